Context: an optimization exercise on an open-source flow, tuned for small area. The choices shown serve that exercise and are no tape-out recipe.
Where RTL was checked, it was by simulation tests only, not by an equivalence proof against the original.
Runs are listed by start time; runs that overlapped did not see each other's results, and the first one shown may already differ from the original design.
Not every run is shown, and edits may drop behaviour that the tests do not exercise.
The RTL of runs 3 and 4 was laid out without a check of its function.
Power figures rest on the tool's default switching activity, not on a simulated workload.

File: run.sh
#!/bin/bash
# synth_recipe.tcl (not shown) runs the flow's synth.tcl, then flattens the netlist and writes it again
# the make line also repeats each setting of config.mk as NAME=value (left out here)
make -C /OpenROAD-flow-scripts/flow DESIGN_CONFIG=/design/flow/config.mk WORK_HOME=/design/flow/orfs CLKGATE_MAP_FILE= SYNTH_SCRIPT=/design/flow/synth_recipe.tcl finish
File: config.mk
export PLATFORM = sky130hd
export DESIGN_NAME = anemometer_period_speed_meter_top
export DESIGN_NICKNAME = anemometer_period_speed_meter_top
export VERILOG_FILES = /design/flow/design.v
export SDC_FILE = /design/flow/constraint.sdc
export NUM_CORES = 4
export LEC_CHECK = 0
export CAP_MARGIN = 20
export CORE_MARGIN = 2
export CORE_UTILIZATION = 40
export SLEW_MARGIN = 20
File: constraint.sdc
create_clock -name core_clock -period 9.0 [get_ports {clk_i}]
set_input_delay 1.8000 -clock core_clock [delete_from_list [all_inputs] [get_ports {clk_i}]]
set_output_delay 1.8000 -clock core_clock [all_outputs]
set_load 0.01 [all_outputs]
File: design.v
package apm_pkg;
  localparam int unsigned DataBits   = 32;
  localparam int unsigned RpmBits    = 30;
  localparam int unsigned CfgIdxBits = 2;
  localparam logic [CfgIdxBits-1:0] CfgDebounce    = 2'd0;
  localparam logic [CfgIdxBits-1:0] CfgStopTimeout = 2'd1;
  localparam logic [CfgIdxBits-1:0] CfgSpeedScale  = 2'd2;
  localparam logic OpPulse = 1'b0;
  localparam logic OpPoll  = 1'b1;
  localparam logic [DataBits-1:0] DebounceReset = 32'd40000;
  localparam logic [DataBits-1:0] StopReset     = 32'd3000000;
  localparam logic [DataBits-1:0] ScaleReset    = 32'd558584000;
  localparam logic [DataBits-1:0] RpmQ4Num = 32'd960000000;
  localparam int unsigned     MphNumBits = 18;
  localparam int unsigned     MphDenBits = 17;
  localparam logic [MphNumBits-1:0] MphNum = 18'd223694;
  localparam logic [MphDenBits-1:0] MphDen = 17'd100000;
  localparam int unsigned     ProdBits     = DataBits + MphNumBits;
  localparam int unsigned     MphDigitBits = 4;
  localparam int unsigned     MphSteps     = (ProdBits + MphDigitBits - 1) / MphDigitBits;
  localparam int unsigned     MphQuotBits  = MphSteps * MphDigitBits;
  localparam int unsigned DivSteps = DataBits;
  localparam int unsigned CntBits  = $clog2(DivSteps);
  localparam int unsigned QueueDepth     = 2;
  localparam int unsigned QueuePtrBits   = $clog2(QueueDepth);
  localparam int unsigned QueueCountBits = $clog2(QueueDepth + 1);
  typedef struct packed {
    logic                operation;
    logic [DataBits-1:0] now_us;
  } in_word_t;
  typedef struct packed {
    logic                pulse_accepted;
    logic [DataBits-1:0] revolutions;
    logic [DataBits-1:0] period_us;
    logic [RpmBits-1:0]  rpm_q4;
    logic [DataBits-1:0] speed_mm_per_s;
    logic [DataBits-1:0] speed_milli_mph;
  } out_word_t;
  typedef struct packed {
    logic                pulse_accepted;
    logic [DataBits-1:0] revolutions;
    logic [DataBits-1:0] period_us;
  } job_t;
endpackage
module anemometer_period_speed_meter_top (
  input  logic                           clk_i,
  input  logic                           rst_ni,
  input  logic                           in_valid_i,
  output logic                           in_ready_o,
  input  apm_pkg::in_word_t              in_word_i,
  output logic                           out_valid_o,
  input  logic                           out_ready_i,
  output apm_pkg::out_word_t             out_word_o,
  input  logic                           cfg_we_i,
  input  logic [apm_pkg::CfgIdxBits-1:0] cfg_index_i,
  input  logic [apm_pkg::DataBits-1:0]   cfg_data_i
);
  localparam logic [2:0] PIdle = 3'd0;
  localparam logic [2:0] PRpm  = 3'd1;
  localparam logic [2:0] PMms  = 3'd2;
  localparam logic [2:0] PMul  = 3'd3;
  localparam logic [2:0] PMph  = 3'd4;
  localparam logic [2:0] POut  = 3'd5;
  localparam logic [31:0] RpmNum = 32'd960000000;
  localparam logic [31:0] MulK   = 32'd111847;
  localparam logic [16:0] MulD   = 17'd50000;
  logic [31:0] deb_q, stop_q, scale_q;
  logic [31:0] last_q, period_q, count_q;
  logic        pulse_q;
  logic [2:0]  ph_q;
  logic [4:0]  cnt_q;
  logic [61:0] u_q;     
  logic [31:0] r_q;     
  logic [16:0] x_q;     
  logic        sat_q;
  always_ff @(posedge clk_i or negedge rst_ni) begin
    if (!rst_ni) begin
      deb_q   <= apm_pkg::DebounceReset;
      stop_q  <= apm_pkg::StopReset;
      scale_q <= apm_pkg::ScaleReset;
    end else if (cfg_we_i) begin
      case (cfg_index_i)
        apm_pkg::CfgDebounce:    deb_q   <= cfg_data_i;
        apm_pkg::CfgStopTimeout: stop_q  <= cfg_data_i;
        apm_pkg::CfgSpeedScale:  scale_q <= cfg_data_i;
        default: ;
      endcase
    end
  end
  logic [31:0] now, elapsed;
  logic        accept, last_nz, counted, timeout;
  assign now        = in_word_i.now_us;
  assign in_ready_o = ph_q == PIdle;
  assign accept     = in_valid_i & in_ready_o;
  assign elapsed    = now - last_q;
  assign last_nz    = |last_q;
  assign counted    = (in_word_i.operation == apm_pkg::OpPulse) && (elapsed >= deb_q);
  assign timeout    = (in_word_i.operation == apm_pkg::OpPoll) && last_nz && (elapsed > stop_q);
  always_ff @(posedge clk_i or negedge rst_ni) begin
    if (!rst_ni) begin
      last_q   <= '0;
      period_q <= '0;
      count_q  <= '0;
    end else if (accept) begin
      if (counted) begin
        last_q  <= now;
        count_q <= count_q + 1'b1;
        if (last_nz) period_q <= elapsed;
      end else if (timeout) begin
        period_q <= '0;
      end
    end
  end
  always_ff @(posedge clk_i) begin
    if (accept) pulse_q <= counted;
  end
  logic        div, mul, mph, last_it, per_zero;
  logic        dbit, tin, ge, ge2, sat_now, q2;
  logic [32:0] a, b;
  logic [33:0] s;
  logic [16:0] t2;
  assign div      = (ph_q == PRpm) | (ph_q == PMms);
  assign mul      = ph_q == PMul;
  assign mph      = ph_q == PMph;
  assign last_it  = cnt_q == '0;
  assign per_zero = ~|period_q;
  assign dbit    = (ph_q == PRpm) ? RpmNum[cnt_q] : scale_q[cnt_q];
  assign t2      = {x_q[15:0], r_q[31]};
  assign ge2     = t2 >= MulD;
  assign sat_now = x_q >= MulD;
  assign q2      = ge2 | sat_q | sat_now;
  assign tin     = div ? dbit : (mph & q2);
  assign a  = {r_q, tin};
  assign b  = div ? {1'b1, ~period_q} : {1'b0, (MulK[cnt_q] ? u_q[31:0] : 32'd0)};
  assign s  = {1'b0, a} + {1'b0, b} + {33'd0, div};
  assign ge = s[33] & ~per_zero;
  always_ff @(posedge clk_i) begin
    if (accept) begin
      r_q <= '0;
    end else if (div) begin
      r_q <= last_it ? '0 : (ge ? s[31:0] : a[31:0]);
    end else if (mul) begin
      r_q <= s[31:0];
    end else if (mph) begin
      r_q <= a[31:0];
    end
  end
  always_ff @(posedge clk_i) begin
    if (div) u_q <= {u_q[60:0], ge};
  end
  always_ff @(posedge clk_i) begin
    if (mul)      x_q <= {x_q[15:0], s[32]} + {15'd0, s[33], 1'b0};
    else if (mph) x_q <= ge2 ? t2 - MulD : t2;
    else          x_q <= '0;
    sat_q <= mph & (sat_q | sat_now);
  end
  always_ff @(posedge clk_i or negedge rst_ni) begin
    if (!rst_ni) begin
      ph_q <= PIdle;
    end else begin
      case (ph_q)
        PIdle:   if (in_valid_i) ph_q <= PRpm;
        PRpm:    if (last_it) ph_q <= PMms;
        PMms:    if (last_it) ph_q <= PMul;
        PMul:    if (last_it) ph_q <= PMph;
        PMph:    if (last_it) ph_q <= POut;
        POut:    if (out_ready_i) ph_q <= PIdle;
        default: ph_q <= PIdle;
      endcase
    end
  end
  always_ff @(posedge clk_i) begin
    case (ph_q)
      PIdle:   cnt_q <= 5'd29;
      PRpm:    cnt_q <= last_it ? 5'd31 : cnt_q - 1'b1;
      PMms:    cnt_q <= last_it ? 5'd16 : cnt_q - 1'b1;
      PMul:    cnt_q <= last_it ? 5'd31 : cnt_q - 1'b1;
      default: cnt_q <= cnt_q - 1'b1;
    endcase
  end
  assign out_valid_o = ph_q == POut;
  assign out_word_o  = {pulse_q, count_q, period_q, u_q, r_q};
endmodule
==> results of run 1 <==
==> report_power, final <==
group          internal [mW]  switching (mW)
Clock                   1.03           0.635
Sequential              1.90           0.441
Combinational           2.31            2.89
Total                   5.24            3.97
==> cells in the mapped netlist, drive strengths merged, types with 9 or more instances <==
master and count:
o22ai 26, o21ai 193, a221oi 9, or3 13, nand2 191, buf 24, xor2 37, o21a 17
nand4 33, dfstp 25, a21o 64, a211oi 10, dfrtp 170, nand2b 13, nor2b 13, nor3 31
inv 133, nand3 27, nor4 23, nor2 100, ha 137, a31oi 15, xnor2 55, nor3b 11
mux2i 15, edfxtp 63, a21oi 112, clkbuf 64, a22o 34, mux2 79, dfxtp 55, and3 22
and2 14
==> per-stage QoR <==
stage                     power (mW)  hold slack [ns]  area (um^2)  cells
after global routing            9.92            0.458        22800   2772
after floorplan                 5.82            0.447        18600   1941
after CTS                       9.22            0.449        22800   2772
after detailed placement        7.50            0.435        21400   2702
final                           9.21            0.445        22800   2772
after global placement          7.39            0.436        21400   2702
==> flip-flops by register name, summed over array words and instances, names as in the netlist <==
| name | cells |
|---|---|
| last_q | 32 |
| sat_q | 1 |
| r_q | 32 |
| deb_q | 32 |
| cnt_q | 5 |
| scale_q | 32 |
| ph_q | 3 |
| stop_q | 32 |
| x_q | 17 |
| u_q | 62 |
| period_q | 32 |
| pulse_q | 1 |
| count_q | 32 |
==> layout make-up <==
type,count,area [um^2],share of cell area [%]
Clock buffer,57,1110,4.89
Clock inverter,13,236,1.04
Multi-Input combinational cell,1405,9810,43.1
Sequential cell,313,7900,34.7
Tap cell,600,751,3.30
Inverter,134,503,2.21
Timing Repair Buffer,250,2460,10.8
==> routing by layer <==
layer  wire, um  track usage (%)  share of wire, %  vias up
li1           -                -                 -     7438
met1      24200             30.4                43     7592
met2      26700             38.9                48      508
met3       3300             4.10               5.9      100
met4       1620             7.12               2.9        4
met5         20                0             0.036        -
==> critical path, stage by stage <==
cell             delay, ns
clkdlybuf4s50_1       0.45
inv_1                 0.09
ha_1                  0.23
inv_1                 0.07
fa_1                  0.22
a21oi_1               0.10
nand4b_1              0.20
and3_1                0.23
o41a_2                0.52
o21ai_2               0.25
nor2b_4               0.24
o221ai_1              0.15
xnor2_1               0.20
ha_1                  0.33
nand4_1               0.10
or3_1                 0.42
o32ai_2               0.57
and2_2                0.71
buf_4                 0.38
o21ai_0               0.12
==> worst min-delay path by stage <==
stage / from / depth (start not counted) / slack, ns / end
after global placement: u_q[43] / 0 / 0.44 / u_q[44]
after floorplan: x_q[14] / 1 / 0.45 / x_q[15]
final: u_q[45] / 0 / 0.45 / u_q[46]
after CTS: u_q[45] / 0 / 0.45 / u_q[46]
after detailed placement: u_q[54] / 0 / 0.43 / u_q[55]
after global routing: u_q[35] / 0 / 0.46 / u_q[36]
==> logic make-up after synthesis <==
kind of cell / share of synthesized area [%]
and+or+nand+nor: 13.4
DFF: 42.5
buffers and inverters: 4.75
xor gates and xnor gates: 4.38
adders and majority gates: 9.55
muxes: 6.20
AOI/OAI and AO/OA: 19.2
==> run summary, run 1 <==
* Outcome: finished clean
* VDD IR-drop max at approximately 0.2 mV
* Cts bufs inserted at 38
* Die Y at roughly 220 um
* Vias per std cell at approximately 5.6
* Syn Inst Count at approximately 1900
* F_max at roughly 140 MHz
* Cell row count at 78
* DR vias at 15642
* Flops & latches, synth at between 300 and 400
* Post-Syn Area at between 15000 and 20000 um^2
* Initial antenna violation count at 2
* Post-DR wirelength/cell at about 20 um
* Fin. max-slew vios at 0
* Worst-Margin Slew at between 1 and 1.5 ns
* Drt total wl at 55800 um
* Final setup violation count at 0
* Core area at approximately 46000 um^2
* Crit path to: last_q[4]
* Reg-to-Reg Start: cnt_q[0]
* First drt pass iteration count at 5
* Global-route wire length before repair at slightly below 90000 um
* Layout fillers at 4221
* Antenna-violating nets left at 0
* RSZ-0062 raised after global routing: no
* Sequential share of the synthesized area at approximately 43%
* Critical Path Sink Type: flip-flop
* Synth top area cells: dfrtp_1, edfxtp_1, ha_1
* Chip width at ~220 um
* Static leakage at around 9.8 nW
* Worst EP arrival at 7.42 ns
* Port Buf Inserts at between 200 and 250
* DR iter-0 viols at between 1000 and 1500
* Cells on worst reg2reg path at 24
* Largest buffer count on any clock path at 3
* Highest-count cells in the layout ignoring fill and taps: clkdlybuf4s50_1, nand2_1, o21ai_0, dfrtp_1, ha_1
* Gpl congestion at 0.900
* Vias in the first global route at 15391
* CP startpoint kind: input pin
* HPWL Detailed at roughly 42000 um
* Cts repair resizes at 0
* Worst slack, placed at 1.45 ns
* Final nets at between 2000 and 2500
* GRT Residual Overflow at 0
* CTS clk-pin slew, worst paths at about 0.060 ns
* Top cell type's share of synthesized area at a little under a quarter
* Maximum fanout along the worst path at 42
* Die area at about 48000 um^2
* Sum Neg Setup Slack at 0 ns
* Final period util at 77.6%
* Max Cap Violations at 0
* Count of cell types in the netlist at a little over 90
* Total clock sinks at approximately 310
* Yosys Warn Count at 1
* CTS tree: built
* Reg2Reg Setup Slack at 2.29 ns
* Ys async rst share at between 60% and 70%
* Share of cells above drive strength 1 at a little over a tenth
* Max_slew headroom at 32.1%
* Final min period at between 6 and 7 ns
* Postcts setup bufs at 0
* Syn Area/Cell at approximately 9.6 um^2
* CP startpoint: in_word_i[0]
* Area leader, netlist: dfrtp_1
* Final Hold Viols at 0
* Clock Skews at around 0.018 ns
* Data required, critical path at 9.44 ns
* Critical path class: input pin to flip-flop
* Syn_nets at about 2200
* Post-synth EDFFs at between 60 and 70
* Fin util at roughly 50%
* Ant. Diodes at 0
* CTS Root Cell: clkbuf_16
* Commonest non-fill, non-tap cell in the layout: clkdlybuf4s50_1
* Hold WC Path Type: flip-flop to flip-flop
* Pwr/cell area at about 400 nW/um^2
* Final worst slack at 2.02 ns
* GRT Util Overall at 23.1%
* H-tree Lvls at 2
* Worst skew pair latency at between 0.5 and 0.6 ns
* Dominant synthesized flop cell: dfrtp_1
* Area delta synth->final at 22.6%
* Top-level port count at 233
* Cts hold-fix bufs at 0
* Capturing point of the worst reg2reg path: x_q[14]
* DRC viols at 0
* Initial Util at around two fifths
* Largest net degree at the start of global routing at just under 80
==> run 2, diff against run 1 <==
--- a/design.v
+++ b/design.v
@@ -58,7 +58,9 @@
   localparam logic [2:0] PIdle = 3'd0;
-  localparam logic [2:0] PRpm  = 3'd1;
-  localparam logic [2:0] PMms  = 3'd2;
-  localparam logic [2:0] PMul  = 3'd3;
-  localparam logic [2:0] PMph  = 3'd4;
-  localparam logic [2:0] POut  = 3'd5;
+  localparam logic [2:0] PElap = 3'd1;
+  localparam logic [2:0] PAcc  = 3'd2;
+  localparam logic [2:0] PRpm  = 3'd3;
+  localparam logic [2:0] PMms  = 3'd4;
+  localparam logic [2:0] PMul  = 3'd5;
+  localparam logic [2:0] PMph  = 3'd6;
+  localparam logic [2:0] POut  = 3'd7;
   localparam logic [31:0] RpmNum = 32'd960000000;
@@ -70,6 +72,10 @@
   logic [2:0]  ph_q;
-  logic [4:0]  cnt_q;
-  logic [61:0] u_q;     
-  logic [31:0] r_q;     
-  logic [16:0] x_q;     
+  logic [4:0]  it_q;      
+  logic [1:0]  sl_q;      
+  logic        c_q;       
+  logic        m_q;       
+  logic        sg_q;      
+  logic [61:0] u_q;       
+  logic [31:0] r_q;       
+  logic [16:0] x_q;       
   logic        sat_q;
@@ -89,11 +95,26 @@
   end
-  logic [31:0] now, elapsed;
+  logic elap, acc, div, mul, mph, busy, first, k0, k3, it0;
+  assign elap  = ph_q == PElap;
+  assign acc   = ph_q == PAcc;
+  assign div   = (ph_q == PRpm) | (ph_q == PMms);
+  assign mul   = ph_q == PMul;
+  assign mph   = ph_q == PMph;
+  assign busy  = elap | div | mul | mph;
+  assign k0    = sl_q == 2'd0;
+  assign k3    = sl_q == 2'd3;
+  assign it0   = it_q == 5'd0;
+  assign first = (div | mul) & (it_q == 5'd31);
   logic        accept, last_nz, counted, timeout;
-  assign now        = in_word_i.now_us;
-  assign in_ready_o = ph_q == PIdle;
-  assign accept     = in_valid_i & in_ready_o;
-  assign elapsed    = now - last_q;
+  assign in_ready_o = acc;
+  assign accept     = acc & in_valid_i;
   assign last_nz    = |last_q;
-  assign counted    = (in_word_i.operation == apm_pkg::OpPulse) && (elapsed >= deb_q);
-  assign timeout    = (in_word_i.operation == apm_pkg::OpPoll) && last_nz && (elapsed > stop_q);
+  logic [31:0] cmpb; logic [32:0] cc; logic cres;
+  assign cmpb = in_word_i.operation ? stop_q : deb_q;
+  always_comb begin
+    cc[0] = ~in_word_i.operation;
+    for (int i = 0; i < 32; i++) cc[i+1] = (r_q[i] & ~cmpb[i]) | (cc[i] & (r_q[i] | ~cmpb[i]));
+  end
+  assign cres = cc[32];
+  assign counted    = (in_word_i.operation == apm_pkg::OpPulse) && cres;
+  assign timeout    = (in_word_i.operation == apm_pkg::OpPoll) && last_nz && cres;
   always_ff @(posedge clk_i or negedge rst_ni) begin
@@ -105,5 +126,5 @@
       if (counted) begin
-        last_q  <= now;
+        last_q  <= in_word_i.now_us;
         count_q <= count_q + 1'b1;
-        if (last_nz) period_q <= elapsed;
+        if (last_nz) period_q <= r_q;
       end else if (timeout) begin
@@ -116,13 +137,17 @@
   end
-  logic        div, mul, mph, last_it, per_zero;
-  logic        dbit, tin, ge, ge2, sat_now, q2;
-  logic [32:0] a, b;
-  logic [33:0] s;
+  logic [7:0]  now_k, last_k, per_k, mulk_k, a, d, b, sum;
+  logic        per_zero, dbit, in0, sub, inv, cin, co, sgn, q;
   logic [16:0] t2;
-  assign div      = (ph_q == PRpm) | (ph_q == PMms);
-  assign mul      = ph_q == PMul;
-  assign mph      = ph_q == PMph;
-  assign last_it  = cnt_q == '0;
+  logic        ge2, sat_now, q2;
+  always_comb begin
+    case (sl_q)
+      2'd0: begin now_k = in_word_i.now_us[7:0];   last_k = last_q[7:0];   per_k = period_q[7:0];   end
+      2'd1: begin now_k = in_word_i.now_us[15:8];  last_k = last_q[15:8];  per_k = period_q[15:8];  end
+      2'd2: begin now_k = in_word_i.now_us[23:16]; last_k = last_q[23:16]; per_k = period_q[23:16]; end
+      default: begin now_k = in_word_i.now_us[31:24]; last_k = last_q[31:24]; per_k = period_q[31:24]; end
+    endcase
+  end
+  assign mulk_k = MulK[{sl_q, 3'd0} +: 8];
   assign per_zero = ~|period_q;
-  assign dbit    = (ph_q == PRpm) ? RpmNum[cnt_q] : scale_q[cnt_q];
+  assign dbit     = (ph_q == PRpm) ? RpmNum[it_q] : scale_q[it_q];
   assign t2      = {x_q[15:0], r_q[31]};
@@ -131,25 +156,41 @@
   assign q2      = ge2 | sat_q | sat_now;
-  assign tin     = div ? dbit : (mph & q2);
-  assign a  = {r_q, tin};
-  assign b  = div ? {1'b1, ~period_q} : {1'b0, (MulK[cnt_q] ? u_q[31:0] : 32'd0)};
-  assign s  = {1'b0, a} + {1'b0, b} + {33'd0, div};
-  assign ge = s[33] & ~per_zero;
-  always_ff @(posedge clk_i) begin
-    if (accept) begin
-      r_q <= '0;
-    end else if (div) begin
-      r_q <= last_it ? '0 : (ge ? s[31:0] : a[31:0]);
-    end else if (mul) begin
-      r_q <= s[31:0];
+  assign in0 = div ? dbit : (mph & q2);
+  assign sub = div & (first | ~sg_q);
+  assign inv = elap | sub;
+  always_comb begin
+    if (elap)       a = now_k;
+    else if (first) a = {7'd0, k0 & in0};
+    else            a = {r_q[6:0], k0 ? in0 : m_q};
+  end
+  always_comb begin
+    if (elap)                d = last_k;
+    else if (div)            d = per_k;
+    else if (mul & u_q[31])  d = mulk_k;
+    else                     d = '0;
+  end
+  assign b   = d ^ {8{inv}};
+  assign cin = k0 ? inv : c_q;
+  assign {co, sum} = {1'b0, a} + {1'b0, b} + {8'd0, cin};
+  assign sgn = (first ? 1'b0 : r_q[7]) ^ sub ^ co;
+  assign q   = ~sgn & ~per_zero;
+  always_ff @(posedge clk_i) begin
+    if (busy) begin
+      r_q <= {sum, r_q[31:8]};
+      c_q <= co;
+      m_q <= r_q[7];
+    end
+    if (div & k3) sg_q <= sgn;
+  end
+  always_ff @(posedge clk_i) begin
+    if (div & k3)             u_q        <= {u_q[60:0], q};
+    else if (mul & k3)        u_q[31:0]  <= {u_q[30:0], u_q[31]};
+  end
+  always_ff @(posedge clk_i) begin
+    if (mul) begin
+      if (k3) x_q <= {x_q[15:0], first ? 1'b0 : r_q[7]} + {16'd0, co};
     end else if (mph) begin
-      r_q <= a[31:0];
-    end
-  end
-  always_ff @(posedge clk_i) begin
-    if (div) u_q <= {u_q[60:0], ge};
-  end
-  always_ff @(posedge clk_i) begin
-    if (mul)      x_q <= {x_q[15:0], s[32]} + {15'd0, s[33], 1'b0};
-    else if (mph) x_q <= ge2 ? t2 - MulD : t2;
-    else          x_q <= '0;
+      if (k0) x_q <= ge2 ? t2 - MulD : t2;
+    end else begin
+      x_q <= '0;
+    end
     sat_q <= mph & (sat_q | sat_now);
@@ -161,9 +202,10 @@
       case (ph_q)
-        PIdle:   if (in_valid_i) ph_q <= PRpm;
-        PRpm:    if (last_it) ph_q <= PMms;
-        PMms:    if (last_it) ph_q <= PMul;
-        PMul:    if (last_it) ph_q <= PMph;
-        PMph:    if (last_it) ph_q <= POut;
-        POut:    if (out_ready_i) ph_q <= PIdle;
-        default: ph_q <= PIdle;
+        PIdle:   if (in_valid_i) ph_q <= PElap;
+        PElap:   if (k3) ph_q <= PAcc;
+        PAcc:    ph_q <= in_valid_i ? PRpm : PIdle;
+        PRpm:    if (k3 & it0) ph_q <= PMms;
+        PMms:    if (k3 & it0) ph_q <= PMul;
+        PMul:    if (k3 & it0) ph_q <= PMph;
+        PMph:    if (k3 & it0) ph_q <= POut;
+        default: if (out_ready_i) ph_q <= PIdle;
       endcase
@@ -172,9 +214,5 @@
   always_ff @(posedge clk_i) begin
-    case (ph_q)
-      PIdle:   cnt_q <= 5'd29;
-      PRpm:    cnt_q <= last_it ? 5'd31 : cnt_q - 1'b1;
-      PMms:    cnt_q <= last_it ? 5'd16 : cnt_q - 1'b1;
-      PMul:    cnt_q <= last_it ? 5'd31 : cnt_q - 1'b1;
-      default: cnt_q <= cnt_q - 1'b1;
-    endcase
+    sl_q <= busy ? sl_q + 1'b1 : 2'd0;
+    if (!(div | mul | mph)) it_q <= 5'd31;
+    else if (k3)            it_q <= it_q - 1'b1;
   end
==> run 2 against run 1 <==
Compared with the run above: still clean on timing, DRC and antenna; clock-buffer cell count decreased by 2; non-clock buffer count increased by 2; area after synthesis decreased by 20%; worst setup slack improved by 0.50 ns; worst hold slack got worse by 0.0014 ns; synthesized cell count decreased by 38%; via count decreased by 30%; fmax increased by 7.7%; sequential cell count increased by 5; sequential power increased by 6%; combinational power decreased by 57%; utilization increased by 2.0 points; critical path type is now flip-flop to flip-flop; largest cell class is now registers; highest routed layer is now met4.
==> run summary, run 2 <==
* Outcome: finished clean
* Largest net degree at the start of global routing at 121 (+53%)
* Synth top area cells: dfrtp_1, edfxtp_1, mux2_2
* Count of cell types in the netlist at 75 (-18%)
* Initial Util at 40.7% (-0.070 points)
* Vias in the first global route at 10725 (-30%)
* Final Power at 6.36 mW (-31%)
* Final Hold Viols at 0 (unchanged)
* Worst skew pair latency at 0.55 ns (-0.02 ns)
* Max FFs per register at 62 (unchanged)
* CTS Root Cell: clkbuf_16
* Dominant synthesized flop cell: dfrtp_1
* Cells on worst reg2reg path at 29 (+21%)
* Post-Syn Area at 14900 um^2 (-20%)
* Antenna-violating nets left at 0 (unchanged)
* GRT Residual Overflow at 0 (unchanged)
* Placement Cell Area at 17700 um^2 (-17%)
* Min-Delay Path Depth at 0 (unchanged)
* Cts hold-fix bufs at 0 (unchanged)
* Final instance area at 19100 um^2 (-16%)
* Clock Skews at 0.0196 ns (+0.00134 ns)
* Worst EP arrival at 6.73 ns (-0.69 ns)
* Final worst slack at 2.52 ns (+0.501 ns)
* Worst hold slack at 0.444 ns (-0.00138 ns)
* Syn Area/Cell at 12.4 um^2 (+29%)
* Post-DR wirelength/cell at 21.9 um (+8.8%)
* Area delta synth->final at 27.8%
* GRT Util Overall at 21.6% (-1.5 points)
* Area leader, netlist: dfrtp_1
* Ant. Diodes at 0 (unchanged)
* DR iter-0 viols at 987 (-9.1%)
* Chip width at 197 um (-10%)
* Port Buf Inserts at 232 (unchanged)
* Fin. max-slew vios at 0 (unchanged)
* Cts bufs inserted at 38 (unchanged)
* Final period util at 72.0% (-5.6 points)
* Max_slew headroom at 33.3% (+1.1 points)
* Largest buffer count on any clock path at 3 (unchanged)
* Highest-count cells in the layout ignoring fill and taps: clkdlybuf4s50_1, dfrtp_1, mux2_2, edfxtp_1
* Maximum fanout along the worst path at 6 (-86%)
* Worst-Margin Slew at 0.999 ns (-0.0192 ns)
* Cts repair resizes at 0 (unchanged)
* H-tree Lvls at 2 (unchanged)
* Hold path endpoint: u_q[35]
* Reg2Reg Setup Slack at 2.52 ns (+0.23 ns)
* Post-synth EDFFs at 115 (+83%)
* Critical Path Sink Type: flip-flop
* Top cell type's share of synthesized area at 28.5% (+5.6 points)
* Sum Neg Setup Slack at 0 ns (unchanged)
* Post-synth top cells: dfrtp_1, mux2_2, edfxtp_1
* Die Y at 197 um (-10%)
* Critical path class: flip-flop to flip-flop
* Cell row count at 70 (-10%)
* CTS clk-pin slew, worst paths at 0.05 ns (about the same)
* Worst slack, placed at 2.29 ns (+0.841 ns)
* Data required, critical path at 9.25 ns (-0.19 ns)
* Max Cap Violations at 0 (unchanged)
* RSZ-0062 raised after global routing: no
* Syn Inst Count at 1208 (-38%)
* Core area at 36700 um^2 (-19%)
* Most common cell in the netlist: dfrtp_1
* Share of cells above drive strength 1 at 16.8% (+6.4 points)
* Top-level port count at 233 (unchanged)
* Final min period at 6.48 ns (-0.501 ns)
* Flops & latches, synth at 318 (+1.6%)
* HPWL Detailed at 29500 um (-30%)
* Final setup violation count at 0 (unchanged)
* Cell mode on critical path: nor2_1
* Sequential share of the synthesized area at 57.1% (+15 points)
* Capturing point of the worst reg2reg path: x_q[16]
* Largest Register: u_q
* Final nets at 1519 (-35%)
* F_max at 154 MHz (+7.7%)
* Static leakage at 7.44 nW (-24%)
* Syn_nets at 1301 (-40%)
* Ys async rst share at 61.3% (-0.98 points)
* Postcts setup bufs at 0 (unchanged)
* Max stage delay on crit path at 0.51 ns (-0.20 ns)
* VDD IR-drop max at 0.199 mV (-0.40%)
* Min-delay src: u_q[34]
* Initial antenna violation count at 0 (-2)
* DRC viols at 0 (unchanged)
* Placed cells at 1852 (-31%)
* CTS tree: built
* Commonest non-fill, non-tap cell in the layout: clkdlybuf4s50_1
* Slowest cell on crit path: fa_1
* Pwr/cell area at 333 nW/um^2 (-18%)
* Yosys Warn Count at 1 (unchanged)
* Gpl congestion at 0.855 (-5.0%)
* Vias per std cell at 5.73 (+1.6%)
* First drt pass iteration count at 6 (+1)
* Global-route wire length before repair at 64500 um (-26%)
* Hold WC Path Type: flip-flop to flip-flop
* Total clock sinks at 318 (+1.6%)
* Layout Cells excl Fill at 1924 (-31%)
* Drt total wl at 42100 um (-24%)
* CP startpoint kind: flip-flop
* Reg-to-Reg Start: x_q[4]
* DR vias at 11026 (-30%)
* Die area at 38900 um^2 (-19%)
* Fin util at 52.0% (+2.0 points)
[run 2: worst max-delay path: cells and delay by family, from the launching register on]
kind,cells,cell delay (ns)
flip-flops,1,0.44
AND/OR/NAND/NOR,12,1.84
adder cells (fa/ha/maj),4,1.38
AO/OA/AOI/OAI,11,2.25
buffers and inverters,1,0.10
XOR/XNOR,1,0.16
[run 2: cell families (layout without fill, tap and decap cells)]
kind of cell | after synthesis | after routing | share of synthesized area (%)
buffers and inverters | 101 | 349 | 2.88
multiplexers | 169 | 169 | 12.8
adder cells (fa/ha/maj) | 25 | 25 | 2.14
AO/OA/AOI/OAI | 289 | 289 | 13.7
flip-flops | 318 | 318 | 57.1
AND/OR/NAND/NOR | 250 | 250 | 8.14
XOR/XNOR | 56 | 56 | 3.28
[run 2: worst max-delay path by stage]
stage | from | to | slack (ns) | depth (start not counted)
floorplan | in_word_i[16] | x_q[16] | 3.31 | 24
global placement | in_word_i[16] | x_q[16] | 2.34 | 25
detailed placement | in_word_i[16] | x_q[16] | 2.29 | 25
CTS | x_q[4] | x_q[16] | 2.61 | 29
global route | x_q[4] | x_q[16] | 1.93 | 29
finish | x_q[4] | x_q[16] | 2.52 | 29
[run 2: cell type report]
cell class | count | area [um^2]
Timing Repair Buffer | 252 | 2520
Clock buffer | 55 | 1130
Clock inverter | 15 | 215
Multi-Input combinational cell | 789 | 6010
Fill cell | 3203 | 17600
Inverter | 27 | 101
Sequential cell | 318 | 8520
Tap cell | 468 | 586
[run 2: power breakdown]
part           internal (mW)  switching [mW]
sequential              2.01           0.462
clock                   1.02           0.610
combinational           1.02            1.24
[run 2: per-layer routing]
layer  vias up  GRT usage, %  routed length [um]
li1       5035             -                   -
met1      5505          30.3               18800
met2       417          33.4               19100
met3        69          5.29                3240
met4         0          6.35                 992
met5         -             0                   0
==> run 3, diff against run 2 <==
--- a/design.v
+++ b/design.v
@@ -105,3 +105,4 @@
   assign it0   = it_q == 5'd0;
-  assign first = (div | mul) & (it_q == 5'd31);
+  assign inc   = (ph_q == PRpm) & (it_q == 5'd31);
+  assign first = ((ph_q == PRpm) & (it_q == 5'd30)) | (ph_q == PMms | mul) & (it_q == 5'd31);
   logic        accept, last_nz, counted, timeout;
@@ -123,3 +124,2 @@
       period_q <= '0;
-      count_q  <= '0;
     end else if (accept) begin
@@ -127,3 +127,2 @@
         last_q  <= in_word_i.now_us;
-        count_q <= count_q + 1'b1;
         if (last_nz) period_q <= r_q;
@@ -137,12 +136,26 @@
   end
-  logic [7:0]  now_k, last_k, per_k, mulk_k, a, d, b, sum;
+  logic       inc;
+  logic [7:0] sum;
+  always_ff @(posedge clk_i or negedge rst_ni) begin
+    if (!rst_ni) begin
+      count_q <= '0;
+    end else if (inc & pulse_q) begin
+      case (sl_q)
+        2'd0: count_q[7:0]   <= sum;
+        2'd1: count_q[15:8]  <= sum;
+        2'd2: count_q[23:16] <= sum;
+        default: count_q[31:24] <= sum;
+      endcase
+    end
+  end
+  logic [7:0]  now_k, last_k, per_k, cnt_k, mulk_k, a, d, b;
   logic        per_zero, dbit, in0, sub, inv, cin, co, sgn, q;
-  logic [16:0] t2;
-  logic        ge2, sat_now, q2;
+  logic [16:0] t2, xadd;
+  logic        xbit, ge2, sat_now, q2;
   always_comb begin
     case (sl_q)
-      2'd0: begin now_k = in_word_i.now_us[7:0];   last_k = last_q[7:0];   per_k = period_q[7:0];   end
-      2'd1: begin now_k = in_word_i.now_us[15:8];  last_k = last_q[15:8];  per_k = period_q[15:8];  end
-      2'd2: begin now_k = in_word_i.now_us[23:16]; last_k = last_q[23:16]; per_k = period_q[23:16]; end
-      default: begin now_k = in_word_i.now_us[31:24]; last_k = last_q[31:24]; per_k = period_q[31:24]; end
+      2'd0: begin now_k = in_word_i.now_us[7:0];   last_k = last_q[7:0];   per_k = period_q[7:0];   cnt_k = count_q[7:0];   end
+      2'd1: begin now_k = in_word_i.now_us[15:8];  last_k = last_q[15:8];  per_k = period_q[15:8];  cnt_k = count_q[15:8];  end
+      2'd2: begin now_k = in_word_i.now_us[23:16]; last_k = last_q[23:16]; per_k = period_q[23:16]; cnt_k = count_q[23:16]; end
+      default: begin now_k = in_word_i.now_us[31:24]; last_k = last_q[31:24]; per_k = period_q[31:24]; cnt_k = count_q[31:24]; end
     endcase
@@ -152,3 +165,4 @@
   assign dbit     = (ph_q == PRpm) ? RpmNum[it_q] : scale_q[it_q];
-  assign t2      = {x_q[15:0], r_q[31]};
+  assign xbit    = mul ? (~first & r_q[7]) : r_q[31];
+  assign t2      = {x_q[15:0], xbit};
   assign ge2     = t2 >= MulD;
@@ -156,7 +170,9 @@
   assign q2      = ge2 | sat_q | sat_now;
+  assign xadd    = mul ? {16'd0, co} : (ge2 ? (17'd0 - MulD) : 17'd0);
   assign in0 = div ? dbit : (mph & q2);
   assign sub = div & (first | ~sg_q);
-  assign inv = elap | sub;
+  assign inv = elap | (sub & ~inc);
   always_comb begin
     if (elap)       a = now_k;
+    else if (inc)   a = cnt_k;
     else if (first) a = {7'd0, k0 & in0};
@@ -166,3 +182,3 @@
     if (elap)                d = last_k;
-    else if (div)            d = per_k;
+    else if (div & ~inc)     d = per_k;
     else if (mul & u_q[31])  d = mulk_k;
@@ -171,3 +187,3 @@
   assign b   = d ^ {8{inv}};
-  assign cin = k0 ? inv : c_q;
+  assign cin = k0 ? (inv | inc) : c_q;
   assign {co, sum} = {1'b0, a} + {1'b0, b} + {8'd0, cin};
@@ -188,9 +204,4 @@
   always_ff @(posedge clk_i) begin
-    if (mul) begin
-      if (k3) x_q <= {x_q[15:0], first ? 1'b0 : r_q[7]} + {16'd0, co};
-    end else if (mph) begin
-      if (k0) x_q <= ge2 ? t2 - MulD : t2;
-    end else begin
-      x_q <= '0;
-    end
+    if ((mul & k3) | (mph & k0)) x_q <= t2 + xadd;
+    else if (!(mul | mph))       x_q <= '0;
     sat_q <= mph & (sat_q | sat_now);
--- a/config.mk
+++ b/config.mk
@@ -10,2 +10,3 @@
 export CORE_UTILIZATION = 40
+export CTS_BUF_LIST = sky130_fd_sc_hd__clkbuf_4
 export SLEW_MARGIN = 20
==> run 3 against run 2 <==
Compared with the run above: area after synthesis decreased by 0.31%; worst hold slack got worse by 0.0041 ns; synthesized cell count down 5.5%; final cell count increased by 2.2%; wire length up 1.7%; clock power decreased by 17%; die area shrank 0.30%; first-iteration DRC count is 0.51% higher; critical path type unchanged; largest cell class unchanged; largest power group is now combinational logic.
==> run summary, run 3 <==
* Data required, critical path at 9.49 ns (+0.24 ns)
* Highest-count cells in the layout ignoring fill and taps: clkdlybuf4s50_1, dfrtp_1, clkbuf_4, mux2_2, edfxtp_1
* GRT Residual Overflow at 0 (unchanged)
* Yosys Warn Count at 1 (unchanged)
* Pwr/cell area at 369 nW/um^2 (+11%)
* CP startpoint: ph_q[2]
* Ys async rst share at 61.3% (unchanged)
* Max_slew headroom at 33.0% (-0.26 points)
* Sequential share of the synthesized area at 57.3% (+0.18 points)
* Worst skew pair latency at 0.79 ns (+0.24 ns)
* Die Y at 197 um (-0.15%)
* Layout fillers at 3242 (+1.2%)
* Drt total wl at 42900 um (+1.7%)
* Critical path class: flip-flop to flip-flop
* Clock Skews at 0.0625 ns (+0.0430 ns)
* CP bufs+invs at 0 (-1)
* Cts repair resizes at 0 (unchanged)
* Critical Path Sink Type: flip-flop
* Syn_nets at 1240 (-4.7%)
* Placement Cell Area at 17700 um^2 (-0.16%)
* Area delta synth->final at 26.5%
* Worst slack, placed at 1.44 ns (-0.844 ns)
* Final period util at 80.8% (+8.8 points)
* Max FFs per register at 62 (unchanged)
* Area leader, netlist: dfrtp_1
* Placed cells at 1801 (-2.8%)
* Antenna-violating nets left at 0 (unchanged)
* Final worst slack at 1.72 ns (-0.794 ns)
* Worst EP arrival at 7.76 ns (+1.03 ns)
* CP startpoint kind: flip-flop
* Static leakage at 7.59 nW (+2.1%)
* Slowest cell on crit path: dfrtp_1
* CTS Root Cell: clkbuf_4
* Core area at 36600 um^2 (-0.24%)
* WP depth at 28 (-3.4%)
* Fin util at 51.5% (-0.54 points)
* Total clock sinks at 318 (unchanged)
* Max Cap Violations at 0 (unchanged)
* Hold WC Path Type: flip-flop to flip-flop
* Final instance area at 18800 um^2 (-1.3%)
* Sum Neg Setup Slack at 0 ns (unchanged)
* Area occupied by multi-input gates at 6010 um^2 (about the same)
* Layout Cells excl Fill at 1967 (+2.2%)
* Synth top area cells: dfrtp_1, edfxtp_1, mux2_2
* Largest net degree at the start of global routing at 90 (-26%)
* Max stage delay on crit path at 0.73 ns (+0.22 ns)
* Post-Syn Area at 14900 um^2 (-0.31%)
* DR iter-0 viols at 992 (+0.51%)
* Post-synth EDFFs at 115 (unchanged)
* Global-route wire length before repair at 64400 um (-0.15%)
* Top cell type's share of synthesized area at 28.6% (+0.089 points)
* Postcts setup bufs at 0 (unchanged)
* Cell mode on critical path: nor2_1
* Reg2Reg Setup Slack at 1.72 ns (-0.79 ns)
* Final setup violation count at 0 (unchanged)
* CTS clk-pin slew, worst paths at 0.07 ns (+0.02 ns)
* Commonest non-fill, non-tap cell in the layout: clkdlybuf4s50_1
* Vias per std cell at 5.64 (-1.6%)
* VDD IR-drop max at 0.254 mV (+28%)
* GRT Util Overall at 21.9% (+0.30 points)
* Final min period at 7.28 ns (+0.794 ns)
* Initial antenna violation count at 3 (+3)
* Post-DR wirelength/cell at 21.8 um (-0.52%)
* DRC viols at 0 (unchanged)
* Critical path's top delay family: compound AO/OA/AOI/OAI gates
* Vias in the first global route at 10832 (+1.0%)
* Worst-Margin Slew at 1.00 ns (+0.00385 ns)
* CTS tree: built
* Share of cells above drive strength 1 at 24.5% (+7.7 points)
* Largest Register: u_q
* Cts hold-fix bufs at 0 (unchanged)
* Count of cell types in the netlist at 70 (-6.7%)
* Dominant synthesized flop cell: dfrtp_1
* Port Buf Inserts at 232 (unchanged)
* Post-synth top cells: dfrtp_1, mux2_2, edfxtp_1
* Flops & latches, synth at 318 (unchanged)
* Initial Util at 40.7% (about the same)
* Syn Inst Count at 1142 (-5.5%)
* Outcome: finished clean
* Capturing point of the worst reg2reg path: x_q[16]
* First drt pass iteration count at 7 (+1)
* HPWL Detailed at 30000 um (+1.7%)
* Fin. max-slew vios at 0 (unchanged)
* Cts bufs inserted at 89 (+130%)
* Maximum fanout along the worst path at 23 (+17)
* Reg-to-Reg Start: ph_q[2]
* Syn Area/Cell at 13.0 um^2 (+5.5%)
* F_max at 137 MHz (-11%)
* Final Hold Viols at 0 (unchanged)
* Most common cell in the netlist: dfrtp_1
* DR vias at 11096 (+0.63%)
* H-tree Lvls at 3 (+1)
* Gpl congestion at 0.849 (-0.69%)
* Final nets at 1522 (+0.20%)
* RSZ-0062 raised after global routing: no
* Top-level port count at 233 (unchanged)
* Cells on worst reg2reg path at 28 (-3.4%)
* Crit path to: x_q[16]
* Largest buffer count on any clock path at 3 (unchanged)
* Sequential cell area at 8520 um^2 (unchanged)
* Chip width at 197 um (-0.15%)
* Die area at 38800 um^2 (-0.30%)
* Cell row count at 70 (unchanged)
[run 3: changes by cell type in the layout (fill, tap and decap cells not counted), moves of 19 or more]
cell | previous run | this run
a21oi_1 | 62 | 41
a22o_1 | 2 | 33
a32o_1 | 33 | 0
clkbuf_16 | 42 | 0
clkbuf_4 | 0 | 139
mux2_1 | 19 | 0
mux2_4 | 1 | 30
[run 3: cell families (layout without fill, tap and decap cells)]
family | Yosys count | after routing | synth area share (%)
DFF | 318 | 318 | 57.3
AOI/OAI and AO/OA | 260 | 260 | 12.7
and+or+nand+nor | 222 | 222 | 7.04
muxes | 198 | 198 | 15.8
buffers and inverters | 78 | 432 | 2.55
xor gates and xnor gates | 38 | 38 | 2.24
adders and majority gates | 28 | 28 | 2.42
other | 0 | 3 | 0
[run 3: through the flow]
step           hold WS, ns  total power, mW
2_1_floorplan        0.433             4.22
3_3_place_gp         0.432             5.55
3_5_place_dp         0.434             5.57
4_1_cts              0.439             6.98
5_1_grt              0.455             7.35
6_report             0.440             6.94
[run 3: how the worst min path moves through the flow]
stage | startpoint | end | slack (ns) | cells past startpoint
finish | u_q[9] | u_q[10] | 0.44 | 0
global route | u_q[28] | u_q[29] | 0.46 | 0
CTS | u_q[9] | u_q[10] | 0.44 | 0
detailed placement | u_q[28] | u_q[29] | 0.43 | 0
global placement | u_q[32] | u_q[33] | 0.43 | 0
floorplan | sl_q[0] | sl_q[0] | 0.43 | 1
[run 3: power by group]
part           internal (mW)  total, mW  switching [mW]
registers               2.06       2.61           0.553
logic                   1.32       2.98            1.65
clock network          0.731       1.35           0.621
[run 3: routing by layer]
layer	wire, um	share of wire (%)	GRT usage (%)
met1	19200	45	30.5
met2	19100	45	32.8
met3	3170	7.4	5.77
met4	1400	3.3	8.77
met5	0	0	0
[run 3: worst reg2reg max path, delay by kind of cell, from the launching register on]
family	cells	cell delay [ns]
fa+ha+maj	4	1.36
simple gates	6	0.79
compound gates	15	3.03
xor+xnor	1	0.16
flops	1	0.73
mux	2	0.95
[run 3: final cells by class]
class	instances	share of cell area [%]
clock buffers	139	5.54
multi-input cells	746	31.9
diodes	3	0.0399
inverters	19	0.379
clock inverters	24	0.711
repair buffers	250	13.1
flip-flops and latches	318	45.3
well taps	468	3.11
==> run 4, diff against run 3 <==
==> flow/run.sh (new file) <==
#!/bin/bash
# The standard layout (standard.sh), with the port buffers made of the smallest
# buffer cell instead of the resizer's default pick. Everything else is the standard flow.
set -euo pipefail
bash standard.sh BUFFER_PORTS_ARGS="-buffer_cell sky130_fd_sc_hd__buf_1" finish > standard_flow.log 2>&1
==> standard.sh (new file) <==
#!/bin/bash
# synth_recipe.tcl (not shown) runs the flow's synth.tcl, then flattens the netlist and writes it again
# the make line also repeats each setting of config.mk as NAME=value (left out here)
make -C /OpenROAD-flow-scripts/flow DESIGN_CONFIG=/design/flow/config.mk WORK_HOME=/design/flow/orfs CLKGATE_MAP_FILE= SYNTH_SCRIPT=/design/flow/synth_recipe.tcl "${@:-finish}"
removed: run.sh
==> run 4 against run 3 <==
Compared with the run above: still clean; register-to-register slack got worse by 0.16 ns; sequential cell count did not move; combinational power down 9.4%; wire length down 0.41%; clock-buffer cell count down 3; via count is essentially flat; utilization down 3.9 points; worst hold slack improved by 0.0017 ns; sequential power is essentially flat; clock skew increased by 0.0056 ns; critical path depth unchanged; non-clock buffer count is the same; largest cell class unchanged.
==> run summary, run 4 <==
* Critical path class: flip-flop to flip-flop
* VDD IR-drop max at 0.254 mV (about the same)
* Largest Register: u_q
* Chip width at 197 um (unchanged)
* Syn_nets at 1240 (unchanged)
* Static leakage at 6.97 nW (-8.2%)
* Final worst slack at 1.57 ns (-0.155 ns)
* Clock power frac at 20.8% (+1.3 points)
* Worst skew pair latency at 0.79 ns (about the same)
* Final Hold Viols at 0 (unchanged)
* GRT Util Overall at 22.0% (+0.060 points)
* Max_slew headroom at 32.7% (-0.29 points)
* Reg2Reg Setup Slack at 1.57 ns (-0.16 ns)
* Flops & latches, synth at 318 (unchanged)
* Largest buffer count on any clock path at 3 (unchanged)
* Seq pwr share at 39.0% (+1.4 points)
* Post-Syn Area at 14900 um^2 (unchanged)
* Gpl congestion at 0.864 (+1.7%)
* Cts hold-fix bufs at 0 (unchanged)
* Initial Util at 40.7% (unchanged)
* Syn Inst Count at 1142 (unchanged)
* Area delta synth->final at 17.0%
* CTS clk-pin slew, worst paths at 0.06 ns (about the same)
* Psw at 2.82 mW (-0.18%)
* Global-route wire length before repair at 64700 um (+0.44%)
* Slowest cell on crit path: dfrtp_1
* Post-synth EDFFs at 115 (unchanged)
* Final nets at 1523 (+0.066%)
* CP startpoint kind: flip-flop
* Vias in the first global route at 10958 (+1.2%)
* Cell row count at 70 (unchanged)
* Fin. max-slew vios at 0 (unchanged)
* Hold WC Path Type: flip-flop to flip-flop
* Commonest non-fill, non-tap cell in the layout: buf_1
* HPWL Detailed at 30000 um (+0.10%)
* Min-delay src: u_q[5]
* Final period util at 82.6% (+1.7 points)
* Worst slack, placed at 1.67 ns (+0.230 ns)
* F_max at 135 MHz (-2.1%)
* Post-synth top cells: dfrtp_1, mux2_2, edfxtp_1
* GRT Residual Overflow at 0 (unchanged)
* Cts bufs inserted at 90 (+1.1%)
* Cts repair resizes at 0 (unchanged)
* Critical Path Sink Type: flip-flop
* Vias per std cell at 5.64 (about the same)
* Total clock sinks at 318 (unchanged)
* Highest-count cells in the layout ignoring fill and taps: buf_1, dfrtp_1, clkbuf_4, mux2_2, edfxtp_1
* Sw Ratio at 42.1% (+1.3 points)
* Maximum fanout along the worst path at 23 (unchanged)
* Drt total wl at 42700 um (-0.41%)
* Count of cell types in the netlist at 70 (unchanged)
* Data required, critical path at 9.47 ns (-0.02 ns)
* Share of cells above drive strength 1 at 24.6% (+0.10 points)
* Worst-Margin Slew at 1.01 ns (+0.00432 ns)
* Cells on worst reg2reg path at 28 (unchanged)
* Clock Skews at 0.0681 ns (+0.00561 ns)
* DRC viols at 0 (unchanged)
* Ys async rst share at 61.3% (unchanged)
* Port Buf Inserts at 232 (unchanged)
* Hold path endpoint: u_q[6]
* Area leader, netlist: dfrtp_1
* Pwr/cell area at 385 nW/um^2 (+4.5%)
* Die area at 38800 um^2 (unchanged)
* First drt pass iteration count at 8 (+1)
* Max Cap Violations at 0 (unchanged)
* Cell Int Power at 3.89 mW (-5.6%)
* CP startpoint: ph_q[2]
* Synth top area cells: dfrtp_1, edfxtp_1, mux2_2
* Die Y at 197 um (unchanged)
* DR iter-0 viols at 799 (-19%)
* Cell mode on critical path: nor2_1
* Reg-to-Reg Start: ph_q[2]
* Post-DR wirelength/cell at 21.7 um (-0.36%)
* RSZ-0062 raised after global routing: no
* Worst hold slack at 0.442 ns (+0.00170 ns)
* Placed cells at 1801 (unchanged)
* Worst EP arrival at 7.90 ns (+0.14 ns)
* Postcts setup bufs at 0 (unchanged)
* Largest net degree at the start of global routing at 61 (-32%)
* Syn Area/Cell at 13.0 um^2 (unchanged)
* H-tree Lvls at 3 (unchanged)
* Sum Neg Setup Slack at 0 ns (unchanged)
* Final min period at 7.43 ns (+0.155 ns)
* Logic pwr share at 40.2% (-2.7 points)
* Antenna-violating nets left at 0 (unchanged)
* Top-level port count at 233 (unchanged)
* Final setup violation count at 0 (unchanged)
* Outcome: finished clean
* Yosys Warn Count at 1 (unchanged)
* Sequential share of the synthesized area at 57.3% (unchanged)
* Max FFs per register at 62 (unchanged)
* Top cell type's share of synthesized area at 28.6% (unchanged)
* Core area at 36600 um^2 (unchanged)
* Max stage delay on crit path at 0.75 ns (+0.02 ns)
* Min-Delay Path Depth at 0 (unchanged)
* Capturing point of the worst reg2reg path: x_q[16]
* Layout Cells excl Fill at 1966 (-0.051%)
* DR vias at 11091 (-0.045%)
* CTS Root Cell: clkbuf_4
* CTS tree: built
* Most common cell in the netlist: dfrtp_1
* Initial antenna violation count at 5 (+2)
* Dominant synthesized flop cell: dfrtp_1
## run 4: area by class of cell
class	count	area (um^2)
clock inverter	25	190
antenna	4	10.0
timing repair buffer	250	1010
fill	3343	19200
sequential	318	8520
clock buffer	136	1020
multi-input combinational	746	6010
tap	468	586
inverter	19	71.3
## run 4: worst max path at each step
stage          endpoint  depth (start not counted)
3_5_place_dp    x_q[16]                         28
6_report        x_q[16]                         28
5_1_grt         x_q[16]                         28
3_3_place_gp    x_q[16]                         28
4_1_cts         x_q[16]                         28
2_1_floorplan   x_q[16]                         31
## run 4: critical path, delay by kind of cell, from the launching register on
kind / cells / cell delay [ns]
adder cells (fa/ha/maj): 4 / 1.37
multiplexers: 2 / 0.98
flip-flops: 1 / 0.75
AND/OR/NAND/NOR: 6 / 0.78
AO/OA/AOI/OAI: 15 / 3.12
XOR/XNOR: 1 / 0.16
## run 4: power by group through the flow
stage,clock [mW],combinational (mW),sequential (mW)
final,1.39,2.70,2.62
after global routing,1.53,2.94,2.67
after CTS,1.44,2.69,2.61
after detailed placement,0,2.67,2.63
after global placement,0,2.64,2.62
after floorplan,0,1.75,2.46
## run 4: routing by layer
layer / global-route usage, % / wire length (um)
met5: 0 / 29
met4: 9.19 / 1410
met3: 7.02 / 3330
met2: 33.0 / 19200
met1: 29.5 / 18700
## run 4: through the flow
stage	power (mW)	instance area, um^2	utilization, %
floorplan	4.22	14900	-
global placement	5.26	16200	44.3
detailed placement	5.29	16200	44.3
CTS	6.74	17400	47.6
global route	7.14	17400	47.6
finish	6.71	17400	47.6
## run 4: cells by family (layout without fill, tap and decap cells)
family	after synthesis	after routing	share of synthesized area (%)
compound gates	260	260	12.7
buf+inv	78	430	2.55
mux	198	198	15.8
xor+xnor	38	38	2.24
flops	318	318	57.3
simple gates	222	222	7.04
fa+ha+maj	28	28	2.42
other cells	0	4	0
==> run 5, diff against run 4 <==
--- a/design.v
+++ b/design.v
@@ -120,3 +120,3 @@
   assign timeout    = (in_word_i.operation == apm_pkg::OpPoll) && last_nz && cres;
-  always_ff @(posedge clk_i or negedge rst_ni) begin
+  always_ff @(posedge clk_i) begin
     if (!rst_ni) begin
@@ -138,3 +138,3 @@
   logic [7:0] sum;
-  always_ff @(posedge clk_i or negedge rst_ni) begin
+  always_ff @(posedge clk_i) begin
     if (!rst_ni) begin
--- a/config.mk
+++ b/config.mk
@@ -10,3 +10,5 @@
 export CORE_UTILIZATION = 40
-export CTS_BUF_LIST = sky130_fd_sc_hd__clkbuf_4
+export CTS_BUF_LIST = sky130_fd_sc_hd__clkbuf_8
+export CTS_CLUSTER_DIAMETER = 80
+export CTS_CLUSTER_SIZE = 16
 export SLEW_MARGIN = 20
==> run 5 against run 4 <==
Compared with the run above: critical path type unchanged; combinational power down 26%; clock-buffer cell count down 110; power down 25%; die area down 1.2%; clock power down 43%; first-iteration DRC count up 17%; final cell count up 0.36%; worst setup slack better by 0.29 ns; utilization down 2.6 points; largest power group is now sequential cells; global-route usage down 0.54 points.
==> run summary, run 5 <==
* Final min period at 7.14 ns (-0.291 ns)
* HPWL Detailed at 30500 um (+1.5%)
* GR peak layer: met2
* Syn Inst Count at 1286 (+13%)
* Syn_nets at 1384 (+12%)
* Fin. max-slew vios at 0 (unchanged)
* Most common cell in the netlist: nand2_1
* Final Hold Viols at 0 (unchanged)
* DR iter-0 viols at 934 (+17%)
* Vias in the first global route at 10489 (-4.3%)
* Post-DR wirelength/cell at 21.3 um (-1.9%)
* CTS Root Cell: clkbuf_8
* CP bufs+invs at 0 (unchanged)
* Final period util at 79.3% (-3.2 points)
* Maximum fanout along the worst path at 13 (-43%)
* Highest-count cells in the layout ignoring fill and taps: buf_1, nand2_1, edfxtp_1, dfxtp_1, mux2_2
* Post-Syn Area at 14700 um^2 (-1.2%)
* Max_slew headroom at 31.9% (-0.78 points)
* Hold WC Path Type: flip-flop to flip-flop
* Synth top area cells: edfxtp_1, dfxtp_1, dfrtp_1
* F_max at 140 MHz (+4.1%)
* Gpl congestion at 0.874 (+1.3%)
* Clock Skews at 0.0424 ns (-0.0257 ns)
* Post-synth top cells: nand2_1, edfxtp_1, dfxtp_1
* Share of cells above drive strength 1 at 13.1% (-12 points)
* Dominant synthesized flop cell: edfxtp_1
* Placement Cell Area at 15900 um^2 (-1.9%)
* Area leader, netlist: edfxtp_1
* Max FFs per register at 62 (unchanged)
* Final instance area at 16400 um^2 (-6.0%)
* Vias per std cell at 5.66 (+0.27%)
* Yosys Warn Count at 1 (unchanged)
* Critical path's top delay family: compound AO/OA/AOI/OAI gates
* GRT Util Overall at 21.5% (-0.54 points)
* Count of cell types in the netlist at 66 (-5.7%)
* Area occupied by multi-input gates at 6160 um^2 (+2.6%)
* DRC viols at 0 (unchanged)
* Drt total wl at 42000 um (-1.5%)
* Post-synth EDFFs at 115 (unchanged)
* H-tree Lvls at 1 (-2)
* Flops & latches, synth at 318 (unchanged)
* Outcome: finished clean
* GRT Residual Overflow at 0 (unchanged)
* Critical path class: flip-flop to flip-flop
* CP startpoint kind: flip-flop
* CTS tree: built
* Met3 global-route usage at 4.09% (-2.9 points)
* Commonest non-fill, non-tap cell in the layout: buf_1
* Chip width at 196 um (-0.61%)
* Static leakage at 6.09 nW (-13%)
* Sequential share of the synthesized area at 54.7% (-2.6 points)
* Largest net degree at the start of global routing at 98 (+61%)
* Largest buffer count on any clock path at 3 (unchanged)
* First drt pass iteration count at 7 (-1)
* DR vias at 11160 (+0.62%)
* Worst EP arrival at 7.47 ns (-0.43 ns)
* Final Power at 5.05 mW (-25%)
* Cts bufs inserted at 26 (-71%)
* Syn Area/Cell at 11.4 um^2 (-12%)
* Initial antenna violation count at 2 (-3)
* Data required, critical path at 9.33 ns (-0.14 ns)
* RSZ-0062 raised after global routing: no
* Ys async rst share at 31.1% (-30 points)
* Cts hold-fix bufs at 0 (unchanged)
* Die area at 38300 um^2 (-1.2%)
* Area delta synth->final at 11.4%
* Layout fillers at 3445 (+3.1%)
* Critical Path Sink Type: flip-flop
* Postcts setup bufs at 0 (unchanged)
* Reg2Reg Setup Slack at 1.86 ns (+0.29 ns)
* Port Buf Inserts at 232 (unchanged)
* Slowest cell on crit path: dfrtp_1
* Largest Register: u_q
* Antenna-violating nets left at 0 (unchanged)
* Grt met2 use at 34.1% (+1.1 points)
* Pwr/cell area at 308 nW/um^2 (-20%)
* CTS clk-pin slew, worst paths at 0.10 ns (+0.04 ns)
* Max stage delay on crit path at 0.55 ns (-0.20 ns)
* Worst skew pair latency at 0.61 ns (-0.18 ns)
* Sum Neg Setup Slack at 0 ns (unchanged)
* Max Cap Violations at 0 (unchanged)
* Grt met1 use at 30.3% (+0.81 points)
* Cell row count at 70 (unchanged)
* Cts repair resizes at 0 (unchanged)
* Top-level port count at 233 (unchanged)
* Final nets at 1582 (+3.9%)
* Final setup violation count at 0 (unchanged)
* Cell mode on critical path: nor2_1
* Core area at 36400 um^2 (-0.48%)
* Die Y at 196 um (-0.61%)
* Worst-Margin Slew at 1.02 ns (+0.0117 ns)
* VDD IR-drop max at 0.263 mV (+3.3%)
* Top cell type's share of synthesized area at 23.5% (-5.1 points)
* Initial Util at 40.4% (-0.31 points)
* Global-route wire length before repair at 63800 um (-1.4%)
* Sequential cell area at 8040 um^2 (-5.6%)
* Total clock sinks at 318 (unchanged)
==> run 5: changes by cell type after synthesis, sizes merged, moves of 5 or more <==
cell / before / now
nor2: 56 / 62
and2: 2 / 7
dfrtp: 170 / 74
nand2: 75 / 183
a211oi: 2 / 7
clkbuf: 36 / 58
mux2i: 34 / 69
dfxtp: 8 / 104
a21boi: 2 / 30
mux2: 159 / 98
inv: 19 / 26
o21ai: 59 / 54
==> run 5: area by class of cell <==
class | count | share of cell area, %
sequential | 318 | 49.1
multi-input combinational | 863 | 37.6
timing repair buffer | 249 | 6.13
tap | 468 | 3.58
clock buffer | 26 | 2.19
clock inverter | 22 | 0.741
inverter | 26 | 0.596
antenna | 1 | 0.0153
==> run 5: path summary, 6_finish.rpt <==
path / startpoint / endpoint / cells past startpoint
worst max-delay path: ph_q[1] / x_q[14] / 28
worst min-delay path: u_q[44] / u_q[45] / 0
worst max register to register: ph_q[1] / x_q[14] / 28
worst min register to register: u_q[44] / u_q[45] / 0
max in group asynchronous: rst_ni / ph_q[0] / 2
min in group asynchronous: rst_ni / deb_q[21] / 1
==> run 5: routing by layer <==
metal	routed length, um	part of all wire (%)
met5	16	0.038
met4	1040	2.5
met3	3070	7.3
met2	19100	45
met1	18800	45
==> run 5: power by group <==
group	internal [mW]	switching (mW)
Sequential	1.89	0.365
Combinational	0.709	1.29
Clock	0.284	0.509
==> run 5: kinds of logic after synthesis <==
group / synth area share, %
buf+inv: 3.57
flops: 54.7
simple gates: 9.97
mux: 13.0
compound gates: 14.1
xor+xnor: 2.32
fa+ha+maj: 2.38
==> run 5: through the flow <==
stage               utilization (%)  hold WS, ns  cells  setup WS, ns
finish                         44.9        0.443   1973          1.86
global route                   44.9        0.445   1972          1.27
CTS                            44.9        0.440   1972          1.89
detailed placement             43.6        0.433   1924          1.93
global placement               43.6        0.431   1924          2.07
floorplan                         -        0.433   1286          2.64
==> run 6, diff against run 5 <==
--- a/config.mk
+++ b/config.mk
@@ -10,5 +10,5 @@
 export CORE_UTILIZATION = 40
-export CTS_BUF_LIST = sky130_fd_sc_hd__clkbuf_8
-export CTS_CLUSTER_DIAMETER = 80
-export CTS_CLUSTER_SIZE = 16
+export CTS_BUF_LIST = sky130_fd_sc_hd__clkbuf_16
+export CTS_CLUSTER_DIAMETER = 100
+export CTS_CLUSTER_SIZE = 25
 export SLEW_MARGIN = 20
==> run 6 against run 5 <==
Compared with the run above: highest routed layer unchanged; critical path type unchanged; still clean; non-clock buffer count unchanged; global-route usage down 0.15 points; fmax down 0.10%; clock-buffer cell count down 10.
==> run summary, run 6 <==
* Total clock sinks at 318 (unchanged)
* Sum Neg Setup Slack at 0 ns (unchanged)
* Initial antenna violation count at 2 (unchanged)
* Final period util at 79.4% (+0.082 points)
* Synth top area cells: edfxtp_1, dfxtp_1, dfrtp_1
* Data required, critical path at 9.26 ns (-0.07 ns)
* Post-Syn Area at 14700 um^2 (unchanged)
* Worst-Margin Slew at 1.03 ns (+0.0130 ns)
* Yosys Warn Count at 1 (unchanged)
* Share of cells above drive strength 1 at 12.1% (-0.97 points)
* Syn Inst Count at 1286 (unchanged)
* Layout fillers at 3438 (-0.20%)
* Largest Register: u_q
* Port Buf Inserts at 232 (unchanged)
* Count of cell types in the netlist at 66 (unchanged)
* Cell mode on critical path: a21oi_1
* Final setup violation count at 0 (unchanged)
* GRT Util Overall at 21.3% (-0.15 points)
* Global-route wire length before repair at 63200 um (-0.84%)
* Largest buffer count on any clock path at 3 (unchanged)
* Maximum fanout along the worst path at 13 (unchanged)
* Slowest cell on crit path: dfrtp_1
* Area occupied by multi-input gates at 6160 um^2 (unchanged)
* Largest net degree at the start of global routing at 98 (unchanged)
* CTS Root Cell: clkbuf_16
* CTS tree: built
* Die area at 38300 um^2 (unchanged)
* Worst hold slack at 0.452 ns (+0.00986 ns)
* DR iter-0 viols at 991 (+6.1%)
* Drt total wl at 41800 um (-0.60%)
* Cell row count at 70 (unchanged)
* Antenna-violating nets left at 0 (unchanged)
* Dominant synthesized flop cell: edfxtp_1
* Most common cell in the netlist: nand2_1
* Compound-cell area share of the yosys netlist at 14.1% (unchanged)
* Area leader, netlist: edfxtp_1
* Highest-count cells in the layout ignoring fill and taps: buf_1, nand2_1, edfxtp_1, dfxtp_1, mux2_2
* Sequential share of the synthesized area at 54.7% (unchanged)
* Max_slew headroom at 31.1% (-0.87 points)
* Cts repair resizes at 0 (unchanged)
* Postcts setup bufs at 0 (unchanged)
* Max Cap Violations at 0 (unchanged)
* Simple logic cell fraction of the synthesized area at 9.97% (unchanged)
* Adder-Cell Fraction of Synth Area at 2.38% (unchanged)
* Initial Util at 40.4% (unchanged)
* Gpl congestion at 0.874 (unchanged)
* Die Y at 196 um (unchanged)
* HPWL Detailed at 30500 um (unchanged)
* Cts bufs inserted at 16 (-38%)
* Vias in the first global route at 10333 (-1.5%)
* VDD IR-drop max at 0.262 mV (-0.19%)
* RSZ-0062 raised after global routing: no
* Layout Cells excl Fill at 1953 (-1.0%)
* Post-synthesis mux area share at 13.0% (unchanged)
* Hold WC Path Type: flip-flop to flip-flop
* Worst EP arrival at 7.40 ns (-0.07 ns)
* Sequential cell area at 8040 um^2 (unchanged)
* Main combinational cell family by area after synthesis: compound AO/OA/AOI/OAI gates
* Critical path class: flip-flop to flip-flop
* First drt pass iteration count at 8 (+1)
* Final Hold Viols at 0 (unchanged)
* Worst skew pair latency at 0.53 ns (-0.08 ns)
* CTS clk-pin slew, worst paths at 0.11 ns (about the same)
* H-tree Lvls at 1 (unchanged)
* Max stage delay on crit path at 0.55 ns (about the same)
* Final nets at 1572 (-0.63%)
* Outcome: finished clean
* Area delta synth->final at 11.3%
* Min-Delay Path Depth at 0 (unchanged)
* Top cell type's share of synthesized area at 23.5% (unchanged)
* Placed cells at 1924 (unchanged)
* Critical Path Sink Type: flip-flop
* F_max at 140 MHz (-0.10%)
* DR vias at 11088 (-0.65%)
* Max FFs per register at 62 (unchanged)
* Ys async rst share at 31.1% (unchanged)
* Commonest non-fill, non-tap cell in the layout: buf_1
* Final min period at 7.15 ns (+0.00736 ns)
* CP startpoint kind: flip-flop
* Post-synth top cells: nand2_1, edfxtp_1, dfxtp_1
* Core area at 36400 um^2 (unchanged)
* Reg2Reg Setup Slack at 1.85 ns (about the same)
* Vias per std cell at 5.68 (+0.37%)
* Cts hold-fix bufs at 0 (unchanged)
* Syn Area/Cell at 11.4 um^2 (unchanged)
* Static leakage at 6.05 nW (-0.58%)
* Chip width at 196 um (unchanged)
* Top-level port count at 233 (unchanged)
* Pwr/cell area at 309 nW/um^2 (+0.29%)
* Cells on worst reg2reg path at 29 (+3.6%)
* Syn_nets at 1384 (unchanged)
* Flops & latches, synth at 318 (unchanged)
* DRC viols at 0 (unchanged)
* Post-DR wirelength/cell at 21.4 um (+0.42%)
* Clock Skews at 0.0360 ns (-0.00639 ns)
* Fin. max-slew vios at 0 (unchanged)
* Xor/xnor share of the synthesized area at 2.32% (unchanged)
* GRT Residual Overflow at 0 (unchanged)
* Post-synth EDFFs at 115 (unchanged)
-- run 6: cell counts after synthesis --
No cell type changed its count.
-- run 6: report_power, final --
group | switching, mW | total, mW | internal [mW]
sequential | 0.366 | 2.25 | 1.89
clock | 0.467 | 0.799 | 0.332
combinational | 1.30 | 2.01 | 0.709
total | 2.13 | 5.06 | 2.93
-- run 6: stage by stage --
| stage | area, um^2 | total power [mW] | setup WS, ns | util [%] |
|---|---|---|---|---|
| after detailed placement | 15900 | 4.25 | 1.93 | 43.6 |
| after global routing | 16400 | 5.36 | 1.30 | 44.9 |
| after CTS | 16400 | 5.07 | 1.90 | 44.9 |
| after floorplan | 14700 | 3.48 | 2.64 | - |
| after global placement | 15900 | 4.23 | 2.07 | 43.6 |
| final | 16400 | 5.06 | 1.85 | 44.9 |
-- run 6: area by class of cell --
class,instances,area share [%]
Antenna cell,1,0.0153
Multi-Input combinational cell,863,37.7
Clock inverter,12,0.367
Timing Repair Buffer,249,6.13
Clock buffer,16,2.45
Sequential cell,318,49.2
Tap cell,468,3.58
Inverter,26,0.597
-- run 6: path summary, 6_finish.rpt --
path | endpoint | start
min in group asynchronous | deb_q[0] | rst_ni
hold reg to reg | u_q[55] | u_q[54]
hold / removal | u_q[55] | u_q[54]
setup / recovery | x_q[14] | ph_q[1]
max in group asynchronous | ph_q[0] | rst_ni
setup reg to reg | x_q[14] | ph_q[1]
-- run 6: logic make-up (layout without fill, tap and decap cells) --
group           count (synthesis)  in the layout
simple gates                  335            335
flops                         318            318
compound gates                290            290
mux                           172            172
buf+inv                       105            303
xor+xnor                       39             39
fa+ha+maj                      27             27
other cells                     0              1
-- run 6: critical path, delay by kind of cell, from the launching register on --
family	cells	cell delay (ns)
AO/OA/AOI/OAI	14	2.53
XOR/XNOR	1	0.07
adder cells (fa/ha/maj)	4	1.32
flip-flops	1	0.55
multiplexers	2	1.02
AND/OR/NAND/NOR	8	1.35
-- run 6: metal layers --
| layer | track usage [%] | vias up | part of all wire [%] |
|---|---|---|---|
| met1 | 30.3 | 5479 | 45 |
| met3 | 3.99 | 64 | 7.3 |
| met5 | 0 | - | 0.038 |
| met4 | 6.57 | 2 | 3.2 |
| li1 | - | 5130 | - |
| met2 | 33.2 | 413 | 45 |
==> run 7, diff against run 6 <==
--- a/config.mk
+++ b/config.mk
@@ -7,5 +7,5 @@
 export LEC_CHECK = 0
-export CAP_MARGIN = 20
+export CAP_MARGIN = 5
 export CORE_MARGIN = 2
-export CORE_UTILIZATION = 40
+export CORE_UTILIZATION = 65
 export CTS_BUF_LIST = sky130_fd_sc_hd__clkbuf_16
@@ -13,2 +13,2 @@
 export CTS_CLUSTER_SIZE = 25
-export SLEW_MARGIN = 20
+export SLEW_MARGIN = 5
==> run 7 against run 6 <==
Compared with the run above: sequential share of layout area grew 0.72 points; final cell count shrank 9.4%; final area shrank 1.4%; die area shrank 38%; utilization grew 27 points; clock skew grew 0.018 ns; register-to-register slack is essentially flat; synthesized cell count is the same; worst setup slack gained 0.0081 ns; critical path depth is the same; power shrank 0.86%; clock-buffer cell count is the same; still clean; highest routed layer is now met4.
==> run summary, run 7 <==
* Main combinational cell family by area after synthesis: compound AO/OA/AOI/OAI gates
* RSZ-0062 raised after global routing: no
* CTS tree: built
* Worst skew pair latency at 0.54 ns (about the same)
* Highest-count cells in the layout ignoring fill and taps: buf_1, nand2_1, edfxtp_1, dfxtp_1, mux2_2
* VDD IR-drop max at 0.236 mV (-9.8%)
* Layout fillers at 1682 (-51%)
* Die area at 23800 um^2 (-38%)
* Syn_nets at 1384 (unchanged)
* Initial antenna violation count at 1 (-1)
* GRT Residual Overflow at 0 (unchanged)
* Final period util at 79.3% (-0.090 points)
* Outcome: finished clean
* Cts bufs inserted at 16 (unchanged)
* Reg-to-Reg Start: ph_q[0]
* Maximum fanout along the worst path at 13 (unchanged)
* Pwr/cell area at 311 nW/um^2 (+0.59%)
* Total clock sinks at 318 (unchanged)
* Cells on worst reg2reg path at 29 (unchanged)
* Worst EP arrival at 7.38 ns (-0.02 ns)
* Max_slew headroom at 22.6% (-8.5 points)
* Die Y at 154 um (-21%)
* Antenna-violating nets left at 0 (unchanged)
* Max FFs per register at 62 (unchanged)
* Top-level port count at 233 (unchanged)
* Final Power at 5.01 mW (-0.86%)
* Clock Skews at 0.0541 ns (+0.0181 ns)
* Min-delay src: u_q[24]
* Most common cell in the netlist: nand2_1
* Simple logic cell fraction of the synthesized area at 9.97% (unchanged)
* Area leader, netlist: edfxtp_1
* Largest net degree at the start of global routing at 103 (+5.1%)
* Slowest cell on crit path: dfrtp_1
* Min-Delay Path Depth at 0 (unchanged)
* Commonest non-fill, non-tap cell in the layout: buf_1
* First drt pass iteration count at 9 (+1)
* Final nets at 1571 (-0.064%)
* Hold WC Path Type: flip-flop to flip-flop
* Post-Syn Area at 14700 um^2 (unchanged)
* Layout Cells excl Fill at 1769 (-9.4%)
* Placed cells at 1740 (-9.6%)
* H-tree Lvls at 1 (unchanged)
* Cts repair resizes at 0 (unchanged)
* Hold path endpoint: u_q[25]
* Syn Area/Cell at 11.4 um^2 (unchanged)
* CTS clk-pin slew, worst paths at 0.10 ns (about the same)
* Reg2Reg Setup Slack at 1.86 ns (about the same)
* Port Buf Inserts at 232 (unchanged)
* Capturing point of the worst reg2reg path: x_q[14]
* Postcts setup bufs at 0 (unchanged)
* Cts hold-fix bufs at 0 (unchanged)
* Fin. max-slew vios at 0 (unchanged)
* Gpl congestion at 0.924 (+5.6%)
* Top cell type's share of synthesized area at 23.5% (unchanged)
* HPWL Detailed at 27700 um (-9.1%)
* GRT Util Overall at 31.3% (+9.9 points)
* Share of cells above drive strength 1 at 11.9% (-0.19 points)
* Area occupied by multi-input gates at 6160 um^2 (about the same)
* DR iter-0 viols at 1328 (+34%)
* Post-synth top cells: nand2_1, edfxtp_1, dfxtp_1
* Post-synthesis mux area share at 13.0% (unchanged)
* Worst-Margin Slew at 1.16 ns (+0.130 ns)
* Critical Path Sink Type: flip-flop
* Syn Inst Count at 1286 (unchanged)
* Final Hold Viols at 0 (unchanged)
* Max Cap Violations at 0 (unchanged)
* F_max at 140 MHz (+0.11%)
* Vias in the first global route at 10214 (-1.2%)
* Global-route wire length before repair at 58000 um (-8.3%)
* Drt total wl at 38500 um (-7.9%)
* Xor/xnor share of the synthesized area at 2.32% (unchanged)
* Chip width at 154 um (-21%)
* Initial Util at 65.5% (+25 points)
* Data required, critical path at 9.24 ns (-0.02 ns)
* Static leakage at 6.05 nW (about the same)
* Critical path class: flip-flop to flip-flop
* CP bufs+invs at 0 (unchanged)
* Final instance area at 16100 um^2 (-1.4%)
* Count of cell types in the netlist at 66 (unchanged)
* Post-synth EDFFs at 115 (unchanged)
* CTS Root Cell: clkbuf_16
* Synth top area cells: edfxtp_1, dfxtp_1, dfrtp_1
* Worst hold slack at 0.454 ns (+0.00202 ns)
* Flops & latches, synth at 318 (unchanged)
* Placement Cell Area at 15700 um^2 (-1.5%)
* Critical path's top delay family: compound AO/OA/AOI/OAI gates
* Sequential share of the synthesized area at 54.7% (unchanged)
* Compound-cell area share of the yosys netlist at 14.1% (unchanged)
* Post-DR wirelength/cell at 21.7 um (+1.6%)
* Cell row count at 55 (-21%)
* DRC viols at 0 (unchanged)
* CP startpoint kind: flip-flop
* Area delta synth->final at 9.66%
* Vias per std cell at 6.32 (+11%)
* Adder-Cell Fraction of Synth Area at 2.38% (unchanged)
* DR vias at 11177 (+0.80%)
* Core area at 22400 um^2 (-38%)
* Dominant synthesized flop cell: edfxtp_1
* Max stage delay on crit path at 0.55 ns (about the same)
* Largest buffer count on any clock path at 3 (unchanged)
* Sequential cell area at 8040 um^2 (unchanged)
* Sum Neg Setup Slack at 0 ns (unchanged)
* Final setup violation count at 0 (unchanged)
* Ys async rst share at 31.1% (unchanged)
* Final min period at 7.14 ns (-0.00807 ns)
* Yosys Warn Count at 1 (unchanged)
* Largest Register: u_q
* Cell mode on critical path: a21oi_1
[run 7: through the flow]
step                      setup slack (ns)  utilization [%]
final                                 1.86             71.9
after global placement                1.98             69.8
after global routing                  1.31             71.9
after CTS                             1.89             71.9
after floorplan                       2.64                -
after detailed placement              1.86             69.8
[run 7: worst register-to-register path: cells and delay by family (launching register included)]
family / cells / cell delay [ns]
compound gates: 14 / 2.61
xor+xnor: 1 / 0.08
fa+ha+maj: 4 / 1.38
flops: 1 / 0.55
mux: 2 / 0.98
simple gates: 8 / 1.29
[run 7: logic make-up after synthesis]
group | after synthesis
buffers and inverters | 105
and+or+nand+nor | 335
adders and majority gates | 27
DFF | 318
muxes | 172
xor gates and xnor gates | 39
AOI/OAI and AO/OA | 290
[run 7: where the power goes]
| group | switching, mW | total (mW) | internal, mW |
|---|---|---|---|
| clock | 0.455 | 0.788 | 0.333 |
| sequential | 0.340 | 2.23 | 1.89 |
| combinational | 1.29 | 2.00 | 0.705 |
| total | 2.09 | 5.01 | 2.93 |
[run 7: how the worst max path moves through the flow]
stage,from,depth (start not counted),to,slack [ns]
6_report,ph_q[0],29,x_q[14],1.86
5_1_grt,ph_q[0],29,x_q[14],1.31
4_1_cts,ph_q[1],29,x_q[14],1.89
3_5_place_dp,in_word_i[16],26,x_q[14],1.86
3_3_place_gp,in_word_i[16],26,x_q[14],1.98
2_1_floorplan,it_q[0],32,x_q[14],2.64
[run 7: cell type report]
cell class              instances  share of cell area, %
multi-input cells             863                   38.2
clock buffers                  16                   2.48
diodes                          1                 0.0155
flip-flops and latches        318                   49.9
inverters                      26                  0.605
clock inverters                12                  0.388
well taps                     285                   2.21
repair buffers                248                   6.18
[run 7: metal layers]
metal / track usage (%) / up-vias / part of all wire, %
met3: 6.67 / 68 / 10
met2: 47.0 / 525 / 44
li1: - / 5134 / -
met4: 9.30 / 0 / 2.9
met5: 0 / - / 0
met1: 46.1 / 5450 / 43
==> run 8, diff against run 7 <==
--- a/design.v
+++ b/design.v
@@ -81,3 +81,3 @@
   logic        sat_q;
-  always_ff @(posedge clk_i or negedge rst_ni) begin
+  always_ff @(posedge clk_i) begin
     if (!rst_ni) begin
--- a/config.mk
+++ b/config.mk
@@ -7,5 +7,5 @@
 export LEC_CHECK = 0
-export CAP_MARGIN = 5
+export CAP_MARGIN = 20
 export CORE_MARGIN = 2
-export CORE_UTILIZATION = 65
+export CORE_UTILIZATION = 40
 export CTS_BUF_LIST = sky130_fd_sc_hd__clkbuf_16
@@ -13,2 +13,2 @@
 export CTS_CLUSTER_SIZE = 25
-export SLEW_MARGIN = 5
+export SLEW_MARGIN = 20
==> run 8 against run 7 <==
Compared with the run above: worst setup slack lost 0.023 ns; global-route usage shrank 9.1 points; die area grew 56%; worst hold slack lost 0.0022 ns; register-to-register slack lost 0.02 ns; critical path depth is the same; first-iteration DRC count shrank 9.6%; via count grew 7.3%; area after synthesis shrank 3.0%; final cell count grew 21%; still clean.
==> run summary, run 8 <==
* Syn Area/Cell at 9.50 um^2 (-17%)
* Fin. max-slew vios at 0 (unchanged)
* First drt pass iteration count at 8 (-1)
* Initial antenna violation count at 1 (unchanged)
* Pwr/cell area at 298 nW/um^2 (-4.3%)
* Post-synth EDFFs at 115 (unchanged)
* Final Hold Viols at 0 (unchanged)
* Max Cap Violations at 0 (unchanged)
* Cell mode on critical path: a21oi_1
* Ys async rst share at 0.943% (-30 points)
* CTS Root Cell: clkbuf_16
* Critical Path Sink Type: flip-flop
* Cell row count at 69 (+25%)
* Gpl congestion at 0.862 (-6.7%)
* Largest Register: u_q
* Final period util at 79.6% (+0.25 points)
* Syn Inst Count at 1501 (+17%)
* Slowest cell on crit path: dfxtp_1
* Critical path's top delay family: compound AO/OA/AOI/OAI gates
* Hold WC Path Type: flip-flop to flip-flop
* Clock Skews at 0.0481 ns (-0.00596 ns)
* Top cell type's share of synthesized area at 28.1% (+4.6 points)
* DR vias at 11990 (+7.3%)
* Highest-count cells in the layout ignoring fill and taps: nand2_1, buf_1, dfxtp_1, a21oi_1, edfxtp_1
* Layout fillers at 3388 (+100%)
* Top-level port count at 233 (unchanged)
* Chip width at 193 um (+25%)
* Share of cells above drive strength 1 at 3.86% (-8.1 points)
* CP bufs+invs at 0 (unchanged)
* Sequential share of the synthesized area at 52.8% (-1.9 points)
* Postcts setup bufs at 0 (unchanged)
* Worst-Margin Slew at 1.06 ns (-0.106 ns)
* F_max at 140 MHz (-0.31%)
* DRC viols at 0 (unchanged)
* Worst skew pair latency at 0.53 ns (about the same)
* Cells on worst reg2reg path at 29 (unchanged)
* Yosys Warn Count at 1 (unchanged)
* Max stage delay on crit path at 0.89 ns (+0.34 ns)
* Global-route wire length before repair at 64100 um (+11%)
* Count of cell types in the netlist at 68 (+3.0%)
* Synth top area cells: dfxtp_1, edfxtp_1, nand2_1
* Die Y at 193 um (+25%)
* Worst hold slack at 0.452 ns (-0.00220 ns)
* Most common cell in the netlist: nand2_1
* Initial Util at 40.4% (-25 points)
* Dominant synthesized flop cell: dfxtp_1
* Sum Neg Setup Slack at 0 ns (unchanged)
* Max FFs per register at 62 (unchanged)
* Max_slew headroom at 29.4% (+6.9 points)
* CP startpoint kind: flip-flop
* Final nets at 1770 (+13%)
* Antenna-violating nets left at 0 (unchanged)
* Vias per std cell at 5.59 (-11%)
* Post-Syn Area at 14300 um^2 (-3.0%)
* DR iter-0 viols at 1201 (-9.6%)
* Reg2Reg Setup Slack at 1.84 ns (-0.02 ns)
* Outcome: finished clean
* Area leader, netlist: dfxtp_1
* Drt total wl at 42700 um (+11%)
* Post-synth top cells: nand2_1, dfxtp_1, a21oi_1
* Worst EP arrival at 7.41 ns (+0.03 ns)
* Data required, critical path at 9.25 ns (about the same)
* Sequential cell area at 7530 um^2 (-6.4%)
* Cts hold-fix bufs at 0 (unchanged)
* Final setup violation count at 0 (unchanged)
* H-tree Lvls at 1 (unchanged)
* HPWL Detailed at 30200 um (+8.9%)
* RSZ-0062 raised after global routing: no
* Syn_nets at 1599 (+16%)
* VDD IR-drop max at 0.211 mV (-11%)
* GRT Residual Overflow at 0 (unchanged)
* Maximum fanout along the worst path at 20 (+7)
* Core area at 35300 um^2 (+57%)
* Cts bufs inserted at 17 (+1)
* Largest buffer count on any clock path at 3 (unchanged)
* Area delta synth->final at 12.1%
* Area occupied by multi-input gates at 6220 um^2 (+0.85%)
* GRT Util Overall at 22.1% (-9.1 points)
* Largest net degree at the start of global routing at 105 (+1.9%)
* Critical path class: flip-flop to flip-flop
* Port Buf Inserts at 232 (unchanged)
* Die area at 37200 um^2 (+56%)
* Commonest non-fill, non-tap cell in the layout: nand2_1
* CTS clk-pin slew, worst paths at 0.10 ns (about the same)
* Post-DR wirelength/cell at 19.9 um (-8.3%)
* Static leakage at 5.71 nW (-5.7%)
* Cts repair resizes at 0 (unchanged)
* WP depth at 29 (unchanged)
* CTS tree: built
* Vias in the first global route at 10893 (+6.6%)
* Flops & latches, synth at 318 (unchanged)
* Min-Delay Path Depth at 0 (unchanged)
* Final min period at 7.16 ns (+0.0225 ns)
* Total clock sinks at 318 (unchanged)
-- run 8: changes by cell type in the layout (fill, tap and decap cells not counted), moves of 29 or more --
| cell | delta |
|---|---|
| dfrtp_1 | -71 |
| mux2_2 | -97 |
| dfxtp_1 | +96 |
| a21boi_0 | -29 |
| a21oi_1 | +106 |
| nand2_1 | +188 |
-- run 8: final timing paths --
path | from | to
hold / removal | u_q[53] | u_q[54]
max in group asynchronous | rst_ni | ph_q[0]
setup reg to reg | it_q[0] | x_q[16]
min in group asynchronous | rst_ni | ph_q[2]
setup / recovery | it_q[0] | x_q[16]
hold reg to reg | u_q[53] | u_q[54]
-- run 8: area by class of cell --
type,count,area share (%)
antenna,1,0.0157
tap,461,3.61
clock inverter,12,0.454
timing repair buffer,251,6.52
sequential,318,47.1
multi-input combinational,1054,38.9
clock buffer,17,2.66
inverter,30,0.705
-- run 8: kinds of logic (layout without fill, tap and decap cells) --
kind of cell             count (synthesis)  after routing  synth area share (%)
other                                    0              1                     0
multiplexers                            73             73                  5.51
XOR/XNOR                                40             40                  2.46
buffers and inverters                  129            310                  3.93
flip-flops                             318            318                  52.8
adder cells (fa/ha/maj)                 26             26                  2.39
AO/OA/AOI/OAI                          363            363                  16.5
AND/OR/NAND/NOR                        552            552                  16.4
-- run 8: stage by stage --
| step | power (mW) | cells | cell area (um^2) | setup slack (ns) | util [%] |
|---|---|---|---|---|---|
| 2_1_floorplan | 3.21 | 1501 | 14300 | 2.53 | - |
| 3_3_place_gp | 3.88 | 2113 | 15400 | 1.90 | 43.8 |
| 3_5_place_dp | 3.89 | 2114 | 15500 | 1.77 | 43.8 |
| 4_1_cts | 4.74 | 2143 | 16000 | 1.80 | 45.2 |
| 5_1_grt | 5.02 | 2143 | 16000 | 1.36 | 45.3 |
| 6_report | 4.76 | 2144 | 16000 | 1.84 | 45.3 |
-- run 8: worst reg2reg max path, delay by kind of cell (launching register included) --
| family | cells | cell delay [ns] |
|---|---|---|
| mux | 2 | 0.75 |
| flops | 1 | 0.89 |
| fa+ha+maj | 4 | 1.33 |
| xor+xnor | 1 | 0.18 |
| compound gates | 17 | 3.19 |
| simple gates | 5 | 0.57 |
-- run 8: power by group --
| group | internal (mW) | switching (mW) | total [mW] | leakage [nW] |
|---|---|---|---|---|
| clock | 0.357 | 0.485 | 0.842 | 0.273 |
| combinational | 0.589 | 1.22 | 1.81 | 2.66 |
| sequential | 1.81 | 0.299 | 2.11 | 2.77 |
| total | 2.75 | 2.00 | 4.76 | 5.71 |
-- run 8: layer usage --
layer	vias up	part of all wire, %	track usage [%]
li1	5711	-	-
met1	5730	45	31.8
met2	497	44	34.9
met3	52	7.6	3.40
met4	0	2.4	5.52
met5	-	0	0
==> run 9, diff against run 8 <==
--- a/design.v
+++ b/design.v
@@ -188,3 +188,11 @@
   assign cin = k0 ? (inv | inc) : c_q;
-  assign {co, sum} = {1'b0, a} + {1'b0, b} + {8'd0, cin};
+  logic [8:0] cy;
+  always_comb begin
+    cy[0] = cin;
+    for (int i = 0; i < 8; i++) begin
+      sum[i]  = a[i] ^ b[i] ^ cy[i];
+      cy[i+1] = (a[i] & b[i]) | (cy[i] & (a[i] ^ b[i]));
+    end
+  end
+  assign co = cy[8];
   assign sgn = (first ? 1'b0 : r_q[7]) ^ sub ^ co;
==> run 9 against run 8 <==
Compared with the run above: still clean; via count decreased by 1.9%; utilization increased by 0.33 points; clock power increased by 0.6%; sequential power is essentially flat; register-to-register slack got worse by 1.0 ns; final cell count shrank 2.0%; combinational power about the same; sequential cell count did not move; clock skew grew 0.0057 ns; critical path type unchanged; critical endpoint unchanged; largest power group unchanged.
==> run summary, run 9 <==
* Yosys Warn Count at 1 (unchanged)
* Logic pwr share at 37.7% (-0.3 points)
* Synth top area cells: dfxtp_1, edfxtp_1, nand2_1
* Total clock sinks at 318 (unchanged)
* CP startpoint: it_q[0]
* Final Power at 4.75 mW (about the same)
* Largest net degree at the start of global routing at 94 (-10%)
* Max_slew headroom at 32.7% (+3.3 points)
* Vias in the first global route at 10658 (-2.2%)
* GR peak layer: met2
* Clock Skews at 0.0538 ns (+0.00569 ns)
* Cell mode on critical path: fa_1
* Placement Cell Area at 15200 um^2 (-1.6%)
* Final instance area at 15700 um^2 (-1.4%)
* DR iter-0 viols at 1287 (+7.2%)
* Postcts setup bufs at 0 (unchanged)
* Data required, critical path at 9.27 ns (+0.02 ns)
* Ant. Diodes at 0 (-1)
* Core area at 34500 um^2 (-2.2%)
* CP startpoint kind: flip-flop
* Pwr/cell area at 302 nW/um^2 (+1.4%)
* Count of cell types in the netlist at 69 (+1.5%)
* RSZ-0062 raised after global routing: no
* Post-DR wirelength/cell at 20.1 um (+0.65%)
* Die Y at 191 um (-0.79%)
* Port Buf Inserts at 232 (unchanged)
* Capturing point of the worst reg2reg path: x_q[16]
* Top cell type's share of synthesized area at 28.5% (+0.46 points)
* Cts hold-fix bufs at 0 (unchanged)
* Layout fillers at 3414 (+0.77%)
* Critical path's top delay family: adder cells
* Psw at 1.99 mW (-0.42%)
* Share of cells above drive strength 1 at 4.31% (+0.45 points)
* Drt total wl at 42200 um (-1.4%)
* Max FFs per register at 62 (unchanged)
* Area delta synth->final at 12.3%
* Dominant synthesized flop cell: dfxtp_1
* Ys async rst share at 0.943% (unchanged)
* Largest Register: u_q
* GRT Residual Overflow at 0 (unchanged)
* Cts bufs inserted at 17 (unchanged)
* DR vias at 11757 (-1.9%)
* Cts repair resizes at 0 (unchanged)
* Sequential share of the synthesized area at 53.7% (+0.87 points)
* Worst skew pair latency at 0.53 ns (about the same)
* Flops & latches, synth at 318 (unchanged)
* Post-synth EDFFs at 115 (unchanged)
* GRT Util Overall at 22.3% (+0.15 points)
* Cells on worst reg2reg path at 29 (unchanged)
* Top-level port count at 233 (unchanged)
* Antenna-violating nets left at 0 (unchanged)
* Static leakage at 5.59 nW (-2.0%)
* Final min period at 8.16 ns (+1.00 ns)
* H-tree Lvls at 1 (unchanged)
* First drt pass iteration count at 6 (-2)
* Maximum fanout along the worst path at 18 (-10%)
* Initial antenna violation count at 0 (-1)
* Cell Int Power at 2.76 mW (+0.17%)
* Hold path endpoint: u_q[46]
* Largest buffer count on any clock path at 3 (unchanged)
* Grt met2 use at 34.8% (-0.054 points)
* Critical Path Sink Type: flip-flop
* Slowest cell on crit path: dfxtp_1
* Fin. max-slew vios at 0 (unchanged)
* Post-Syn Area at 14000 um^2 (-1.6%)
* Worst EP arrival at 8.44 ns (+1.03 ns)
* Sw Ratio at 42.0% (-0.14 points)
* Critical path class: flip-flop to flip-flop
* Final nets at 1731 (-2.2%)
* Gpl congestion at 0.885 (+2.7%)
* CP bufs+invs at 2 (+2)
* Final setup violation count at 0 (unchanged)
* Clock power frac at 17.8% (about the same)
* Final period util at 90.7% (+11 points)
* F_max at 122 MHz (-12%)
* Reg-to-Reg Start: it_q[0]
* Syn Area/Cell at 9.64 um^2 (+1.4%)
* Outcome: finished clean
* Final Hold Viols at 0 (unchanged)
* Worst-Margin Slew at 1.01 ns (-0.0469 ns)
* Max Cap Violations at 0 (unchanged)
* Hold WC Path Type: flip-flop to flip-flop
* DRC viols at 0 (unchanged)
* Area leader, netlist: dfxtp_1
* Min-delay src: u_q[45]
* CTS clk-pin slew, worst paths at 0.11 ns (about the same)
* Chip width at 191 um (-0.79%)
* Cell row count at 68 (-1.4%)
* Seq pwr share at 44.5% (+0.2 points)
* Global-route wire length before repair at 63500 um (-0.95%)
* Highest-count cells in the layout ignoring fill and taps: nand2_1, buf_1, dfxtp_1, a21oi_1, edfxtp_1
* Met3 global-route usage at 3.16% (-0.24 points)
* Syn_nets at 1552 (-2.9%)
* CTS Root Cell: clkbuf_16
* Vias per std cell at 5.60 (about the same)
* Reg2Reg Setup Slack at 0.84 ns (-1.00 ns)
* Grt met1 use at 32.6% (+0.87 points)
* Max stage delay on crit path at 0.90 ns (about the same)
* Die area at 36600 um^2 (-1.6%)
* Sum Neg Setup Slack at 0 ns (unchanged)
* HPWL Detailed at 29900 um (-0.95%)
* Min-Delay Path Depth at 0 (unchanged)
* VDD IR-drop max at 0.294 mV (+39%)
* Commonest non-fill, non-tap cell in the layout: nand2_1
* Initial Util at 40.6% (+0.23 points)
* Post-synth top cells: nand2_1, dfxtp_1, a21oi_1
* Syn Inst Count at 1456 (-3.0%)
* CTS tree: built
* Most common cell in the netlist: nand2_1
-- run 9: changes by cell type in the layout (fill, tap and decap cells not counted), moves of 6 or more --
| cell | before | now |
|---|---|---|
| a21oi_1 | 151 | 127 |
| nand2_1 | 371 | 388 |
| inv_1 | 35 | 24 |
| o21ai_0 | 55 | 47 |
| xor2_1 | 19 | 11 |
| a22oi_1 | 4 | 11 |
| ha_1 | 23 | 16 |
| o21bai_1 | 9 | 2 |
| xnor2_1 | 21 | 14 |
| buf_4 | 17 | 23 |
| fa_1 | 2 | 8 |
-- run 9: routing by layer --
| metal | routed length, um | share of wire (%) |
|---|---|---|
| met4 | 941 | 2.2 |
| met3 | 2930 | 6.9 |
| met2 | 19100 | 45 |
| met5 | 0 | 0 |
| met1 | 19200 | 46 |
-- run 9: power groups by stage --
stage	logic, mW	registers, mW	clock network [mW]
floorplan	1.11	2.04	0
global placement	1.74	2.14	0
detailed placement	1.73	2.14	0
CTS	1.76	2.11	0.872
global route	1.93	2.14	0.921
finish	1.79	2.11	0.847
-- run 9: worst max path at each step --
stage / to / slack (ns) / cells after the start
5_1_grt: x_q[16] / 0.32 / 29
2_1_floorplan: x_q[16] / 1.53 / 25
6_report: x_q[16] / 0.84 / 29
3_3_place_gp: x_q[16] / 0.97 / 26
4_1_cts: x_q[16] / 0.90 / 29
3_5_place_dp: x_q[16] / 0.85 / 26
-- run 9: worst register-to-register path, delay by kind of cell, from the launching register on --
kind / cells / cell delay (ns)
AOI/OAI and AO/OA: 8 / 1.97
buffers and inverters: 2 / 0.32
and+or+nand+nor: 7 / 0.85
DFF: 1 / 0.90
adders and majority gates: 11 / 3.70
xor gates and xnor gates: 1 / 0.15
-- run 9: cell families (layout without fill, tap and decap cells) --
| group | after synthesis | in the layout | synth area share [%] |
|---|---|---|---|
| AND/OR/NAND/NOR | 577 | 577 | 17.5 |
| AO/OA/AOI/OAI | 326 | 326 | 15.3 |
| flip-flops | 318 | 318 | 53.7 |
| buffers and inverters | 111 | 301 | 3.60 |
| multiplexers | 75 | 75 | 5.72 |
| XOR/XNOR | 25 | 25 | 1.56 |
| adder cells (fa/ha/maj) | 24 | 24 | 2.57 |
-- run 9: final cells by class --
type / instances / area, um^2 / share of cell area, %
Timing Repair Buffer: 256 / 1060 / 6.74
Inverter: 15 / 56.3 / 0.358
Clock buffer: 17 / 425 / 2.70
Tap cell: 455 / 569 / 3.61
Clock inverter: 13 / 87.6 / 0.556
Multi-Input combinational cell: 1027 / 6020 / 38.2
Sequential cell: 318 / 7530 / 47.8
-- run 9: per-stage QoR --
stage | cells | setup WS [ns] | util [%] | hold WS (ns)
finish | 2101 | 0.836 | 45.6 | 0.436
floorplan | 1456 | 1.53 | - | 0.433
detailed placement | 2071 | 0.852 | 44.1 | 0.435
global placement | 2070 | 0.972 | 44.1 | 0.432
CTS | 2101 | 0.902 | 45.6 | 0.442
global route | 2101 | 0.317 | 45.6 | 0.443
==> run 10, diff against run 9 <==
--- a/config.mk
+++ b/config.mk
@@ -11,4 +11,4 @@
 export CTS_BUF_LIST = sky130_fd_sc_hd__clkbuf_16
-export CTS_CLUSTER_DIAMETER = 100
-export CTS_CLUSTER_SIZE = 25
+export CTS_CLUSTER_DIAMETER = 60
+export CTS_CLUSTER_SIZE = 32
 export SLEW_MARGIN = 20
==> run 10 against run 9 <==
Compared with the run above: die area is the same; clock skew shrank 0.010 ns; sequential power is essentially flat; sequential share of layout area shrank 1.7 points; largest power group unchanged.
==> run summary, run 10 <==
* F_max at 123 MHz (+0.61%)
* Max Cap Violations at 0 (unchanged)
* Ys async rst share at 0.943% (unchanged)
* Sum Neg Setup Slack at 0 ns (unchanged)
* Syn Area/Cell at 9.64 um^2 (unchanged)
* Area leader, netlist: dfxtp_1
* DR iter-0 viols at 1287 (unchanged)
* Placement Cell Area at 15200 um^2 (unchanged)
* Die area at 36600 um^2 (unchanged)
* Cts bufs inserted at 28 (+11)
* Port Buf Inserts at 232 (unchanged)
* Highest-count cells in the layout ignoring fill and taps: nand2_1, buf_1, dfxtp_1, a21oi_1, edfxtp_1
* Max_slew headroom at 32.5% (-0.24 points)
* Cell mode on critical path: fa_1
* CP startpoint kind: flip-flop
* Final min period at 8.11 ns (-0.0497 ns)
* Yosys Warn Count at 1 (unchanged)
* Cts repair resizes at 0 (unchanged)
* Flops & latches, synth at 318 (unchanged)
* Maximum fanout along the worst path at 18 (unchanged)
* Commonest non-fill, non-tap cell in the layout: nand2_1
* First drt pass iteration count at 6 (unchanged)
* DRC viols at 0 (unchanged)
* CTS clk-pin slew, worst paths at 0.08 ns (-0.03 ns)
* Gpl congestion at 0.885 (unchanged)
* Static leakage at 5.83 nW (+4.3%)
* Die Y at 191 um (unchanged)
* Post-synth EDFFs at 115 (unchanged)
* Count of cell types in the netlist at 69 (unchanged)
* Final setup violation count at 0 (unchanged)
* Clock Skews at 0.0437 ns (-0.0101 ns)
* Synth top area cells: dfxtp_1, edfxtp_1, nand2_1
* GRT Residual Overflow at 0 (unchanged)
* Final Hold Viols at 0 (unchanged)
* H-tree Lvls at 1 (unchanged)
* GRT Util Overall at 22.4% (+0.080 points)
* Max FFs per register at 62 (unchanged)
* Fin. max-slew vios at 0 (unchanged)
* HPWL Detailed at 29900 um (unchanged)
* Worst EP arrival at 8.42 ns (-0.02 ns)
* Slowest cell on crit path: dfxtp_1
* Drt total wl at 42300 um (+0.22%)
* Largest Register: u_q
* Antenna-violating nets left at 0 (unchanged)
* Total clock sinks at 318 (unchanged)
* VDD IR-drop max at 0.271 mV (-7.9%)
* Pwr/cell area at 322 nW/um^2 (+6.8%)
* Sequential share of the synthesized area at 53.7% (unchanged)
* Worst-Margin Slew at 1.01 ns (+0.00353 ns)
* Critical path class: flip-flop to flip-flop
* Outcome: finished clean
* CTS tree: built
* Cts hold-fix bufs at 0 (unchanged)
* Global-route wire length before repair at 63800 um (+0.52%)
* Area delta synth->final at 16.4%
* Initial antenna violation count at 0 (unchanged)
* Max stage delay on crit path at 0.88 ns (-0.02 ns)
* Most common cell in the netlist: nand2_1
* Hold WC Path Type: flip-flop to flip-flop
* RSZ-0062 raised after global routing: no
* Vias in the first global route at 10775 (+1.1%)
* Core area at 34500 um^2 (unchanged)
* DR vias at 11833 (+0.65%)
* Postcts setup bufs at 0 (unchanged)
* Top cell type's share of synthesized area at 28.5% (unchanged)
* Syn Inst Count at 1456 (unchanged)
* Share of cells above drive strength 1 at 6.18% (+1.9 points)
* Syn_nets at 1552 (unchanged)
* Vias per std cell at 5.57 (-0.40%)
* Dominant synthesized flop cell: dfxtp_1
* Worst skew pair latency at 0.59 ns (+0.06 ns)
* Initial Util at 40.6% (unchanged)
* Ant. Diodes at 0 (unchanged)
* Cell row count at 68 (unchanged)
* Top-level port count at 233 (unchanged)
* Chip width at 191 um (unchanged)
* Data required, critical path at 9.31 ns (+0.04 ns)
* Post-DR wirelength/cell at 19.9 um (-0.82%)
* Final instance area at 16300 um^2 (+3.7%)
* Final period util at 90.2% (-0.55 points)
* CTS Root Cell: clkbuf_16
* Largest net degree at the start of global routing at 94 (unchanged)
* Largest buffer count on any clock path at 3 (unchanged)
* Post-Syn Area at 14000 um^2 (unchanged)
* Post-synth top cells: nand2_1, dfxtp_1, a21oi_1
* Final nets at 1742 (+0.64%)
* Critical Path Sink Type: flip-flop
[run 10: cell counts after synthesis]
No cell type changed its count.
[run 10: metal layers]
| layer | vias to the layer above | GRT usage (%) | wire, um |
|---|---|---|---|
| li1 | 5600 | - | - |
| met1 | 5703 | 32.7 | 19100 |
| met2 | 468 | 34.5 | 19000 |
| met3 | 62 | 3.38 | 3140 |
| met4 | 0 | 5.86 | 1050 |
| met5 | - | 0 | 0 |
[run 10: final timing paths]
path,slack (ns),end,start,cells after the start
setup / recovery,0.89,x_q[16],it_q[0],29
hold / removal,0.45,u_q[55],u_q[54],0
setup reg to reg,0.89,x_q[16],it_q[0],29
hold reg to reg,0.45,u_q[55],u_q[54],0
max in group asynchronous,6.84,ph_q[1],rst_ni,2
min in group asynchronous,1.54,ph_q[0],rst_ni,2
[run 10: cell type report]
| cell class | count | area, um^2 |
|---|---|---|
| repair buffers | 256 | 1060 |
| clock buffers | 29 | 726 |
| well taps | 455 | 569 |
| inverters | 15 | 56.3 |
| fillers | 3341 | 18200 |
| flip-flops and latches | 318 | 7530 |
| clock inverters | 23 | 363 |
| multi-input cells | 1027 | 6020 |
[run 10: cells by family after synthesis]
kind of cell	Yosys count	share of synthesized area, %
AOI/OAI and AO/OA	326	15.3
xor gates and xnor gates	25	1.56
adders and majority gates	24	2.57
buffers and inverters	111	3.60
DFF	318	53.7
muxes	75	5.72
and+or+nand+nor	577	17.5
[run 10: report_power, final]
part | total [mW] | leakage (nW) | internal, mW | switching (mW)
Clock | 1.37 | 0.523 | 0.667 | 0.699
Combinational | 1.78 | 2.54 | 0.592 | 1.19
Sequential | 2.12 | 2.77 | 1.81 | 0.309
[run 10: critical path, delay by kind of cell (launching register included)]
kind | cells | cell delay, ns
adders and majority gates | 11 | 3.70
buffers and inverters | 2 | 0.32
AOI/OAI and AO/OA | 8 | 1.95
xor gates and xnor gates | 1 | 0.16
DFF | 1 | 0.88
and+or+nand+nor | 7 | 0.86
[run 10: per-stage QoR]
step           cells  util, %  setup WS [ns]  hold WS [ns]  power, mW
6_report        2123     47.3          0.885         0.454       5.26
2_1_floorplan   1456        -           1.53         0.433       3.15
4_1_cts         2123     47.3          0.913         0.455       5.26
3_3_place_gp    2070     44.1          0.972         0.432       3.88
5_1_grt         2123     47.3          0.339         0.463       5.52
3_5_place_dp    2071     44.1          0.852         0.435       3.87
==> run 11, diff against run 10 <==
--- a/design.v
+++ b/design.v
@@ -81,3 +81,3 @@
   logic        sat_q;
-  always_ff @(posedge clk_i) begin
+  always_ff @(posedge clk_i or negedge rst_ni) begin
     if (!rst_ni) begin
@@ -120,3 +120,3 @@
   assign timeout    = (in_word_i.operation == apm_pkg::OpPoll) && last_nz && cres;
-  always_ff @(posedge clk_i) begin
+  always_ff @(posedge clk_i or negedge rst_ni) begin
     if (!rst_ni) begin
@@ -138,3 +138,3 @@
   logic [7:0] sum;
-  always_ff @(posedge clk_i) begin
+  always_ff @(posedge clk_i or negedge rst_ni) begin
     if (!rst_ni) begin
--- a/config.mk
+++ b/config.mk
@@ -11,4 +11,4 @@
 export CTS_BUF_LIST = sky130_fd_sc_hd__clkbuf_16
-export CTS_CLUSTER_DIAMETER = 60
-export CTS_CLUSTER_SIZE = 32
+export CTS_CLUSTER_DIAMETER = 100
+export CTS_CLUSTER_SIZE = 25
 export SLEW_MARGIN = 20
==> run 11 against run 10 <==
Compared with the run above: still clean on timing, DRC and antenna; die area increased by 5.2%; critical path type unchanged; final cell count shrank 15%; first-iteration DRC count is 17% lower; largest cell class unchanged.
==> run summary, run 11 <==
* Sw Ratio at 42.3% (+0.57 points)
* Static leakage at 6.70 nW (+15%)
* Syn Area/Cell at 13.1 um^2 (+36%)
* Simple logic cell fraction of the synthesized area at 7.14% (-10 points)
* Post-synthesis mux area share at 15.8% (+10 points)
* Chip width at 196 um (+2.6%)
* RSZ-0062 raised after global routing: no
* Critical path's top delay family: adder cells
* CP bufs+invs at 1 (-1)
* Area leader, netlist: dfrtp_1
* Dominant synthesized flop cell: dfrtp_1
* Ant. Diodes at 0 (unchanged)
* Count of cell types in the netlist at 67 (-2.9%)
* First drt pass iteration count at 8 (+2)
* Data required, critical path at 9.27 ns (-0.04 ns)
* Max FFs per register at 62 (unchanged)
* Cell mode on critical path: fa_1
* Flops & latches, synth at 318 (unchanged)
* Seq pwr share at 43.3% (+3.1 points)
* Final period util at 91.4% (+1.3 points)
* Sequential share of the synthesized area at 57.7% (+4.0 points)
* Ys async rst share at 61.3% (+60 points)
* Critical path class: flip-flop to flip-flop
* Cell row count at 70 (+2.9%)
* Port Buf Inserts at 232 (unchanged)
* Xor/xnor share of the synthesized area at 1.96% (+0.40 points)
* Min-Delay Path Depth at 0 (unchanged)
* Cell Int Power at 3.44 mW (+12%)
* Syn_nets at 1227 (-21%)
* GRT Util Overall at 20.8% (-1.5 points)
* Post-Syn Area at 14800 um^2 (+5.3%)
* Largest buffer count on any clock path at 3 (unchanged)
* Worst-Margin Slew at 1.06 ns (+0.0499 ns)
* WP depth at 29 (unchanged)
* Cells on worst reg2reg path at 29 (unchanged)
* Pwr/cell area at 358 nW/um^2 (+11%)
* Fin. max-slew vios at 0 (unchanged)
* F_max at 122 MHz (-1.4%)
* Die area at 38500 um^2 (+5.2%)
* VDD IR-drop max at 0.268 mV (-1.1%)
* H-tree Lvls at 1 (unchanged)
* Cts repair resizes at 0 (unchanged)
* Core area at 36500 um^2 (+5.7%)
* Final min period at 8.23 ns (+0.115 ns)
* Highest-count cells in the layout ignoring fill and taps: buf_1, dfrtp_1, mux2_2, edfxtp_1, nand2_1
* Area delta synth->final at 12.7%
* Post-DR wirelength/cell at 22.4 um (+12%)
* DRC viols at 0 (unchanged)
* Cts hold-fix bufs at 0 (unchanged)
* Worst skew pair latency at 0.53 ns (-0.06 ns)
* Sum Neg Setup Slack at 0 ns (unchanged)
* Compound-cell area share of the yosys netlist at 12.3% (-3.0 points)
* Final Hold Viols at 0 (unchanged)
* CTS Root Cell: clkbuf_16
* Post-synth EDFFs at 115 (unchanged)
* Worst slack, placed at 0.587 ns (-0.265 ns)
* DR iter-0 viols at 1068 (-17%)
* Clock power frac at 14.5% (-12 points)
* Max_slew headroom at 29.0% (-3.5 points)
* Drt total wl at 40600 um (-3.9%)
* Slowest cell on crit path: dfrtp_1
* Top-level port count at 233 (unchanged)
* Vias in the first global route at 10096 (-6.3%)
* Clock Skews at 0.0401 ns (-0.00363 ns)
* Adder-Cell Fraction of Synth Area at 2.66% (+0.091 points)
* Total clock sinks at 318 (unchanged)
* Global-route wire length before repair at 61800 um (-3.1%)
* Post-synth top cells: dfrtp_1, mux2_2, edfxtp_1
* Main combinational cell family by area after synthesis: multiplexers
* Initial Util at 40.5% (-0.16 points)
* Vias per std cell at 5.71 (+2.5%)
* Worst EP arrival at 8.50 ns (+0.08 ns)
* HPWL Detailed at 29100 um (-2.5%)
* CP startpoint kind: flip-flop
* Critical Path Sink Type: flip-flop
* Most common cell in the netlist: dfrtp_1
* Postcts setup bufs at 0 (unchanged)
* CTS tree: built
* Max Cap Violations at 0 (unchanged)
* Final setup violation count at 0 (unchanged)
* GRT Residual Overflow at 0 (unchanged)
* Top cell type's share of synthesized area at 28.8% (+0.25 points)
* Initial antenna violation count at 2 (+2)
* DR vias at 10363 (-12%)
* Gpl congestion at 0.833 (-5.9%)
* Max stage delay on crit path at 0.59 ns (-0.29 ns)
* Largest net degree at the start of global routing at 138 (+47%)
* Commonest non-fill, non-tap cell in the layout: buf_1
* Largest Register: u_q
* Psw at 2.52 mW (+15%)
* Maximum fanout along the worst path at 14 (-4)
* Yosys Warn Count at 1 (unchanged)
* Final nets at 1432 (-18%)
* Die Y at 196 um (+2.6%)
* Share of cells above drive strength 1 at 17.8% (+12 points)
* Logic pwr share at 42.2% (+8.4 points)
* Cts bufs inserted at 17 (-39%)
* Synth top area cells: dfrtp_1, edfxtp_1, mux2_2
* CTS clk-pin slew, worst paths at 0.09 ns (about the same)
* Syn Inst Count at 1130 (-22%)
* Antenna-violating nets left at 0 (unchanged)
* Hold WC Path Type: flip-flop to flip-flop
* Outcome: finished clean
* Final worst slack at 0.770 ns (-0.115 ns)
==> run 11: changes by cell type in the layout (fill, tap and decap cells not counted), sizes merged, moves of 13 or more <==
cell   previous run  this run
nand2           388        77
nand3            47        20
o21ai            49        62
dfxtp           200         8
mux2i            70        37
a21oi           128        38
mux2              2       156
dfstp             0        25
dfrtp             3       170
==> run 11: cell type report <==
cell class | instances | area, um^2
fill | 3328 | 19900
sequential | 318 | 8520
multi-input combinational | 734 | 5920
timing repair buffer | 250 | 1050
tap | 468 | 586
clock buffer | 17 | 425
clock inverter | 13 | 100
inverter | 14 | 52.6
==> run 11: worst reg2reg max path: cells and delay by family, from the launching register on <==
family / cells / cell delay [ns]
xor gates and xnor gates: 1 / 0.15
adders and majority gates: 10 / 3.41
buffers and inverters: 1 / 0.05
AOI/OAI and AO/OA: 10 / 2.41
and+or+nand+nor: 7 / 1.36
DFF: 1 / 0.59
==> run 11: per-layer routing <==
metal / share of wire (%) / GRT usage, % / vias up
met5: 0.064 / 0 / -
met4: 2.2 / 5.05 / 4
met3: 6.5 / 4.01 / 47
met2: 46 / 32.8 / 376
met1: 45 / 29.8 / 5239
li1: - / - / 4697
==> run 11: worst paths after layout <==
path / startpoint / endpoint / slack, ns
setup / recovery: ph_q[0] / x_q[16] / 0.77
hold / removal: u_q[52] / u_q[53] / 0.45
setup reg to reg: ph_q[0] / x_q[16] / 0.77
hold reg to reg: u_q[52] / u_q[53] / 0.45
max in group asynchronous: rst_ni / period_q[8] / 6.36
min in group asynchronous: rst_ni / count_q[22] / 1.38
==> run 11: stage by stage <==
stage / power [mW] / hold slack (ns) / std cells / util, % / cell area (um^2)
floorplan: 4.05 / 0.433 / 1130 / - / 14800
global placement: 5.07 / 0.432 / 1784 / 44.2 / 16100
detailed placement: 5.08 / 0.431 / 1784 / 44.2 / 16100
CTS: 5.97 / 0.454 / 1814 / 45.6 / 16700
global route: 6.31 / 0.464 / 1814 / 45.6 / 16700
finish: 5.97 / 0.451 / 1814 / 45.6 / 16700
==> run 11: kinds of logic after synthesis <==
family	after synthesis
mux	197
simple gates	226
xor+xnor	33
compound gates	251
buf+inv	78
flops	318
fa+ha+maj	27
==> run 11: power by group through the flow <==
stage	Combinational (mW)	Sequential, mW	Clock [mW]
floorplan	1.58	2.46	0
global placement	2.48	2.59	0
detailed placement	2.48	2.60	0
CTS	2.50	2.58	0.893
global route	2.73	2.64	0.944
finish	2.52	2.58	0.868

## afterwards: timing with drivers on the ports
The results above use ideal ports. As a check the final layouts listed here were re-extracted and re-timed, cells and wires unchanged. Step 1: set_driving_cell puts a clkbuf_16 on clk_i and a buf_2 on each other input, an assumption about the parent block. Step 2 also shifts input and output timing later by t, the mid clock arrival at the registers, as if the neighbouring blocks saw the same clock. Three values: ideal, step 1, step 2; two values: the first two.
run	shift t [ns]	setup slack, ns	hold WS [ns]	worst setup path after step 2	cell pins on the clock port's net
run 1	0.615	2.018 / 2.047 / 1.433	0.445 / 0.445 / 0.445	input to register	1
run 2	0.594	2.519 / 2.519 / 2.230	0.444 / 0.444 / 0.444	input to register	1
run 3	0.811	1.725 / 1.725 / 1.466	0.440 / 0.440 / 0.440	input to register	1
run 4	0.809	1.570 / 1.570 / 1.570	0.442 / 0.442 / 0.442	register to register	1
run 5	0.649	1.861 / 1.861 / 1.861	0.443 / 0.443 / 0.443	register to register	1
run 6	0.565	1.854 / 1.854 / 1.854	0.452 / 0.452 / 0.452	register to register	1
run 7	0.564	1.862 / 1.862 / 1.780	0.454 / 0.454 / 0.454	input to register	1
run 8	0.561	1.839 / 1.839 / 1.734	0.452 / 0.452 / 0.452	input to register	1
run 9	0.563	0.836 / 0.836 / 0.836	0.436 / 0.436 / 0.436	register to register	1
run 10	0.618	0.885 / 0.885 / 0.846	0.454 / 0.454 / 0.454	input to register	1
run 11	0.573	0.770 / 0.770 / 0.629	0.451 / 0.451 / 0.451	input to register	1
After both steps setup and hold are still met in every run listed. The setup slack of run 1, which loses most, moves by +0.029 ns with the drivers and by -0.585 ns with both steps.
